Context: an optimization exercise on an open-source flow, tuned for small area, a short achievable clock period and few clock cycles per item. The choices shown serve that exercise and are no tape-out recipe.
Only simulation tests tie the RTL to the original design; equivalence was not proved.
Order is by start time. A run may have started before the one above it ended, and the first run may already hold edits.
The series may have gaps, and a smaller design here may also do less where the tests do not look.
Power is estimated from default activity; no workload was simulated.

[flow/config.mk]
export PLATFORM = sky130hd
export DESIGN_NAME = scalar_kalman_filter_core
export DESIGN_NICKNAME = scalar_kalman_filter_core
export VERILOG_FILES = /design/flow/design.v
export SDC_FILE = /design/flow/constraint.sdc
export NUM_CORES = 4
export LEC_CHECK = 0
export CAP_MARGIN = 20
export CORE_MARGIN = 2
export CORE_UTILIZATION = 40
export SLEW_MARGIN = 20
[flow/run.sh]
#!/bin/bash
# synth_recipe.tcl (not shown) runs the flow's synth.tcl, then flattens the netlist and writes it again
# the make line also repeats each setting of config.mk as NAME=value (left out here)
make -C /OpenROAD-flow-scripts/flow DESIGN_CONFIG=/design/flow/config.mk WORK_HOME=/design/flow/orfs CLKGATE_MAP_FILE= SYNTH_SCRIPT=/design/flow/synth_recipe.tcl finish
[flow/constraint.sdc]
create_clock -name core_clock -period 10.0 [get_ports {clk}]
set_input_delay 2.0000 -clock core_clock [delete_from_list [all_inputs] [get_ports {clk}]]
set_output_delay 2.0000 -clock core_clock [all_outputs]
set_load 0.01 [all_outputs]
[flow/design.v]
module scalar_kalman_filter_core
#(
  parameter int DATA_WIDTH = 32,
  parameter int FRAC_BITS  = 16
) (
  input  logic                 clk,
  input  logic                 rst_n,
  input  logic                 in_tvalid,
  output logic                 in_tready,
  input  logic [63:0]          in_tdata,     
  output logic                 out_tvalid,
  input  logic                 out_tready,
  output logic [31:0]          out_tdata,    
  output logic                 out_tuser,    
  input  logic                 cfg_valid,
  output logic                 cfg_ready,
  input  logic [2:0]           cfg_index,
  input  logic [31:0]          cfg_data
);
  localparam int FIELD_W   = 32;
  localparam int CFG_IDX_W = 3;
  localparam int MDW       = 16;   
  localparam int PC_W      = 5;
  localparam int PROG_LEN  = 27;
  localparam logic [CFG_IDX_W-1:0] CFG_PROC_NOISE = 3'd0;
  localparam logic [CFG_IDX_W-1:0] CFG_MEAS_NOISE = 3'd1;
  localparam logic [CFG_IDX_W-1:0] CFG_STATE_GAIN = 3'd2;
  localparam logic [CFG_IDX_W-1:0] CFG_CTRL_GAIN  = 3'd3;
  localparam logic [CFG_IDX_W-1:0] CFG_MEAS_GAIN  = 3'd4;
  localparam logic [FIELD_W-1:0] OUT_MAX = 32'h7fff_ffff;
  localparam logic [FIELD_W-1:0] OUT_MIN = 32'h8000_0000;
  typedef enum logic [2:0] {
    ST_IDLE,
    ST_EXEC,
    ST_MUL,
    ST_DIV,
    ST_OUT
  } state_t;
  typedef enum logic [3:0] {
    UOP_MUL,
    UOP_ADD,
    UOP_SUB,
    UOP_DIV,
    UOP_JSTART,
    UOP_JZERO,
    UOP_INITDONE,
    UOP_DONE,
    UOP_FAULT
  } op_t;
  typedef enum logic [3:0] {
    SRC_M,
    SRC_U,
    SRC_A,
    SRC_B,
    SRC_C,
    SRC_R,
    SRC_Q,
    SRC_X,
    SRC_P,
    SRC_T,
    SRC_XP,
    SRC_PP,
    SRC_DEN,
    SRC_K
  } src_t;
  typedef enum logic [2:0] {
    DST_T,
    DST_XP,
    DST_PP,
    DST_DEN,
    DST_K,
    DST_X,
    DST_P
  } dst_t;
  typedef struct packed {
    op_t             op;
    src_t            src_a;
    src_t            src_b;
    dst_t            dst;
    logic [PC_W-1:0] target;
  } uword_t;
  localparam logic [PC_W-1:0] PC_NONE  = 5'd0;
  localparam logic [PC_W-1:0] PC_RUN   = 5'd6;
  localparam logic [PC_W-1:0] PC_FAULT = 5'd26;
  function automatic uword_t ucode(input logic [PC_W-1:0] pc);
    uword_t w;
    case (pc)
      5'd0:  w = {UOP_JSTART,   SRC_T,   SRC_T,   DST_T,   PC_RUN};
      5'd1:  w = {UOP_JZERO,    SRC_C,   SRC_T,   DST_T,   PC_FAULT};
      5'd2:  w = {UOP_DIV,      SRC_M,   SRC_C,   DST_X,   PC_NONE};
      5'd3:  w = {UOP_DIV,      SRC_Q,   SRC_C,   DST_T,   PC_NONE};
      5'd4:  w = {UOP_DIV,      SRC_T,   SRC_C,   DST_P,   PC_NONE};
      5'd5:  w = {UOP_INITDONE, SRC_T,   SRC_T,   DST_T,   PC_NONE};
      5'd6:  w = {UOP_MUL,      SRC_A,   SRC_X,   DST_T,   PC_NONE};
      5'd7:  w = {UOP_MUL,      SRC_B,   SRC_U,   DST_XP,  PC_NONE};
      5'd8:  w = {UOP_ADD,      SRC_T,   SRC_XP,  DST_XP,  PC_NONE};
      5'd9:  w = {UOP_MUL,      SRC_A,   SRC_P,   DST_T,   PC_NONE};
      5'd10: w = {UOP_MUL,      SRC_T,   SRC_A,   DST_T,   PC_NONE};
      5'd11: w = {UOP_ADD,      SRC_T,   SRC_R,   DST_PP,  PC_NONE};
      5'd12: w = {UOP_MUL,      SRC_C,   SRC_PP,  DST_T,   PC_NONE};
      5'd13: w = {UOP_MUL,      SRC_T,   SRC_C,   DST_T,   PC_NONE};
      5'd14: w = {UOP_ADD,      SRC_T,   SRC_Q,   DST_DEN, PC_NONE};
      5'd15: w = {UOP_JZERO,    SRC_DEN, SRC_T,   DST_T,   PC_FAULT};
      5'd16: w = {UOP_MUL,      SRC_PP,  SRC_C,   DST_T,   PC_NONE};
      5'd17: w = {UOP_DIV,      SRC_T,   SRC_DEN, DST_K,   PC_NONE};
      5'd18: w = {UOP_MUL,      SRC_C,   SRC_XP,  DST_T,   PC_NONE};
      5'd19: w = {UOP_SUB,      SRC_M,   SRC_T,   DST_T,   PC_NONE};
      5'd20: w = {UOP_MUL,      SRC_K,   SRC_T,   DST_T,   PC_NONE};
      5'd21: w = {UOP_ADD,      SRC_XP,  SRC_T,   DST_X,   PC_NONE};
      5'd22: w = {UOP_MUL,      SRC_K,   SRC_C,   DST_T,   PC_NONE};
      5'd23: w = {UOP_MUL,      SRC_T,   SRC_PP,  DST_T,   PC_NONE};
      5'd24: w = {UOP_SUB,      SRC_PP,  SRC_T,   DST_P,   PC_NONE};
      5'd25: w = {UOP_DONE,     SRC_T,   SRC_T,   DST_T,   PC_NONE};
      5'd26: w = {UOP_FAULT,    SRC_T,   SRC_T,   DST_T,   PC_NONE};
      default: w = {UOP_FAULT,  SRC_T,   SRC_T,   DST_T,   PC_NONE};
    endcase
    ucode = w;
  endfunction
  localparam int DW  = DATA_WIDTH;
  localparam int FB  = FRAC_BITS;
  localparam int EW  = (DW > FIELD_W) ? DW : FIELD_W;
  localparam int ND  = (DW + MDW - 1) / MDW;
  localparam int YW  = ND * MDW;
  localparam int QW  = DW + FB;
  localparam int PW  = 2 * DW;
  localparam int SW  = (PW > QW) ? PW : QW;
  localparam int MCW = $clog2(ND + 1);
  localparam int DCW = $clog2(QW + 1);
  localparam logic signed [DW-1:0] VMAX = {1'b0, {(DW-1){1'b1}}};
  localparam logic signed [DW-1:0] VMIN = {1'b1, {(DW-1){1'b0}}};
  function automatic logic signed [DW-1:0] sat_in(input logic [FIELD_W-1:0] v);
    logic signed [EW-1:0] ve;
    ve = EW'($signed(v));
    if (ve[EW-1:DW-1] == {(EW-DW+1){ve[EW-1]}}) begin
      sat_in = ve[DW-1:0];
    end else begin
      sat_in = ve[EW-1] ? VMIN : VMAX;
    end
  endfunction
  function automatic logic [DW-1:0] mag(input logic signed [DW-1:0] a);
    mag = a[DW-1] ? ({DW{1'b0}} - a) : a;
  endfunction
  function automatic logic signed [DW-1:0] from_mag(input logic [SW-1:0] m,
                                                     input logic neg);
    if (|m[SW-1:DW-1]) begin
      if (neg && (m[SW-1:DW-1] == {{(SW-DW){1'b0}}, 1'b1}) && ~|m[DW-2:0]) begin
        from_mag = VMIN;
      end else begin
        from_mag = neg ? VMIN : VMAX;
      end
    end else begin
      from_mag = neg ? ({DW{1'b0}} - m[DW-1:0]) : m[DW-1:0];
    end
  endfunction
  function automatic logic signed [DW-1:0] sat_sum(input logic signed [DW:0] s);
    if (s[DW] != s[DW-1]) begin
      sat_sum = s[DW] ? VMIN : VMAX;
    end else begin
      sat_sum = s[DW-1:0];
    end
  endfunction
  logic [30:0]        proc_noise_r, meas_noise_r;
  logic [31:0]        state_gain_r, ctrl_gain_r, meas_gain_r;
  state_t             st_r, st_nxt;
  logic [PC_W-1:0]    pc_r, pc_nxt;
  uword_t             uw;
  logic signed [DW-1:0] m_r, u_r, x_r, p_r, t_r, xp_r, pp_r, den_r, k_r;
  logic               started_r, fault_r;
  logic signed [DW-1:0] opa, opb, wb_val;
  logic               wb_en, mul_load, div_load, end_op, out_load, accept;
  logic [DW-1:0]      mx_r;
  logic [YW-1:0]      my_r;
  logic [PW-1:0]      macc_r;
  logic               mneg_r;
  logic [MCW-1:0]     mcnt_r;
  logic [DW+MDW-1:0]  mprod;
  logic [DW-1:0]      dd_r, drem_r;
  logic [QW-1:0]      dq_r;
  logic               dneg_r;
  logic [DCW-1:0]     dcnt_r;
  logic [DW:0]        drs;
  logic               dge;
  logic               out_tvalid_r, fault_out_r;
  logic [31:0]        est_out_r;
  logic signed [EW-1:0] xe;
  function automatic logic signed [DW-1:0] operand(input src_t s);
    case (s)
      SRC_M:   operand = m_r;
      SRC_U:   operand = u_r;
      SRC_A:   operand = sat_in(state_gain_r);
      SRC_B:   operand = sat_in(ctrl_gain_r);
      SRC_C:   operand = sat_in(meas_gain_r);
      SRC_R:   operand = sat_in({1'b0, proc_noise_r});
      SRC_Q:   operand = sat_in({1'b0, meas_noise_r});
      SRC_X:   operand = x_r;
      SRC_P:   operand = p_r;
      SRC_T:   operand = t_r;
      SRC_XP:  operand = xp_r;
      SRC_PP:  operand = pp_r;
      SRC_DEN: operand = den_r;
      SRC_K:   operand = k_r;
      default: operand = t_r;
    endcase
  endfunction
  assign uw        = ucode(pc_r);
  assign opa       = operand(uw.src_a);
  assign opb       = operand(uw.src_b);
  assign accept    = in_tvalid && in_tready;
  assign cfg_ready = 1'b1;
  assign mprod = mx_r * my_r[YW-1 -: MDW];
  assign drs   = {drem_r, dq_r[QW-1]};
  assign dge   = drs >= {1'b0, dd_r};
  always_comb begin
    st_nxt = st_r;
    case (st_r)
      ST_IDLE: begin
        if (accept) st_nxt = ST_EXEC;
      end
      ST_EXEC: begin
        case (uw.op)
          UOP_MUL:                          st_nxt = ST_MUL;
          UOP_DIV:                          st_nxt = ST_DIV;
          UOP_INITDONE, UOP_DONE, UOP_FAULT: st_nxt = ST_OUT;
          default:                          st_nxt = ST_EXEC;
        endcase
      end
      ST_MUL: begin
        if (mcnt_r == '0) st_nxt = ST_EXEC;
      end
      ST_DIV: begin
        if (dcnt_r == '0) st_nxt = ST_EXEC;
      end
      ST_OUT: begin
        if (!out_tvalid_r || out_tready) st_nxt = ST_IDLE;
      end
      default: st_nxt = ST_IDLE;
    endcase
  end
  always_comb begin
    in_tready = 1'b0;
    pc_nxt    = pc_r;
    wb_en     = 1'b0;
    wb_val    = t_r;
    mul_load  = 1'b0;
    div_load  = 1'b0;
    end_op    = 1'b0;
    out_load  = 1'b0;
    case (st_r)
      ST_IDLE: begin
        in_tready = 1'b1;
        pc_nxt    = '0;
      end
      ST_EXEC: begin
        case (uw.op)
          UOP_ADD: begin
            wb_en  = 1'b1;
            wb_val = sat_sum({opa[DW-1], opa} + {opb[DW-1], opb});
            pc_nxt = pc_r + 1'b1;
          end
          UOP_SUB: begin
            wb_en  = 1'b1;
            wb_val = sat_sum({opa[DW-1], opa} - {opb[DW-1], opb});
            pc_nxt = pc_r + 1'b1;
          end
          UOP_MUL:    mul_load = 1'b1;
          UOP_DIV:    div_load = 1'b1;
          UOP_JSTART: pc_nxt = started_r ? uw.target : pc_r + 1'b1;
          UOP_JZERO:  pc_nxt = (opa == '0) ? uw.target : pc_r + 1'b1;
          default:    end_op = 1'b1;
        endcase
      end
      ST_MUL: begin
        if (mcnt_r == '0) begin
          wb_en  = 1'b1;
          wb_val = from_mag(SW'(macc_r >> FB), mneg_r);
          pc_nxt = pc_r + 1'b1;
        end
      end
      ST_DIV: begin
        if (dcnt_r == '0) begin
          wb_en  = 1'b1;
          wb_val = from_mag(SW'(dq_r), dneg_r);
          pc_nxt = pc_r + 1'b1;
        end
      end
      ST_OUT: begin
        out_load = !out_tvalid_r || out_tready;
      end
      default: ;
    endcase
  end
  always_ff @(posedge clk) begin
    if (!rst_n) begin
      st_r         <= ST_IDLE;
      pc_r         <= '0;
      started_r    <= 1'b0;
      fault_r      <= 1'b0;
      x_r          <= '0;
      p_r          <= '0;
      out_tvalid_r <= 1'b0;
      proc_noise_r <= 31'd65536;
      meas_noise_r <= 31'd65536;
      state_gain_r <= 32'd65536;
      ctrl_gain_r  <= 32'd0;
      meas_gain_r  <= 32'd65536;
      mcnt_r       <= '0;
      dcnt_r       <= '0;
    end else begin
      st_r <= st_nxt;
      pc_r <= pc_nxt;
      if (cfg_valid && cfg_ready) begin
        case (cfg_index)
          CFG_PROC_NOISE: proc_noise_r <= cfg_data[30:0];
          CFG_MEAS_NOISE: meas_noise_r <= cfg_data[30:0];
          CFG_STATE_GAIN: state_gain_r <= cfg_data;
          CFG_CTRL_GAIN:  ctrl_gain_r  <= cfg_data;
          CFG_MEAS_GAIN:  meas_gain_r  <= cfg_data;
          default: ;
        endcase
      end
      if (end_op) begin
        fault_r <= (uw.op == UOP_FAULT);
        if (uw.op == UOP_INITDONE) started_r <= 1'b1;
      end
      if (wb_en) begin
        case (uw.dst)
          DST_X: x_r <= wb_val;
          DST_P: p_r <= wb_val;
          default: ;
        endcase
      end
      if (mul_load) begin
        mcnt_r <= MCW'(ND);
      end else if (st_r == ST_MUL && mcnt_r != '0) begin
        mcnt_r <= mcnt_r - 1'b1;
      end
      if (div_load) begin
        dcnt_r <= DCW'(QW);
      end else if (st_r == ST_DIV && dcnt_r != '0) begin
        dcnt_r <= dcnt_r - 1'b1;
      end
      if (out_load) begin
        out_tvalid_r <= 1'b1;
      end else if (out_tready) begin
        out_tvalid_r <= 1'b0;
      end
    end
  end
  always_ff @(posedge clk) begin
    if (accept) begin
      m_r <= sat_in(in_tdata[31:0]);
      u_r <= sat_in(in_tdata[63:32]);
    end
    if (wb_en) begin
      case (uw.dst)
        DST_T:   t_r   <= wb_val;
        DST_XP:  xp_r  <= wb_val;
        DST_PP:  pp_r  <= wb_val;
        DST_DEN: den_r <= wb_val;
        DST_K:   k_r   <= wb_val;
        default: ;
      endcase
    end
    if (mul_load) begin
      mx_r   <= mag(opa);
      my_r   <= YW'(mag(opb));
      macc_r <= '0;
      mneg_r <= opa[DW-1] ^ opb[DW-1];
    end else if (st_r == ST_MUL && mcnt_r != '0) begin
      macc_r <= (macc_r << MDW) + PW'(mprod);
      my_r   <= my_r << MDW;
    end
    if (div_load) begin
      dd_r   <= mag(opb);
      dq_r   <= {mag(opa), {FB{1'b0}}};
      drem_r <= '0;
      dneg_r <= opa[DW-1] ^ opb[DW-1];
    end else if (st_r == ST_DIV && dcnt_r != '0) begin
      drem_r <= dge ? DW'(drs - {1'b0, dd_r}) : drs[DW-1:0];
      dq_r   <= {dq_r[QW-2:0], dge};
    end
    if (out_load) begin
      est_out_r   <= (xe[EW-1:FIELD_W-1] == {(EW-FIELD_W+1){xe[EW-1]}}) ?
                     xe[FIELD_W-1:0] : (xe[EW-1] ? OUT_MIN : OUT_MAX);
      fault_out_r <= fault_r;
    end
  end
  assign xe         = EW'(x_r);
  assign out_tvalid = out_tvalid_r;
  assign out_tdata  = est_out_r;
  assign out_tuser  = fault_out_r;
endmodule
==> results of run 1 <==
==> cell type report <==
cell class,instances,area [sq um],area share
multi-input cells,4848,37500,0.551
diodes,5,12.5,0.000184
clock inverters,48,682,0.0100
clock buffers,120,2480,0.0364
repair buffers,342,2960,0.0435
flip-flops and latches,758,19100,0.280
well taps,2030,2540,0.0373
inverters,754,2830,0.0416
==> layer usage <==
| metal | GRT usage | vias up |
|---|---|---|
| met1 | 0.403 | 26400 |
| li1 | - | 23400 |
| met2 | 0.500 | 3225 |
| met3 | 0.0616 | 828 |
| met4 | 0.201 | 6 |
| met5 | 0 | - |
==> per-stage QoR <==
stage	worst slack, ns	util	area, sq um	hold slack, ns	power, mW
after floorplan	3.18	-	61000	0.417	6.07
after global placement	1.78	0.428	64900	0.427	7.62
after detailed placement	1.79	0.428	64900	0.440	7.60
after CTS	1.71	0.449	68100	0.452	11.2
after global routing	1.30	0.449	68100	0.471	11.7
final	1.68	0.449	68100	0.450	11.2
==> worst min-delay path, stage by stage (launching register included) <==
cell	delay, ns
dfxtp_1	0.31
nand2_1	0.05
o21ai_0	0.06
==> where the power goes <==
group | switching (mW) | internal [mW] | total [mW]
Combinational | 2.64 | 1.43 | 4.06
Clock | 1.51 | 2.03 | 3.54
Sequential | 0.179 | 3.42 | 3.60
Total | 4.33 | 6.87 | 11.2
==> cell families (layout without fill, tap and decap cells) <==
family | after synthesis | in the layout | share of synthesized area
AOI/OAI and AO/OA | 1738 | 1738 | 0.194
and+or+nand+nor | 2040 | 2040 | 0.159
adders and majority gates | 703 | 703 | 0.200
muxes | 143 | 143 | 0.0271
other | 1 | 6 | 0.0000615
buffers and inverters | 1177 | 1264 | 0.0761
xor gates and xnor gates | 223 | 223 | 0.0320
DFF | 758 | 758 | 0.312
==> cells in the mapped netlist (19+ instances only) <==
library cell  instances  area share
nor2b_1              72      0.0074
o22ai_1              41      0.0042
nand3_1             106      0.0087
mux2_2               50      0.0092
o211ai_1             20      0.0025
nor3_1               76      0.0062
a31oi_1              47      0.0048
o31ai_1              47      0.0058
edfxtp_1            387        0.19
or2_2                19      0.0019
a22oi_1              94       0.012
o21ai_0             395       0.032
a32oi_1              25      0.0036
inv_1               747       0.046
a211oi_1             43      0.0053
nand2b_1             46      0.0047
a222oi_1             25      0.0041
buf_2                55      0.0045
nor3b_1              36      0.0044
nor4_1               23      0.0024
o21bai_1             31      0.0038
dfxtp_1             371        0.12
nand4_1              33      0.0034
a22o_1              104       0.015
a21oi_1             336       0.028
a221oi_1             46      0.0066
xnor2_1             160       0.023
a21boi_0            176       0.022
o221ai_1             21      0.0030
mux2i_1              74       0.012
a21o_1               82       0.010
and3_1               50      0.0051
o21a_1               19      0.0023
or3_1                45      0.0046
ha_1                249       0.051
and2_1              260       0.027
buf_1                24      0.0015
xor2_1               63      0.0090
fa_1                453        0.15
nor2_1              270       0.017
clkbuf_1            316       0.019
nand2_1             946       0.058
==> path summary, 6_finish.rpt <==
kind | cells after the start | start | slack (ns) | end
max | 25 | my_r[26] | 1.68 | macc_r[56]
min | 2 | macc_r[61] | 0.45 | macc_r[61]
max reg2reg | 25 | my_r[26] | 1.68 | macc_r[56]
min reg2reg | 2 | macc_r[61] | 0.45 | macc_r[61]
==> flow_summary.yaml, run 1 <==
synth:
  synthArstFlopShare: 0
  synth_cell_types: 107
  ys_seq_elements: 758
  syn-cell-area_sq_mm: 0.0610
  synth-seq-area-share: 0.312
  synthFlopType: "edfxtp_1"
  yosys_warnings: 1
  syn_area_per_cell_sq_um: 8.99
  syn_inst: 6783
  syn_nets: 7589
  synth_edf_count: 387
grt:
  grt_pass1_wl_mm: 366
  grt_usage: 0.318
  grt_max_degree: 130
  grt.overflow.total: 0
  grt_pass1_vias: 52400
  antenna_found_initial: 14
detailed_routing:
  wl_met3_mm: 23.4
  wl_met2_mm: 113
  ant_nets: 0
  drtIter0Drc: 6601
  post_drt_via_cell_ratio: 6.05
  drc_errors: 0
  num_vias: 53900
  routed.top_layer: "met5"
  detail_route.first_pass.iterations: 15
  drt-met1-wl_mm: 98.5
  drt_wl_total_mm: 254
  wl_per_cell_um: 28.5
sta:
  rsz0062_at_grt: "false"
  setup-tns-final_ns: 0
  worst_slew_pin_slew_ns: 1.27
  drv_slew: 0
  max_slew_margin: 0.129
  finalSetupViolations: 0
  finalHoldViolCount: 0
  post-route-period-util: 0.832
  fin_worst_skew_ns: 0.0863
  period_needed_ns: 8.32
  max_freq_ghz: 0.120
worst_setup_path:
  cp-end-kind: "flip-flop"
  critical_path_buf_inv_count: 4
  crit_top_cell: "fa_1"
  cp_max_fo: 19
  crit_family: "adder cells"
  worst_ep_required_time_ns: 10.57
  max_stage_delay_ns: 0.77
  cpMaxStageDelayCell: "edfxtp_1"
  worstPathArrival_ns: 8.89
  startpoint_type: "flip-flop"
  path_class: "flip-flop to flip-flop"
finish:
  largest_register: "macc_r"
  largest_register_ffs: 64
  fillers: 14900
  drive_gt1_frac: 0.0763
  final_common_cell: "nand2_1"
  final_nets: 7600
  syn2layout_area_growth_pct: 11.7
  final_cell_mix: "nand2_1, inv_1, fa_1"
  reg_top3: "macc_r (64), dq_r (48)"
  stdcell_count: 8905
die:
  initial_core_util: 0.402
  ios: 140
  rows: 143
  die_w_um: 394
  core-area_sq_mm: 0.152
  die-area_sq_mm: 0.156
  die_height_um: 394
clock_tree:
  ctsHoldBuffers: 0
  cts_inserted_buffers: 90
  root_buffer: "clkbuf_16"
  cts_setup_buffers: 0
  cts_buffer_depth: 3
  clock_sinks: 758
  cts_tree: "done"
  cts.clk_slew.worst_paths_ns: 0.06
  ctsHtreeMaxLevel: 3
  clkLatencyLatePin_ns: 0.78
  cts_resized: 0
power:
  p_leak_nw: 27.4
  power.density_mw_per_mm2: 164
  ir_drop_uv: 134
worst_hold_path:
  hold_path.class: "flip-flop to flip-flop"
placed_design:
  port_buffers: 138
  finalWeightedCongestion: 1.04
  dp_hpwl_mm: 188
  placedCellCount: 8732
outcome:
  status: "no timing/DRC/antenna violations"
job:
  drv_cap: 0
Testbench counts, summed over its fixed seeds: cycles 84,448, items 800.
## Run 2: large edit since run 1, in outline
flow/design.v: 392 -> 2557 lines; modules unchanged: 0
  scalar_kalman_filter_core: edited, 392 -> 387 lines
  skf_mac_a: new, 2144 lines, shown in part
  skf_mac_b: new, 26 lines
==> module scalar_kalman_filter_core as of run 2 <==
module scalar_kalman_filter_core
#(
  parameter int DATA_WIDTH = 32,
  parameter int FRAC_BITS  = 16
) (
  input  logic                 clk,
  input  logic                 rst_n,
  input  logic                 in_tvalid,
  output logic                 in_tready,
  input  logic [63:0]          in_tdata,     
  output logic                 out_tvalid,
  input  logic                 out_tready,
  output logic [31:0]          out_tdata,    
  output logic                 out_tuser,    
  input  logic                 cfg_valid,
  output logic                 cfg_ready,
  input  logic [2:0]           cfg_index,
  input  logic [31:0]          cfg_data
);
  localparam logic [4:0] ST_I0   = 5'd0;    
  localparam logic [4:0] ST_IFLT = 5'd1;    
  localparam logic [4:0] ST_IX   = 5'd2;    
  localparam logic [4:0] ST_IDL2 = 5'd3;    
  localparam logic [4:0] ST_IDL3 = 5'd4;    
  localparam logic [4:0] ST_IP   = 5'd5;    
  localparam logic [4:0] ST_W    = 5'd6;    
  localparam logic [4:0] ST_XB   = 5'd7;
  localparam logic [4:0] ST_C0   = 5'd8;
  localparam logic [4:0] ST_C1   = 5'd9;
  localparam logic [4:0] ST_C2   = 5'd10;
  localparam logic [4:0] ST_H3   = 5'd11;
  localparam logic [4:0] ST_H4   = 5'd12;
  localparam logic [4:0] ST_H5   = 5'd13;
  localparam logic [4:0] ST_M3   = 5'd14;
  localparam logic [4:0] ST_M4   = 5'd15;
  localparam logic [4:0] ST_M5   = 5'd16;
  localparam logic [4:0] ST_M6   = 5'd17;
  localparam logic [4:0] ST_M7   = 5'd18;
  localparam logic [4:0] ST_M8   = 5'd19;
  localparam logic [4:0] ST_DL   = 5'd20;
  localparam logic [4:0] ST_DIV  = 5'd21;
  localparam logic [4:0] ST_P5   = 5'd22;
  localparam logic [4:0] ST_X3M  = 5'd23;
  localparam logic [4:0] ST_P6   = 5'd24;
  localparam logic [4:0] ST_FLT  = 5'd25;
  localparam logic [3:0] OP_NONE = 4'd0;
  localparam logic [3:0] OP_XB   = 4'd1;
  localparam logic [3:0] OP_X0   = 4'd2;
  localparam logic [3:0] OP_X2   = 4'd3;
  localparam logic [3:0] OP_X3   = 4'd4;
  localparam logic [3:0] OP_P0   = 4'd5;
  localparam logic [3:0] OP_P1   = 4'd6;
  localparam logic [3:0] OP_P2   = 4'd7;
  localparam logic [3:0] OP_P3   = 4'd8;
  localparam logic [3:0] OP_P5   = 4'd9;
  localparam logic [3:0] OP_P6   = 4'd10;
  localparam logic [1:0] DJ_K = 2'd0;
  localparam logic [1:0] DJ_X = 2'd1;
  localparam logic [1:0] DJ_T = 2'd2;
  localparam logic [1:0] DJ_P = 2'd3;
  logic [30:0] r_R, r_Q;
  logic [31:0] r_A, r_B, r_C;
  logic [4:0]  st, st_n;
  logic        started;
  logic [31:0] x_r, p_r, xp_r, t_r, ub_r, s_r, pp_r, k_r;
  logic        out_v, out_f;
  logic        ubok;          
  logic        xb_a;          
  logic        hit_r;         
  logic        nhit, nflt;    
  logic [1:0]  nsel;          
  logic [31:0] oa, ob, oc;
  logic        osub_a, osub_b;
  logic [3:0]  op_a, op_b;
  logic [47:0] sv_r, cv_r;
  logic        c16_r;
  logic [47:0] sv, cv;
  logic        c16;
  logic [31:0] my;
  logic [31:0] dvs_r, drem_r, dq_r;
  logic        dneg_r, dovf_r;
  logic [3:0]  dcnt_r;
  logic [1:0]  dj_r;
  logic [31:0] hp [3];
  logic [31:0] hk [3];
  logic [2:0]  hf, hv;
  wire slot = !out_v || out_tready;
  wire [31:0] m_in = in_tdata[31:0];
  wire [31:0] u_in = in_tdata[63:32];
  wire cfg_wr = cfg_valid;
  skf_mac_a u_maca (.a(oa), .b(ob), .sub(osub_a), .sv(sv), .cv(cv), .c16(c16));
  skf_mac_b u_macb (.sv(sv_r), .cv(cv_r), .c16(c16_r), .c(oc), .sub(osub_b), .y(my));
  wire [31:0] rd_x  = (op_b == OP_X3) ? my : x_r;
  wire [31:0] rd_xp = (op_b == OP_X0) ? my : xp_r;
  wire [31:0] rd_t  = (op_b == OP_X2) ? my : t_r;
  wire [31:0] rd_ub = (op_b == OP_XB) ? my : ub_r;
  wire [31:0] rd_p  = (op_b == OP_P6) ? my : p_r;
  wire [31:0] rd_pp = (op_b == OP_P1) ? my : pp_r;
  wire [31:0] rd_s  = (op_b == OP_P0 || op_b == OP_P2 || op_b == OP_P5) ? my : s_r;
  function automatic logic is_free(input logic [4:0] s);
    is_free = (s == ST_H5) || (s == ST_M4) || (s == ST_M6) || (s == ST_M8) ||
              (s == ST_DL) || (s == ST_DIV) || (s == ST_FLT);
  endfunction
  always_comb begin
    case (st)
      ST_XB:  op_a = OP_XB;
      ST_C0:  op_a = OP_X0;
      ST_C1:  op_a = OP_P0;
      ST_C2:  op_a = OP_X2;
      ST_H4, ST_X3M: op_a = slot ? OP_X3 : OP_NONE;
      ST_M3:  op_a = OP_P1;
      ST_M5:  op_a = OP_P2;
      ST_M7:  op_a = OP_P3;
      ST_P5:  op_a = OP_P5;
      ST_P6:  op_a = OP_P6;
      default: op_a = (is_free(st) && xb_a) ? OP_XB : OP_NONE;
    endcase
  end
  logic [31:0] dd_src, dv_src;
  always_comb begin
    case (st)
      ST_I0:   begin dd_src = m_in;          dv_src = r_C; end
      ST_IDL2: begin dd_src = {1'b0, r_Q};   dv_src = r_C; end
      ST_IDL3: begin dd_src = k_r;           dv_src = r_C; end
      default: begin dd_src = s_r;           dv_src = dvs_r; end
    endcase
  end
  wire [31:0] dd_mag = dd_src[31] ? (32'd0 - dd_src) : dd_src;
  wire [31:0] dv_mag = dv_src[31] ? (32'd0 - dv_src) : dv_src;
  wire [47:0] dstream = {dd_mag, 16'd0};
  wire        d_ovf = {15'd0, dd_mag[31:15]} >= dv_mag;    
  wire        d_lt1 = {11'd0, dd_mag[31:11]} <  dv_mag;    
  wire        d_lt2 = { 7'd0, dd_mag[31:7]}  <  dv_mag;    
  wire        d_lt3 = { 3'd0, dd_mag[31:3]}  <  dv_mag;    
  wire        d_lt4 = {dd_mag, 1'b0}         <  {1'b0, dv_mag};   
  logic [3:0]  d_cnt0;
  logic [31:0] d_rem0, d_q0;
  always_comb begin
    if (d_ovf) begin
      d_cnt0 = 4'd15; d_rem0 = 32'(dstream[47:31]); d_q0 = {dstream[30:0], 1'd0};
    end else if (d_lt4) begin
      d_cnt0 = 4'd8;  d_rem0 = 32'(dstream[47:15]); d_q0 = {dstream[14:0], 17'd0};
    end else if (d_lt3) begin
      d_cnt0 = 4'd6;  d_rem0 = 32'(dstream[47:19]); d_q0 = {dstream[18:0], 13'd0};
    end else if (d_lt2) begin
      d_cnt0 = 4'd4;  d_rem0 = 32'(dstream[47:23]); d_q0 = {dstream[22:0], 9'd0};
    end else if (d_lt1) begin
      d_cnt0 = 4'd2;  d_rem0 = 32'(dstream[47:27]); d_q0 = {dstream[26:0], 5'd0};
    end else begin
      d_cnt0 = 4'd0;  d_rem0 = 32'(dstream[47:31]); d_q0 = {dstream[30:0], 1'd0};
    end
  end
  logic [31:0] sr [3];
  logic [31:0] sq [3];
  always_comb begin
    logic [32:0] r2;
    logic [33:0] df;
    sr[0] = drem_r;
    sq[0] = dq_r;
    for (int i = 0; i < 2; i++) begin
      r2 = {sr[i], sq[i][31]};
      df = {1'b0, r2} - {2'b0, dvs_r};
      sr[i+1] = df[33] ? r2[31:0] : df[31:0];
      sq[i+1] = {sq[i][30:0], ~df[33]};
    end
  end
  wire        dlast = (dcnt_r == 4'd15);
  wire [30:0] qmag  = sq[1][30:0];
  wire [31:0] dres  = dovf_r ? (dneg_r ? 32'h8000_0000 : 32'h7fff_ffff)
                             : (dneg_r ? (32'd0 - {1'b0, qmag}) : {1'b0, qmag});
  wire        dload = (st == ST_I0 && in_tvalid) || st == ST_IDL2 || st == ST_IDL3 || st == ST_DL;
  always_comb begin
    in_tready = 1'b0;
    case (st)
      ST_I0:   in_tready = (r_C != '0);
      ST_IFLT: in_tready = slot;
      ST_C2:   in_tready = 1'b1;
      default: ;
    endcase
  end
  assign cfg_ready = 1'b1;
  wire ub_next = ubok || (op_a == OP_XB);
  always_comb begin
    st_n = st;
    case (st)
      ST_I0:   if (in_tvalid) st_n = (r_C == '0) ? ST_IFLT : ST_DIV;
      ST_IFLT: if (slot) st_n = ST_I0;
      ST_IX:   if (slot) st_n = ST_IDL2;
      ST_IDL2: st_n = ST_DIV;
      ST_IDL3: st_n = ST_DIV;
      ST_IP:   st_n = ST_W;
      ST_W:    if (in_tvalid) st_n = ST_XB;
      ST_XB:   st_n = ST_C0;
      ST_C0:   st_n = ST_C1;
      ST_C1:   st_n = ST_C2;
      ST_C2:   st_n = nhit ? (nflt ? ST_FLT : ST_H3) : ST_M3;
      ST_H3:   st_n = ST_H4;
      ST_H4:   if (slot) st_n = ST_H5;
      ST_H5:   st_n = ub_next ? ST_C0 : ST_W;
      ST_M3:   st_n = ST_M4;
      ST_M4:   st_n = ST_M5;
      ST_M5:   st_n = ST_M6;
      ST_M6:   st_n = ST_M7;
      ST_M7:   st_n = ST_M8;
      ST_M8:   st_n = ST_DL;
      ST_DL:   st_n = (dvs_r == '0) ? ST_FLT : ST_DIV;
      ST_DIV: begin
        if (dlast) begin
          case (dj_r)
            DJ_K:    st_n = ST_P5;
            DJ_X:    st_n = ST_IX;
            DJ_T:    st_n = ST_IDL3;
            default: st_n = ST_IP;
          endcase
        end
      end
      ST_P5:   st_n = ST_X3M;
      ST_X3M:  if (slot) st_n = ST_P6;
      ST_P6:   st_n = ub_next ? ST_C0 : ST_W;
      ST_FLT:  if (slot) st_n = ub_next ? ST_C0 : ST_W;
      default: st_n = ST_I0;
    endcase
  end
  wire xb_n = started && is_free(st_n) && !ub_next && in_tvalid &&
              (st != ST_C2) && (st != ST_XB) && (st != ST_W) && (st != ST_C0) && (st != ST_C1);
  wire [31:0] rd_k = (st == ST_H3) ? hk[nsel] : ((st == ST_DIV) ? dres : k_r);
  logic [31:0] oa_n, ob_n;
  logic        osub_n;
  always_comb begin
    oa_n = r_A; ob_n = rd_x; osub_n = 1'b0;
    case (st_n)
      ST_XB:   begin oa_n = r_B;   ob_n = u_in;  end
      ST_C0:   begin oa_n = r_A;   ob_n = rd_x;  end
      ST_C1:   begin oa_n = r_A;   ob_n = rd_p;  end
      ST_C2:   begin oa_n = r_C;   ob_n = rd_xp; osub_n = 1'b1; end
      ST_H4, ST_X3M:
               begin oa_n = rd_k;  ob_n = rd_t;  end
      ST_M3:   begin oa_n = r_A;   ob_n = rd_s;  end
      ST_M5:   begin oa_n = rd_pp; ob_n = r_C;   end
      ST_M7:   begin oa_n = r_C;   ob_n = rd_s;  end
      ST_P5:   begin oa_n = rd_k;  ob_n = r_C;   end
      ST_P6:   begin oa_n = rd_pp; ob_n = rd_s;  osub_n = 1'b1; end
      default: begin oa_n = r_B;   ob_n = u_in;  end    
    endcase
  end
  logic [31:0] oc_n;
  always_comb begin
    case (op_a)
      OP_X0:   oc_n = rd_ub;
      OP_X2:   oc_n = m_in;
      OP_X3:   oc_n = rd_xp;
      OP_P1:   oc_n = {1'b0, r_R};
      OP_P3:   oc_n = {1'b0, r_Q};
      OP_P6:   oc_n = rd_pp;
      default: oc_n = '0;
    endcase
  end
  wire        commit_h = (op_b == OP_X3) && hit_r;    
  wire        commit_m = (op_b == OP_P6);             
  wire [31:0] psucc = (nsel == 2'd0) ? p_r : ((nsel == 2'd1) ? hp[0] : hp[1]);
  wire [31:0] pn    = commit_h ? psucc : my;
  wire        e0 = (pn == p_r);
  wire        e1 = hv[0] && (pn == hp[0]);
  wire        e2 = hv[1] && (pn == hp[1]);
  task automatic push(input logic [31:0] pv, input logic [31:0] kv, input logic fv);
    hp[0] <= pv;    hk[0] <= kv;    hf[0] <= fv;    hv[0] <= 1'b1;
    hp[1] <= hp[0]; hk[1] <= hk[0]; hf[1] <= hf[0]; hv[1] <= hv[0];
    hp[2] <= hp[1]; hk[2] <= hk[1]; hf[2] <= hf[1]; hv[2] <= hv[1];
  endtask
  always_ff @(posedge clk) begin
    if (!rst_n) begin
      st      <= ST_I0;
      started <= 1'b0;
      x_r     <= '0;
      p_r     <= '0;
      out_v   <= 1'b0;
      out_f   <= 1'b0;
      hv      <= '0;
      nhit    <= 1'b0;
      ubok    <= 1'b0;
      xb_a    <= 1'b0;
      op_b    <= OP_NONE;
      r_R     <= 31'h0001_0000;
      r_Q     <= 31'h0001_0000;
      r_A     <= 32'h0001_0000;
      r_B     <= 32'h0000_0000;
      r_C     <= 32'h0001_0000;
    end else begin
      st   <= st_n;
      xb_a <= xb_n;
      op_b <= op_a;
      if (op_a == OP_XB) ubok <= 1'b1;
      else if (st == ST_C0) ubok <= 1'b0;
      if (out_tready) out_v <= 1'b0;
      case (op_b)
        OP_X3: begin
          x_r   <= my;
          out_v <= 1'b1;
          out_f <= 1'b0;
        end
        OP_P6: p_r <= my;
        default: ;
      endcase
      if (commit_h) p_r <= psucc;
      if (commit_h || commit_m) begin
        push(p_r, k_r, 1'b0);
        nhit <= e0 | e1 | e2;
        nsel <= e0 ? 2'd0 : (e1 ? 2'd1 : 2'd2);
        nflt <= e0 ? 1'b0 : (e1 ? hf[0] : hf[1]);
      end
      case (st)
        ST_IFLT: if (slot) begin
          out_v <= 1'b1;
          out_f <= 1'b1;
        end
        ST_IX: if (slot) x_r <= k_r;
        ST_IP: begin
          p_r     <= k_r;
          started <= 1'b1;
          hv      <= '0;
          nhit    <= 1'b0;
          out_v   <= 1'b1;
          out_f   <= 1'b0;
        end
        ST_C2:  hit_r <= nhit;
        ST_H3:  k_r <= hk[nsel];
        ST_DIV: if (dlast) k_r <= dres;
        ST_FLT: if (slot) begin
          out_v <= 1'b1;
          out_f <= 1'b1;
          push(p_r, k_r, 1'b1);
          nhit  <= 1'b1;
          nsel  <= 2'd0;
          nflt  <= 1'b1;
        end
        default: ;
      endcase
      if (cfg_wr) begin
        case (cfg_index)
          3'd0: r_R <= cfg_data[30:0];
          3'd1: r_Q <= cfg_data[30:0];
          3'd2: r_A <= cfg_data;
          3'd3: r_B <= cfg_data;
          3'd4: r_C <= cfg_data;
          default: ;
        endcase
        hv   <= '0;
        nhit <= 1'b0;
      end
    end
  end
  always_ff @(posedge clk) begin
    oa     <= oa_n;
    ob     <= ob_n;
    osub_a <= osub_n;
    sv_r   <= sv;
    cv_r   <= cv;
    c16_r  <= c16;
    oc     <= oc_n;
    osub_b <= osub_a;
    case (op_b)
      OP_XB: ub_r <= my;
      OP_X0: xp_r <= my;
      OP_X2: t_r  <= my;
      OP_P0, OP_P2, OP_P5: s_r <= my;
      OP_P1: pp_r <= my;
      OP_P3: dvs_r <= my;
      default: ;
    endcase
    if (dload) begin
      dvs_r  <= dv_mag;
      drem_r <= d_rem0;
      dq_r   <= d_q0;
      dneg_r <= dd_src[31] ^ dv_src[31];
      dovf_r <= d_ovf;
      dcnt_r <= d_cnt0;
      dj_r   <= (st == ST_I0) ? DJ_X : (st == ST_IDL2) ? DJ_T : (st == ST_IDL3) ? DJ_P : DJ_K;
    end else if (st == ST_DIV) begin
      drem_r <= sr[2];
      dq_r   <= sq[2];
      dcnt_r <= dcnt_r + 4'd1;
    end
  end
  assign out_tvalid = out_v;
  assign out_tdata  = x_r;
  assign out_tuser  = out_f;
endmodule
==> module skf_mac_a as of run 2, first 45 of 2144 lines <==
module skf_mac_a (
  input  logic [31:0] a,
  input  logic [31:0] b,
  input  logic        sub,
  output logic [47:0] sv,
  output logic [47:0] cv,
  output logic        c16
);
  wire [33:0] b1 = {b[31], b[31], b};
  wire [33:0] b2 = {b[31], b, 1'b0};
  wire [32:0] ae = {a, 1'b0};
  wire [15:0] ng;
  wire pneg = a[31] ^ sub ^ b[31];
  wire [33:0] pp0;
  wire one0 = ae[1] ^ ae[0];
  wire two0 = (ae[2] & ~ae[1] & ~ae[0]) | (~ae[2] & ae[1] & ae[0]);
  assign ng[0] = (ae[2] ^ sub) & (one0 | two0);
  assign pp0 = ({34{one0}} & b1 | {34{two0}} & b2) ^ {34{ng[0]}};
  wire [33:0] pp1;
  wire one1 = ae[3] ^ ae[2];
  wire two1 = (ae[4] & ~ae[3] & ~ae[2]) | (~ae[4] & ae[3] & ae[2]);
  assign ng[1] = (ae[4] ^ sub) & (one1 | two1);
  assign pp1 = ({34{one1}} & b1 | {34{two1}} & b2) ^ {34{ng[1]}};
  wire [33:0] pp2;
  wire one2 = ae[5] ^ ae[4];
  wire two2 = (ae[6] & ~ae[5] & ~ae[4]) | (~ae[6] & ae[5] & ae[4]);
  assign ng[2] = (ae[6] ^ sub) & (one2 | two2);
  assign pp2 = ({34{one2}} & b1 | {34{two2}} & b2) ^ {34{ng[2]}};
  wire [33:0] pp3;
  wire one3 = ae[7] ^ ae[6];
  wire two3 = (ae[8] & ~ae[7] & ~ae[6]) | (~ae[8] & ae[7] & ae[6]);
  assign ng[3] = (ae[8] ^ sub) & (one3 | two3);
  assign pp3 = ({34{one3}} & b1 | {34{two3}} & b2) ^ {34{ng[3]}};
  wire [33:0] pp4;
  wire one4 = ae[9] ^ ae[8];
  wire two4 = (ae[10] & ~ae[9] & ~ae[8]) | (~ae[10] & ae[9] & ae[8]);
  assign ng[4] = (ae[10] ^ sub) & (one4 | two4);
  assign pp4 = ({34{one4}} & b1 | {34{two4}} & b2) ^ {34{ng[4]}};
  wire [33:0] pp5;
  wire one5 = ae[11] ^ ae[10];
  wire two5 = (ae[12] & ~ae[11] & ~ae[10]) | (~ae[12] & ae[11] & ae[10]);
  assign ng[5] = (ae[12] ^ sub) & (one5 | two5);
  assign pp5 = ({34{one5}} & b1 | {34{two5}} & b2) ^ {34{ng[5]}};
  wire [33:0] pp6;
  wire one6 = ae[13] ^ ae[12];
==> module skf_mac_b as of run 2 <==
module skf_mac_b (
  input  logic [47:0] sv,
  input  logic [47:0] cv,
  input  logic        c16,
  input  logic [31:0] c,
  input  logic        sub,
  output logic [31:0] y
);
  wire [47:0] k1 = {48{sub}};
  wire [47:0] s1x = sv ^ cv ^ k1;
  wire [47:0] s1c = {(sv[46:0] & cv[46:0]) | (sv[46:0] & k1[46:0]) | (cv[46:0] & k1[46:0]), c16};
  wire [47:0] sum1 = s1x + s1c;
  wire ovf = ~((&sum1[47:31]) | ~(|sum1[47:31]));
  wire osgn = sum1[47];
  wire [47:0] k2 = {{16{c[31]}}, c};
  wire [47:0] s2x = sv ^ cv ^ k2;
  wire [47:0] s2c = {(sv[46:0] & cv[46:0]) | (sv[46:0] & k2[46:0]) | (cv[46:0] & k2[46:0]), c16};
  wire [47:0] sum2 = s2x + s2c;
  wire [31:0] yf = (sum2[47:31] == {17{sum2[47]}}) ? sum2[31:0] :
                   (sum2[47] ? 32'h8000_0000 : 32'h7fff_ffff);
  wire [33:0] cp = {{2{c[31]}}, c} + (sub ? 34'h0_8000_0000 : 34'h0_7fff_ffff);
  wire [33:0] cn = {{2{c[31]}}, c} + (sub ? 34'h3_8000_0001 : 34'h3_8000_0000);
  wire [31:0] ycp = (cp[33:31] == {3{cp[33]}}) ? cp[31:0] : (cp[33] ? 32'h8000_0000 : 32'h7fff_ffff);
  wire [31:0] ycn = (cn[33:31] == {3{cn[33]}}) ? cn[31:0] : (cn[33] ? 32'h8000_0000 : 32'h7fff_ffff);
  assign y = ovf ? (osgn ? ycn : ycp) : yf;
endmodule
==> flow_summary.yaml, run 2 <==
outcome:
  status: "no timing/DRC/antenna violations"
clock_tree:
  clkLatencyLatePin_ns: 0.80
  cts_tree: "done"
  cts_setup_buffers: 0
  ctsHtreeMaxLevel: 3
  root_buffer: "clkbuf_16"
  cts_buffer_depth: 3
  cts_inserted_buffers: 106
  cts.clk_slew.worst_paths_ns: 0.06
  cts_resized: 0
  clock_sinks: 895
  ctsHoldBuffers: 0
grt:
  grt_usage: 0.375
  grt.overflow.total: 0
  grt_pass1_wl_mm: 582
  grt_pass1_vias: 77900
  antenna_found_initial: 40
  grt_max_degree: 106
detailed_routing:
  drt_wl_total_mm: 411
  detail_route.first_pass.iterations: 10
  wl_per_cell_um: 32.0
  post_drt_via_cell_ratio: 6.46
  drc_errors: 0
  ant_nets: 0
  num_vias: 83000
  drtIter0Drc: 13100
synth:
  yosysTopAreaCellShare: 0.134
  synthArstFlopShare: 0
  synth_cell_types: 106
  synth_area_leaders: "dfxtp_1, fa_1, edfxtp_1, nand2_1, ha_1"
  syn_nets: 11200
  synth_commonest_cells: "nand2_1, clkbuf_1, o21ai_0"
  synth_compound_area_frac: 0.241
  synthSimpleGateAreaFrac: 0.160
  synth.area.mux_share: 0.0175
  yosysMostFrequentCell: "nand2_1"
  ys_seq_elements: 895
  synth_top_area_cell: "dfxtp_1"
  synth_edf_count: 334
  syn-cell-area_sq_mm: 0.0838
  yosys_warnings: 5
  syn_inst: 10100
  synth-adder-area-share: 0.187
  synthXorXnorAreaFrac: 0.0815
  synthFlopType: "dfxtp_1"
  syn_area_per_cell_sq_um: 8.27
  synth_comb_area_leader: "compound AO/OA/AOI/OAI gates"
  synth-seq-area-share: 0.254
sta:
  fin_worst_skew_ns: 0.0808
  post-route-period-util: 0.916
  finalHoldViolCount: 0
  period_needed_ns: 9.16
  worst_slew_pin_slew_ns: 1.34
  max_freq_ghz: 0.109
  drv_slew: 0
  rsz0062_at_grt: "false"
  finalSetupViolations: 0
  max_slew_margin: 0.107
  setup-tns-final_ns: 0
placed_design:
  dp_hpwl_mm: 299
  finalWeightedCongestion: 1.04
  port_buffers: 138
worst_setup_path:
  path_class: "flip-flop to flip-flop"
  crit_family: "compound AO/OA/AOI/OAI gates"
  cp-end-kind: "flip-flop"
  worst_ep_required_time_ns: 10.53
  worstPathArrival_ns: 9.68
  cpMaxStageDelayCell: "dfxtp_4"
  crit_chain: "inv_1 -> fa_1 -> inv_1 -> ha_1 -> o21ai_0 -> a22oi_1 -> o211ai_1 -> buf_4 -> o21ai_0 -> o21ai_0 -> xnor2_1 -> or4_1 -> nor4_1 -> nand3_1 -> o21a_2 -> buf_4 -> nor2_1 -> o2bb2ai_1 -> buf_4 -> nor2_1 -> a21oi_1 -> o22ai_1 -> a221oi_1 -> a31oi_1"
  startpoint_type: "flip-flop"
  critical_path_buf_inv_count: 5
  max_stage_delay_ns: 0.82
  cp_max_fo: 40
finish:
  final_nets: 11000
  syn2layout_area_growth_pct: 10.3
  final_common_cell: "nand2_1"
  drive_gt1_frac: 0.0681
  reg_top3: "hk (96), hp (64), cv_r (48)"
  largest_register_ffs: 96
  final_cell_mix: "nand2_1, o21ai_0, a22oi_1"
  largest_register: "hk"
die:
  core-area_sq_mm: 0.209
  ios: 140
  rows: 168
  die_height_um: 462
  initial_core_util: 0.401
  die-area_sq_mm: 0.213
  die_w_um: 462
job:
  drv_cap: 0
worst_hold_path:
  hold_path.class: "flip-flop to flip-flop"
==> run 2: changes by cell type after synthesis, sizes merged, moves of 89 or more <==
cell	previous run	this run
nand2	946	1663
a22oi	94	610
xor2	63	455
clkbuf	317	689
nor2	272	581
o21ai	403	666
a21oi	336	537
and2	263	63
inv	751	551
dfxtp	371	561
xnor2	160	325
ha	249	388
a22o	104	7
fa	453	542
==> run 2: worst paths after layout <==
check	from	end	slack, ns	depth (start not counted)
max reg2reg	osub_b	ob[8]	0.84	24
min reg2reg	t_r[1]	t_r[1]	0.46	2
min	t_r[1]	t_r[1]	0.46	2
max	osub_b	ob[8]	0.84	24
==> run 2: worst register-to-register path, delay by kind of cell, from the launching register on <==
kind | cells | cell delay [ns]
fa+ha+maj | 2 | 0.89
simple gates | 5 | 2.14
flops | 1 | 0.82
xor+xnor | 1 | 0.21
compound gates | 11 | 3.59
buf+inv | 5 | 1.27
==> run 2: area by class of cell <==
class	instances	area (sq um)
well taps	2805	3510
fillers	20700	117000
clock inverters	44	505
multi-input cells	7931	58200
flip-flops and latches	895	21300
inverters	554	2080
repair buffers	447	3730
diodes	13	32.5
clock buffers	157	3090
==> run 2: routing by layer <==
metal | track usage | vias up | routed length (um)
met5 | 0.00294 | - | 262
met3 | 0.0923 | 1425 | 46900
met4 | 0.286 | 26 | 39800
met2 | 0.550 | 5778 | 171000
met1 | 0.473 | 40300 | 152000
li1 | - | 35500 | -
==> run 2: logic make-up after synthesis <==
| family | count (synthesis) |
|---|---|
| AO/OA/AOI/OAI | 3013 |
| XOR/XNOR | 780 |
| adder cells (fa/ha/maj) | 930 |
| buffers and inverters | 1309 |
| flip-flops | 895 |
| multiplexers | 144 |
| other | 1 |
| AND/OR/NAND/NOR | 3063 |
==> run 2: through the flow <==
step	util	hold slack (ns)	cells	setup slack, ns	area (sq um)
final	0.442	0.460	12800	0.844	92400
after global routing	0.442	0.480	12800	0.255	92400
after CTS	0.442	0.460	12800	1.09	92300
after detailed placement	0.425	0.444	12600	0.711	88700
after global placement	0.425	0.435	12600	0.810	88700
after floorplan	-	0.382	10100	0.663	83800
Testbench counts for the RTL of run 2, summed over its fixed seeds: cycles 7,307, items 800.
Power of run 2 is left out: the tool's default activity adds up to more than one toggle a clock period on the data nets, which glitch-free logic cannot reach.
==> inputs of run 3 (changes only) <==
--- a/flow/design.v
+++ b/flow/design.v
@@ -62,44 +62,54 @@
   logic [31:0] r_A, r_B, r_C;
   logic [4:0]  st, st_n;
   logic        started;
-  logic [31:0] x_r, p_r, xp_r, t_r, ub_r, s_r, pp_r, k_r;
+  logic [31:0] x_r, p_r, xp_r, t_r, ub_r, s_r, pp_r;
+  logic [31:0] k_r;           
+  logic        k_neg;
   logic        out_v, out_f;
+  logic [31:0] u_r;           
+  logic        cmp_pend;      
   logic        ubok;          
   logic        xb_a;          
   logic        hit_r;         
   logic        nhit, nflt;    
   logic [1:0]  nsel;          
   logic [31:0] oa, ob, oc;
-  logic        osub_a, osub_b;
+  logic [4:0]  sa_r, sa_n;     
+  logic [6:0]  sb_r, sb_n;     
+  logic        oneg_a;         
+  logic        osub_a, osub_b;  
   logic [3:0]  op_a, op_b;
   logic [47:0] sv_r, cv_r;
   logic        c16_r;
   logic [47:0] sv, cv;
   logic        c16;
   logic [31:0] my;
-  logic [31:0] dvs_r, drem_r, dq_r;
+  logic [31:0] dvs_r, drem_r;    
+  logic [33:0] dv3_r;
   logic        dneg_r, dovf_r;
-  logic [3:0]  dcnt_r;
+  logic [2:0]  dcnt_r;
   logic [1:0]  dj_r;
   logic [31:0] hp [3];
   logic [31:0] hk [3];
-  logic [2:0]  hf, hv;
+  logic [2:0]  hkn, hf, hv;
   wire slot = !out_v || out_tready;
   wire [31:0] m_in = in_tdata[31:0];
   wire [31:0] u_in = in_tdata[63:32];
   wire cfg_wr = cfg_valid;
-  skf_mac_a u_maca (.a(oa), .b(ob), .sub(osub_a), .sv(sv), .cv(cv), .c16(c16));
+  skf_mac_a u_maca (.a(oa), .b(ob), .sub(oneg_a), .sv(sv), .cv(cv), .c16(c16));
   skf_mac_b u_macb (.sv(sv_r), .cv(cv_r), .c16(c16_r), .c(oc), .sub(osub_b), .y(my));
-  wire [31:0] rd_x  = (op_b == OP_X3) ? my : x_r;
-  wire [31:0] rd_xp = (op_b == OP_X0) ? my : xp_r;
-  wire [31:0] rd_t  = (op_b == OP_X2) ? my : t_r;
+  always_comb begin
+    oa = ({32{sa_r[0]}} & r_A)  | ({32{sa_r[1]}} & r_B) | ({32{sa_r[2]}} & r_C) |
+         ({32{sa_r[3]}} & k_r)  | ({32{sa_r[4]}} & pp_r);
+    ob = ({32{sb_r[0]}} & u_r)  | ({32{sb_r[1]}} & x_r) | ({32{sb_r[2]}} & xp_r) |
+         ({32{sb_r[3]}} & t_r)  | ({32{sb_r[4]}} & p_r) | ({32{sb_r[5]}} & s_r) |
+         ({32{sb_r[6]}} & r_C);
+  end
   wire [31:0] rd_ub = (op_b == OP_XB) ? my : ub_r;
-  wire [31:0] rd_p  = (op_b == OP_P6) ? my : p_r;
-  wire [31:0] rd_pp = (op_b == OP_P1) ? my : pp_r;
-  wire [31:0] rd_s  = (op_b == OP_P0 || op_b == OP_P2 || op_b == OP_P5) ? my : s_r;
   function automatic logic is_free(input logic [4:0] s);
     is_free = (s == ST_H5) || (s == ST_M4) || (s == ST_M6) || (s == ST_M8) ||
-              (s == ST_DL) || (s == ST_DIV) || (s == ST_FLT);
+              (s == ST_DL) || (s == ST_DIV) || (s == ST_FLT) ||
+              (s == ST_IX) || (s == ST_IDL2) || (s == ST_IDL3) || (s == ST_IP);
   endfunction
   always_comb begin
     case (st)
@@ -116,58 +126,67 @@
       default: op_a = (is_free(st) && xb_a) ? OP_XB : OP_NONE;
     endcase
   end
-  logic [31:0] dd_src, dv_src;
+  wire [31:0] k_sgn = k_neg ? (32'd0 - k_r) : k_r;
+  logic [31:0] dd_src, dv_src, dd_mag;
+  logic        dd_s;
   always_comb begin
     case (st)
       ST_I0:   begin dd_src = m_in;          dv_src = r_C; end
       ST_IDL2: begin dd_src = {1'b0, r_Q};   dv_src = r_C; end
-      ST_IDL3: begin dd_src = k_r;           dv_src = r_C; end
       default: begin dd_src = s_r;           dv_src = dvs_r; end
     endcase
+    dd_mag = dd_src[31] ? (32'd0 - dd_src) : dd_src;
+    dd_s   = dd_src[31];
+    if (st == ST_IDL3) begin
+      dd_mag = k_r;
+      dd_s   = k_neg ^ k_r[31];
+      dv_src = r_C;
+    end
   end
-  wire [31:0] dd_mag = dd_src[31] ? (32'd0 - dd_src) : dd_src;
   wire [31:0] dv_mag = dv_src[31] ? (32'd0 - dv_src) : dv_src;
   wire [47:0] dstream = {dd_mag, 16'd0};
   wire        d_ovf = {15'd0, dd_mag[31:15]} >= dv_mag;    
-  wire        d_lt1 = {11'd0, dd_mag[31:11]} <  dv_mag;    
-  wire        d_lt2 = { 7'd0, dd_mag[31:7]}  <  dv_mag;    
-  wire        d_lt3 = { 3'd0, dd_mag[31:3]}  <  dv_mag;    
-  wire        d_lt4 = {dd_mag, 1'b0}         <  {1'b0, dv_mag};   
-  logic [3:0]  d_cnt0;
+  wire        d_lt1 = {12'd0, dd_mag[31:12]} <  dv_mag;    
+  wire        d_lt2 = { 8'd0, dd_mag[31:8]}  <  dv_mag;    
+  wire        d_lt3 = { 4'd0, dd_mag[31:4]}  <  dv_mag;    
+  wire        d_lt4 = dd_mag                 <  dv_mag;    
+  logic [2:0]  d_cnt0;
   logic [31:0] d_rem0, d_q0;
   always_comb begin
     if (d_ovf) begin
-      d_cnt0 = 4'd15; d_rem0 = 32'(dstream[47:31]); d_q0 = {dstream[30:0], 1'd0};
+      d_cnt0 = 3'd7; d_rem0 = 32'(dstream[47:32]); d_q0 = dstream[31:0];
     end else if (d_lt4) begin
-      d_cnt0 = 4'd8;  d_rem0 = 32'(dstream[47:15]); d_q0 = {dstream[14:0], 17'd0};
+      d_cnt0 = 3'd4; d_rem0 = 32'(dstream[47:16]); d_q0 = {dstream[15:0], 16'd0};
     end else if (d_lt3) begin
-      d_cnt0 = 4'd6;  d_rem0 = 32'(dstream[47:19]); d_q0 = {dstream[18:0], 13'd0};
+      d_cnt0 = 3'd3; d_rem0 = 32'(dstream[47:20]); d_q0 = {dstream[19:0], 12'd0};
     end else if (d_lt2) begin
-      d_cnt0 = 4'd4;  d_rem0 = 32'(dstream[47:23]); d_q0 = {dstream[22:0], 9'd0};
+      d_cnt0 = 3'd2; d_rem0 = 32'(dstream[47:24]); d_q0 = {dstream[23:0], 8'd0};
     end else if (d_lt1) begin
-      d_cnt0 = 4'd2;  d_rem0 = 32'(dstream[47:27]); d_q0 = {dstream[26:0], 5'd0};
+      d_cnt0 = 3'd1; d_rem0 = 32'(dstream[47:28]); d_q0 = {dstream[27:0], 4'd0};
     end else begin
-      d_cnt0 = 4'd0;  d_rem0 = 32'(dstream[47:31]); d_q0 = {dstream[30:0], 1'd0};
+      d_cnt0 = 3'd0; d_rem0 = 32'(dstream[47:32]); d_q0 = dstream[31:0];
     end
   end
   logic [31:0] sr [3];
   logic [31:0] sq [3];
   always_comb begin
-    logic [32:0] r2;
-    logic [33:0] df;
+    logic [34:0] r4, f1, f2, f3;
     sr[0] = drem_r;
-    sq[0] = dq_r;
+    sq[0] = s_r;
     for (int i = 0; i < 2; i++) begin
-      r2 = {sr[i], sq[i][31]};
-      df = {1'b0, r2} - {2'b0, dvs_r};
-      sr[i+1] = df[33] ? r2[31:0] : df[31:0];
-      sq[i+1] = {sq[i][30:0], ~df[33]};
+      r4 = {1'b0, sr[i], sq[i][31:30]};
+      f1 = r4 - {3'b0, dvs_r};
+      f2 = r4 - {2'b0, dvs_r, 1'b0};
+      f3 = r4 - {1'b0, dv3_r};
+      if (!f3[34])      begin sr[i+1] = f3[31:0]; sq[i+1] = {sq[i][29:0], 2'd3}; end
+      else if (!f2[34]) begin sr[i+1] = f2[31:0]; sq[i+1] = {sq[i][29:0], 2'd2}; end
+      else if (!f1[34]) begin sr[i+1] = f1[31:0]; sq[i+1] = {sq[i][29:0], 2'd1}; end
+      else              begin sr[i+1] = r4[31:0]; sq[i+1] = {sq[i][29:0], 2'd0}; end
     end
   end
-  wire        dlast = (dcnt_r == 4'd15);
-  wire [30:0] qmag  = sq[1][30:0];
-  wire [31:0] dres  = dovf_r ? (dneg_r ? 32'h8000_0000 : 32'h7fff_ffff)
-                             : (dneg_r ? (32'd0 - {1'b0, qmag}) : {1'b0, qmag});
+  wire        dlast  = (dcnt_r == 3'd7);
+  wire [31:0] dres   = dovf_r ? (dneg_r ? 32'h8000_0000 : 32'h7fff_ffff) : sq[2];
+  wire        dres_n = !dovf_r && dneg_r;
   wire        dload = (st == ST_I0 && in_tvalid) || st == ST_IDL2 || st == ST_IDL3 || st == ST_DL;
   always_comb begin
     in_tready = 1'b0;
@@ -188,7 +207,7 @@
       ST_IX:   if (slot) st_n = ST_IDL2;
       ST_IDL2: st_n = ST_DIV;
       ST_IDL3: st_n = ST_DIV;
-      ST_IP:   st_n = ST_W;
+      ST_IP:   st_n = ub_next ? ST_C0 : ST_W;
       ST_W:    if (in_tvalid) st_n = ST_XB;
       ST_XB:   st_n = ST_C0;
       ST_C0:   st_n = ST_C1;
@@ -221,26 +240,26 @@
       default: st_n = ST_I0;
     endcase
   end
-  wire xb_n = started && is_free(st_n) && !ub_next && in_tvalid &&
-              (st != ST_C2) && (st != ST_XB) && (st != ST_W) && (st != ST_C0) && (st != ST_C1);
-  wire [31:0] rd_k = (st == ST_H3) ? hk[nsel] : ((st == ST_DIV) ? dres : k_r);
-  logic [31:0] oa_n, ob_n;
-  logic        osub_n;
+  wire xb_n = is_free(st_n) && !ub_next && in_tvalid &&
+              (st != ST_I0) && (st != ST_IFLT) && (st != ST_C2) && (st != ST_XB) &&
+              (st != ST_W) && (st != ST_C0) && (st != ST_C1);
+  wire        rd_kn = (st == ST_H3) ? hkn[nsel] : ((st == ST_DIV) ? dres_n : k_neg);
+  logic        oneg_n, osub_n;
   always_comb begin
-    oa_n = r_A; ob_n = rd_x; osub_n = 1'b0;
+    sa_n = 5'b00001; sb_n = 7'b0000010; oneg_n = 1'b0; osub_n = 1'b0;
     case (st_n)
-      ST_XB:   begin oa_n = r_B;   ob_n = u_in;  end
-      ST_C0:   begin oa_n = r_A;   ob_n = rd_x;  end
-      ST_C1:   begin oa_n = r_A;   ob_n = rd_p;  end
-      ST_C2:   begin oa_n = r_C;   ob_n = rd_xp; osub_n = 1'b1; end
+      ST_XB:   begin sa_n = 5'b00010; sb_n = 7'b0000001; end           
+      ST_C0:   begin sa_n = 5'b00001; sb_n = 7'b0000010; end           
+      ST_C1:   begin sa_n = 5'b00001; sb_n = 7'b0010000; end           
+      ST_C2:   begin sa_n = 5'b00100; sb_n = 7'b0000100; oneg_n = 1'b1; osub_n = 1'b1; end  
       ST_H4, ST_X3M:
-               begin oa_n = rd_k;  ob_n = rd_t;  end
-      ST_M3:   begin oa_n = r_A;   ob_n = rd_s;  end
-      ST_M5:   begin oa_n = rd_pp; ob_n = r_C;   end
-      ST_M7:   begin oa_n = r_C;   ob_n = rd_s;  end
-      ST_P5:   begin oa_n = rd_k;  ob_n = r_C;   end
-      ST_P6:   begin oa_n = rd_pp; ob_n = rd_s;  osub_n = 1'b1; end
-      default: begin oa_n = r_B;   ob_n = u_in;  end    
+               begin sa_n = 5'b01000; sb_n = 7'b0001000; oneg_n = rd_kn; end   
+      ST_M3:   begin sa_n = 5'b00001; sb_n = 7'b0100000; end           
+      ST_M5:   begin sa_n = 5'b10000; sb_n = 7'b1000000; end           
+      ST_M7:   begin sa_n = 5'b00100; sb_n = 7'b0100000; end           
+      ST_P5:   begin sa_n = 5'b01000; sb_n = 7'b1000000; oneg_n = rd_kn; end   
+      ST_P6:   begin sa_n = 5'b10000; sb_n = 7'b0100000; oneg_n = 1'b1; osub_n = 1'b1; end  
+      default: begin sa_n = 5'b00010; sb_n = 7'b0000001; end           
     endcase
   end
   logic [31:0] oc_n;
@@ -248,24 +267,33 @@
     case (op_a)
       OP_X0:   oc_n = rd_ub;
       OP_X2:   oc_n = m_in;
-      OP_X3:   oc_n = rd_xp;
+      OP_X3:   oc_n = xp_r;
       OP_P1:   oc_n = {1'b0, r_R};
       OP_P3:   oc_n = {1'b0, r_Q};
-      OP_P6:   oc_n = rd_pp;
+      OP_P6:   oc_n = pp_r;
       default: oc_n = '0;
     endcase
   end
   wire        commit_h = (op_b == OP_X3) && hit_r;    
   wire        commit_m = (op_b == OP_P6);             
   wire [31:0] psucc = (nsel == 2'd0) ? p_r : ((nsel == 2'd1) ? hp[0] : hp[1]);
-  wire [31:0] pn    = commit_h ? psucc : my;
-  wire        e0 = (pn == p_r);
-  wire        e1 = hv[0] && (pn == hp[0]);
-  wire        e2 = hv[1] && (pn == hp[1]);
-  task automatic push(input logic [31:0] pv, input logic [31:0] kv, input logic fv);
-    hp[0] <= pv;    hk[0] <= kv;    hf[0] <= fv;    hv[0] <= 1'b1;
-    hp[1] <= hp[0]; hk[1] <= hk[0]; hf[1] <= hf[0]; hv[1] <= hv[0];
-    hp[2] <= hp[1]; hk[2] <= hk[1]; hf[2] <= hf[1]; hv[2] <= hv[1];
+  wire [31:0] pn  = cmp_pend ? p_r : psucc;
+  wire [31:0] lk0 = cmp_pend ? hp[0] : p_r;
+  wire [31:0] lk1 = cmp_pend ? hp[1] : hp[0];
+  wire [31:0] lk2 = cmp_pend ? hp[2] : hp[1];
+  wire        lv0 = cmp_pend ? hv[0] : 1'b1;
+  wire        lv1 = cmp_pend ? hv[1] : hv[0];
+  wire        lv2 = cmp_pend ? hv[2] : hv[1];
+  wire        lf0 = cmp_pend ? hf[0] : 1'b0;
+  wire        lf1 = cmp_pend ? hf[1] : hf[0];
+  wire        lf2 = cmp_pend ? hf[2] : hf[1];
+  wire        e0 = lv0 && (pn == lk0);
+  wire        e1 = lv1 && (pn == lk1);
+  wire        e2 = lv2 && (pn == lk2);
+  task automatic push(input logic [31:0] pv, input logic [31:0] kv, input logic kn, input logic fv);
+    hp[0] <= pv;    hk[0] <= kv;    hkn[0] <= kn;     hf[0] <= fv;    hv[0] <= 1'b1;
+    hp[1] <= hp[0]; hk[1] <= hk[0]; hkn[1] <= hkn[0]; hf[1] <= hf[0]; hv[1] <= hv[0];
+    hp[2] <= hp[1]; hk[2] <= hk[1]; hkn[2] <= hkn[1]; hf[2] <= hf[1]; hv[2] <= hv[1];
   endtask
   always_ff @(posedge clk) begin
     if (!rst_n) begin
@@ -279,6 +307,7 @@
       nhit    <= 1'b0;
       ubok    <= 1'b0;
       xb_a    <= 1'b0;
+      cmp_pend <= 1'b0;
       op_b    <= OP_NONE;
       r_R     <= 31'h0001_0000;
       r_Q     <= 31'h0001_0000;
@@ -302,20 +331,21 @@
         default: ;
       endcase
       if (commit_h) p_r <= psucc;
-      if (commit_h || commit_m) begin
-        push(p_r, k_r, 1'b0);
+      if (commit_h || commit_m) push(p_r, k_r, k_neg, 1'b0);
+      cmp_pend <= commit_m;
+      if (commit_h || cmp_pend) begin
         nhit <= e0 | e1 | e2;
         nsel <= e0 ? 2'd0 : (e1 ? 2'd1 : 2'd2);
-        nflt <= e0 ? 1'b0 : (e1 ? hf[0] : hf[1]);
+        nflt <= e0 ? lf0 : (e1 ? lf1 : lf2);
       end
       case (st)
         ST_IFLT: if (slot) begin
           out_v <= 1'b1;
           out_f <= 1'b1;
         end
-        ST_IX: if (slot) x_r <= k_r;
+        ST_IX: if (slot) x_r <= k_sgn;
         ST_IP: begin
-          p_r     <= k_r;
+          p_r     <= k_sgn;
           started <= 1'b1;
           hv      <= '0;
           nhit    <= 1'b0;
@@ -323,12 +353,12 @@
           out_f   <= 1'b0;
         end
         ST_C2:  hit_r <= nhit;
-        ST_H3:  k_r <= hk[nsel];
-        ST_DIV: if (dlast) k_r <= dres;
+        ST_H3:  begin k_r <= hk[nsel]; k_neg <= hkn[nsel]; end
+        ST_DIV: if (dlast) begin k_r <= dres; k_neg <= dres_n; end
         ST_FLT: if (slot) begin
           out_v <= 1'b1;
           out_f <= 1'b1;
-          push(p_r, k_r, 1'b1);
+          push(p_r, k_r, k_neg, 1'b1);
           nhit  <= 1'b1;
           nsel  <= 2'd0;
           nflt  <= 1'b1;
@@ -350,8 +380,10 @@
     end
   end
   always_ff @(posedge clk) begin
-    oa     <= oa_n;
-    ob     <= ob_n;
+    sa_r   <= sa_n;
+    sb_r   <= sb_n;
+    oneg_a <= oneg_n;
+    if (in_tvalid) u_r <= u_in;
     osub_a <= osub_n;
     sv_r   <= sv;
     cv_r   <= cv;
@@ -369,16 +401,17 @@
     endcase
     if (dload) begin
       dvs_r  <= dv_mag;
+      dv3_r  <= {2'b0, dv_mag} + {1'b0, dv_mag, 1'b0};
       drem_r <= d_rem0;
-      dq_r   <= d_q0;
-      dneg_r <= dd_src[31] ^ dv_src[31];
+      s_r    <= d_q0;
+      dneg_r <= dd_s ^ dv_src[31];
       dovf_r <= d_ovf;
       dcnt_r <= d_cnt0;
       dj_r   <= (st == ST_I0) ? DJ_X : (st == ST_IDL2) ? DJ_T : (st == ST_IDL3) ? DJ_P : DJ_K;
     end else if (st == ST_DIV) begin
       drem_r <= sr[2];
-      dq_r   <= sq[2];
-      dcnt_r <= dcnt_r + 4'd1;
+      s_r    <= sq[2];
+      dcnt_r <= dcnt_r + 3'd1;
     end
   end
   assign out_tvalid = out_v;
@@ -2537,11 +2570,12 @@
   input  logic        sub,
   output logic [31:0] y
 );
-  wire [47:0] k1 = {48{sub}};
-  wire [47:0] s1x = sv ^ cv ^ k1;
-  wire [47:0] s1c = {(sv[46:0] & cv[46:0]) | (sv[46:0] & k1[46:0]) | (cv[46:0] & k1[46:0]), c16};
-  wire [47:0] sum1 = s1x + s1c;
-  wire ovf = ~((&sum1[47:31]) | ~(|sum1[47:31]));
+  wire [47:0] sum1 = sv + cv + {47'd0, c16};
+  wire o_add = ~((&sum1[47:31]) | ~(|sum1[47:31]));
+  wire lo0   = ~(|sum1[30:0]);
+  wire p_max = (sum1[47:31] == 17'h00001) & lo0;    
+  wire p_min = (&sum1[47:31]) & lo0;                
+  wire ovf = sub ? ((o_add & ~p_max) | p_min) : o_add;
   wire osgn = sum1[47];
   wire [47:0] k2 = {{16{c[31]}}, c};
   wire [47:0] s2x = sv ^ cv ^ k2;
--- a/flow/config.mk
+++ b/flow/config.mk
@@ -8,4 +8,5 @@
 export CAP_MARGIN = 20
 export CORE_MARGIN = 2
 export CORE_UTILIZATION = 40
+export SETUP_SLACK_MARGIN = 2.5
 export SLEW_MARGIN = 20
==> flow_summary.yaml, run 3 <==
synth:
  synthFlopType: "edfxtp_1"
  synth_edf_count: 500
  synth-seq-area-share: 0.250
  yosys_warnings: 5
  yosysTopAreaCellShare: 0.161
  synth.area.mux_share: 0.0354
  syn_inst: 10900
  synth_comb_area_leader: "compound AO/OA/AOI/OAI gates"
  yosysMostFrequentCell: "nand2_1"
  synth_area_leaders: "edfxtp_1, fa_1, dfxtp_1, ha_1, xnor2_1"
  ys_seq_elements: 915
  syn_area_per_cell_sq_um: 8.52
  synth_compound_area_frac: 0.250
  synthXorXnorAreaFrac: 0.0879
  synth_cell_types: 114
  synth_top_area_cell: "edfxtp_1"
  synth_commonest_cells: "nand2_1, a21oi_1, nor2_1"
  synth-adder-area-share: 0.183
  syn-cell-area_sq_mm: 0.0933
  syn_nets: 12100
  synthArstFlopShare: 0
  synthSimpleGateAreaFrac: 0.136
grt:
  grt_pass1_vias: 89600
  antenna_found_initial: 52
  grt_pass1_wl_mm: 675
  grt_usage: 0.395
  grt.overflow.total: 0
  grt_max_degree: 90
die:
  initial_core_util: 0.402
  die-area_sq_mm: 0.237
  core-area_sq_mm: 0.232
  rows: 177
  ios: 140
  die_height_um: 487
  die_w_um: 487
clock_tree:
  clkLatencyLatePin_ns: 0.87
  clock_sinks: 915
  ctsHtreeMaxLevel: 3
  cts.clk_slew.worst_paths_ns: 0.07
  cts_tree: "done"
  cts_buffer_depth: 3
  root_buffer: "clkbuf_16"
  cts_inserted_buffers: 112
  ctsHoldBuffers: 0
finish:
  final_area_sq_mm: 0.105
  multi_input_area_sq_mm: 0.0661
  final_cell_mix: "nand2_1, a21oi_1, nor2_1"
  fillers: 22500
  syn2layout_area_growth_pct: 12.2
  drive_gt1_frac: 0.109
  final_nets: 12100
  ff_latch_area_sq_mm: 0.0233
  final_common_cell: "nand2_1"
  reg_top3: "hk (96), hp (96), cv_r (48)"
sta:
  rsz0062_at_grt: "false"
  max_freq_ghz: 0.133
  finalSetupViolations: 0
  setup-tns-final_ns: 0
  post-route-period-util: 0.751
  setup_ws_ns: 2.49
  worst_slew_pin_slew_ns: 1.39
  max_slew_margin: 0.0719
  finalHoldViolCount: 0
  fin_worst_skew_ns: 0.148
  period_needed_ns: 7.51
  drv_slew: 0
outcome:
  status: "no timing/DRC/antenna violations"
detailed_routing:
  detail_route.first_pass.iterations: 11
  num_vias: 95200
  wl_per_cell_um: 34.6
  drc_errors: 0
  ant_nets: 0
  drtIter0Drc: 14000
  drt_wl_total_mm: 487
  post_drt_via_cell_ratio: 6.77
worst_hold_path:
  hold_path.class: "flip-flop to flip-flop"
  min_to: "osub_b"
  holdPathStages: 0
  min_from: "osub_a"
worst_setup_path:
  path_class: "flip-flop to flip-flop"
  critPathLaunch: "sa_r[0]"
  cp-end-kind: "flip-flop"
  reg2reg_to: "cv_r[23]"
  startpoint_type: "flip-flop"
  reg2reg_depth: 18
  r2r-start: "sa_r[0]"
  worstPathArrival_ns: 8.05
  cp_max_fo: 32
  r2r_slack_ns: 2.49
  worst_ep_required_time_ns: 10.53
placed_design:
  port_buffers: 138
  pre_cts_ws_ns: 0.864
  placed_cell_area_sq_mm: 0.0989
  finalWeightedCongestion: 1.06
  dp_hpwl_mm: 364
job:
  drv_cap: 0
[run 3: cell types whose count changed after synthesis, sizes merged, moves of 118 or more]
cell    previous run  this run
a21boi           184        12
a21o             115       247
a21oi            537       789
a22oi            610       249
dfxtp            561       415
edfxtp           334       500
ha               388       561
mux2              20       209
nand2           1663      1109
nor2             581       709
o22ai             93       385
o31ai             55       173
xnor2            325       625
xor2             455       309
[run 3: timing repair]
| item | 4_1_cts | 5_1_grt |
|---|---|---|
| pin swaps | 15 | 36 |
| setup endpoints to repair | 66 | 100 |
| resized for setup | 78 | 121 |
| setup buffers | 27 | 71 |
| gates cloned | 2 | 1 |
[run 3: kinds of logic after synthesis]
logic type,after synthesis
AOI/OAI and AO/OA,3551
and+or+nand+nor,2772
buffers and inverters,1407
adders and majority gates,1063
xor gates and xnor gates,934
DFF,915
muxes,303
other,1
[run 3: how the worst max path moves through the flow]
stage / end / slack (ns) / cells after the start
after global routing: drem_r[15] / 2.45 / 31
after detailed placement: drem_r[6] / 0.86 / 27
after floorplan: drem_r[24] / 2.70 / 26
after global placement: drem_r[6] / 0.97 / 27
after CTS: drem_r[15] / 2.46 / 33
final: cv_r[23] / 2.49 / 18
[run 3: area by class of cell]
class,count,area share
flip-flops and latches,915,0.223
well taps,3043,0.0364
clock inverters,67,0.00732
clock buffers,146,0.0304
multi-input cells,8626,0.631
repair buffers,608,0.0483
diodes,25,0.000598
inverters,633,0.0230
[run 3: worst max-delay path, cell delays in order (launching register included)]
cell,delay (ns)
dfxtp_1,0.30
buf_4,0.31
a222oi_1,1.01
nand2_1,0.37
nand2_1,0.22
o21a_1,0.13
buf_4,0.39
nand2_2,0.41
o21ai_0,0.32
a22oi_1,0.18
fa_1,0.53
fa_1,0.56
inv_1,0.06
fa_1,0.50
inv_1,0.05
fa_1,0.51
fa_1,0.57
inv_1,0.06
fa_1,0.66
[run 3: routing by layer]
| metal | global-route usage | up-vias | wire (um) |
|---|---|---|---|
| met4 | 0.279 | 50 | 43400 |
| met5 | 0 | - | 360 |
| met3 | 0.152 | 1761 | 67400 |
| li1 | - | 40000 | - |
| met2 | 0.555 | 7020 | 194000 |
| met1 | 0.493 | 46400 | 182000 |
[run 3: through the flow]
stage / hold WS (ns) / utilization / cells
final: 0.342 / 0.451 / 14100
after global routing: 0.341 / 0.450 / 14000
after CTS: 0.342 / 0.445 / 14000
after detailed placement: 0.329 / 0.426 / 13700
after global placement: 0.315 / 0.426 / 13700
after floorplan: 0.310 / - / 10900
Testbench counts for the RTL of run 3, summed over its fixed seeds: cycles 6,498, items 800.
Power of run 3 is left out for the same reason.
==> inputs of run 4 (changes only) <==
--- a/flow/design.v
+++ b/flow/design.v
@@ -146,23 +146,20 @@
   wire [31:0] dv_mag = dv_src[31] ? (32'd0 - dv_src) : dv_src;
   wire [47:0] dstream = {dd_mag, 16'd0};
   wire        d_ovf = {15'd0, dd_mag[31:15]} >= dv_mag;    
-  wire        d_lt1 = {12'd0, dd_mag[31:12]} <  dv_mag;    
-  wire        d_lt2 = { 8'd0, dd_mag[31:8]}  <  dv_mag;    
-  wire        d_lt3 = { 4'd0, dd_mag[31:4]}  <  dv_mag;    
-  wire        d_lt4 = dd_mag                 <  dv_mag;    
+  wire        d_lt20 = {4'd0, dd_mag[31:4]} < dv_mag;    
+  wire        d_lt16 = dd_mag < dv_mag;    
+  wire        d_lt12 = {dd_mag, 4'd0} < {4'd0, dv_mag};    
   logic [2:0]  d_cnt0;
   logic [31:0] d_rem0, d_q0;
   always_comb begin
     if (d_ovf) begin
       d_cnt0 = 3'd7; d_rem0 = 32'(dstream[47:32]); d_q0 = dstream[31:0];
-    end else if (d_lt4) begin
+    end else if (d_lt12) begin
+      d_cnt0 = 3'd5; d_rem0 = 32'(dstream[47:12]); d_q0 = {dstream[11:0], 20'd0};
+    end else if (d_lt16) begin
       d_cnt0 = 3'd4; d_rem0 = 32'(dstream[47:16]); d_q0 = {dstream[15:0], 16'd0};
-    end else if (d_lt3) begin
+    end else if (d_lt20) begin
       d_cnt0 = 3'd3; d_rem0 = 32'(dstream[47:20]); d_q0 = {dstream[19:0], 12'd0};
-    end else if (d_lt2) begin
-      d_cnt0 = 3'd2; d_rem0 = 32'(dstream[47:24]); d_q0 = {dstream[23:0], 8'd0};
-    end else if (d_lt1) begin
-      d_cnt0 = 3'd1; d_rem0 = 32'(dstream[47:28]); d_q0 = {dstream[27:0], 4'd0};
     end else begin
       d_cnt0 = 3'd0; d_rem0 = 32'(dstream[47:32]); d_q0 = dstream[31:0];
     end
@@ -277,19 +274,9 @@
   wire        commit_h = (op_b == OP_X3) && hit_r;    
   wire        commit_m = (op_b == OP_P6);             
   wire [31:0] psucc = (nsel == 2'd0) ? p_r : ((nsel == 2'd1) ? hp[0] : hp[1]);
-  wire [31:0] pn  = cmp_pend ? p_r : psucc;
-  wire [31:0] lk0 = cmp_pend ? hp[0] : p_r;
-  wire [31:0] lk1 = cmp_pend ? hp[1] : hp[0];
-  wire [31:0] lk2 = cmp_pend ? hp[2] : hp[1];
-  wire        lv0 = cmp_pend ? hv[0] : 1'b1;
-  wire        lv1 = cmp_pend ? hv[1] : hv[0];
-  wire        lv2 = cmp_pend ? hv[2] : hv[1];
-  wire        lf0 = cmp_pend ? hf[0] : 1'b0;
-  wire        lf1 = cmp_pend ? hf[1] : hf[0];
-  wire        lf2 = cmp_pend ? hf[2] : hf[1];
-  wire        e0 = lv0 && (pn == lk0);
-  wire        e1 = lv1 && (pn == lk1);
-  wire        e2 = lv2 && (pn == lk2);
+  wire        e0 = hv[0] && (p_r == hp[0]);
+  wire        e1 = hv[1] && (p_r == hp[1]);
+  wire        e2 = hv[2] && (p_r == hp[2]);
   task automatic push(input logic [31:0] pv, input logic [31:0] kv, input logic kn, input logic fv);
     hp[0] <= pv;    hk[0] <= kv;    hkn[0] <= kn;     hf[0] <= fv;    hv[0] <= 1'b1;
     hp[1] <= hp[0]; hk[1] <= hk[0]; hkn[1] <= hkn[0]; hf[1] <= hf[0]; hv[1] <= hv[0];
@@ -332,11 +319,11 @@
       endcase
       if (commit_h) p_r <= psucc;
       if (commit_h || commit_m) push(p_r, k_r, k_neg, 1'b0);
-      cmp_pend <= commit_m;
-      if (commit_h || cmp_pend) begin
+      cmp_pend <= commit_h || commit_m;
+      if (cmp_pend) begin
         nhit <= e0 | e1 | e2;
         nsel <= e0 ? 2'd0 : (e1 ? 2'd1 : 2'd2);
-        nflt <= e0 ? lf0 : (e1 ? lf1 : lf2);
+        nflt <= e0 ? hf[0] : (e1 ? hf[1] : hf[2]);
       end
       case (st)
         ST_IFLT: if (slot) begin
==> flow_summary.yaml, run 4 <==
outcome:
  status: "no timing/DRC/antenna violations"
sta:
  max_slew_margin: 0.167
  finalSetupViolations: 0
  setup-tns-final_ns: 0
  period_needed_ns: 7.48
  post-route-period-util: 0.748
  rsz0062_at_grt: "true"
  finalHoldViolCount: 0
  worst_slew_pin_slew_ns: 1.25
  max_freq_ghz: 0.134
  drv_slew: 0
  fin_worst_skew_ns: 0.0978
detailed_routing:
  drc_errors: 0
  post_drt_via_cell_ratio: 6.63
  drt_wl_total_mm: 454
  ant_nets: 0
  detail_route.first_pass.iterations: 12
  drtIter0Drc: 13600
  wl_per_cell_um: 33.8
  num_vias: 89000
synth:
  syn_nets: 11500
  syn_area_per_cell_sq_um: 8.73
  yosys_warnings: 5
  syn-cell-area_sq_mm: 0.0901
  synthFlopType: "edfxtp_1"
  synth_area_leaders: "edfxtp_1, fa_1, dfxtp_1, ha_1, xnor2_1"
  ys_seq_elements: 915
  synth_cell_types: 94
  yosysMostFrequentCell: "nand2_1"
  syn_inst: 10300
  synth-seq-area-share: 0.259
  synth_edf_count: 500
  yosysTopAreaCellShare: 0.167
  synth_top_area_cell: "edfxtp_1"
  synth_commonest_cells: "nand2_1, a21oi_1, clkbuf_1"
  synthArstFlopShare: 0
die:
  die_w_um: 479
  rows: 174
  initial_core_util: 0.402
  core-area_sq_mm: 0.224
  ios: 140
  die-area_sq_mm: 0.229
  die_height_um: 479
placed_design:
  finalWeightedCongestion: 1.03
  dp_hpwl_mm: 339
  placedCellCount: 13100
  placed_cell_area_sq_mm: 0.0958
  port_buffers: 138
finish:
  stdcell_count: 13400
  final_util: 0.456
  reg_top3: "hk (96), hp (96), cv_r (48)"
  final_nets: 11500
  ff_latch_area_sq_mm: 0.0233
  final_cell_mix: "nand2_1, a21oi_1, nor2_1"
  multi_input_area_sq_mm: 0.0639
  syn2layout_area_growth_pct: 13.6
  final_area_sq_mm: 0.102
  drive_gt1_frac: 0.124
  final_common_cell: "nand2_1"
  fillers: 21700
clock_tree:
  cts_buffer_depth: 3
  cts_inserted_buffers: 110
  cts_tree: "done"
  cts.clk_slew.worst_paths_ns: 0.08
  ctsHtreeMaxLevel: 3
  clock_sinks: 915
  clkLatencyLatePin_ns: 0.81
  root_buffer: "clkbuf_16"
grt:
  grt_max_degree: 177
  grt_pass1_wl_mm: 632
  grt_pass1_vias: 83800
  grt.overflow.total: 0
  antenna_found_initial: 22
  grt_usage: 0.381
worst_setup_path:
  cpMaxStageDelayCell: "edfxtp_1"
  max_stage_delay_ns: 0.49
  cp_max_fo: 10
  path_class: "flip-flop to flip-flop"
  startpoint_type: "flip-flop"
  worst_ep_required_time_ns: 10.59
  cp-end-kind: "flip-flop"
  worstPathArrival_ns: 8.08
worst_hold_path:
  hold_path.class: "flip-flop to flip-flop"
job:
  drv_cap: 0
[run 4: changes by cell type after synthesis, moves of 43 or more]
cell	delta
inv_1	-48
a21oi_1	-69
o31ai_1	+48
xnor2_1	-57
a221o_1	+47
o21ai_0	-152
nand2_1	-124
nor2_1	-56
nor3_1	-43
[run 4: final cells by class]
class / instances / share of cell area
multi-input combinational: 8088 / 0.624
sequential: 915 / 0.228
timing repair buffer: 613 / 0.0517
tap: 2992 / 0.0366
clock buffer: 146 / 0.0299
inverter: 586 / 0.0218
clock inverter: 63 / 0.00804
antenna: 16 / 0.000391
[run 4: repair_timing]
| item | in CTS | in global routing |
|---|---|---|
| hold buffers | 0 | 0 |
| gates resized for setup | 122 | 186 |
| setup endpoints to repair | 60 | 144 |
| pin swaps | 29 | 72 |
| setup buffers | 51 | 78 |
| gates cloned | 4 | 5 |
| hold endpoints to repair | 0 | 0 |
[run 4: critical path: cells and delay by family (launching register included)]
| kind | cells | cell delay, ns |
|---|---|---|
| adder cells (fa/ha/maj) | 3 | 0.62 |
| AO/OA/AOI/OAI | 19 | 3.60 |
| flip-flops | 1 | 0.49 |
| multiplexers | 2 | 0.65 |
| AND/OR/NAND/NOR | 3 | 0.59 |
| buffers and inverters | 9 | 1.33 |
[run 4: layer usage]
| metal | global-route usage | wire length (um) |
|---|---|---|
| met1 | 0.496 | 176000 |
| met2 | 0.556 | 188000 |
| met3 | 0.105 | 53500 |
| met4 | 0.237 | 35600 |
| met5 | 0 | 140 |
[run 4: metrics by stage]
stage          worst slack (ns)  hold slack, ns
2_1_floorplan              2.51           0.310
3_3_place_gp              0.643           0.320
3_5_place_dp              0.538           0.327
4_1_cts                    2.47           0.361
5_1_grt                    2.30           0.357
6_report                   2.52           0.360
[run 4: cells by family (layout without fill, tap and decap cells)]
kind of cell / count (synthesis) / after routing / share of synthesized area
compound gates: 3284 / 3287 / 0.242
simple gates: 2501 / 2501 / 0.126
buf+inv: 1328 / 1408 / 0.0558
fa+ha+maj: 1051 / 1051 / 0.188
flops: 915 / 915 / 0.259
xor+xnor: 906 / 906 / 0.0880
mux: 342 / 342 / 0.0415
other cells: 1 / 17 / 0.0000416
[run 4: final timing paths]
path | slack, ns | to | depth (start not counted) | startpoint
max | 2.52 | drem_r[0] | 36 | s_r[30]
min | 0.36 | osub_b | 0 | osub_a
min reg2reg | 0.36 | osub_b | 0 | osub_a
max reg2reg | 2.52 | drem_r[0] | 36 | s_r[30]
Testbench counts for the RTL of run 4, summed over its fixed seeds: cycles 6,510, items 800.
Power of run 4 is left out for the same reason.
==> inputs of run 5 (changes only) <==
--- a/flow/config.mk
+++ b/flow/config.mk
@@ -5,8 +5,8 @@
 export SDC_FILE = /design/flow/constraint.sdc
 export NUM_CORES = 4
 export LEC_CHECK = 0
-export CAP_MARGIN = 20
+export CAP_MARGIN = 30
 export CORE_MARGIN = 2
 export CORE_UTILIZATION = 40
-export SETUP_SLACK_MARGIN = 2.5
+export SETUP_SLACK_MARGIN = 3.2
 export SLEW_MARGIN = 20
==> flow_summary.yaml, run 5 <==
finish:
  fillers: 21400
  final_util: 0.466
  syn2layout_area_growth_pct: 16.0
  ff_latch_area_sq_mm: 0.0233
  reg_top3: "hk (96), hp (96), cv_r (48)"
  drive_gt1_frac: 0.147
  final_cell_mix: "nand2_1, a21oi_1, nor2_1"
  final_nets: 11600
  stdcell_count: 13500
  final_common_cell: "nand2_1"
  multi_input_area_sq_mm: 0.0649
sta:
  setup-tns-final_ns: 0
  finalHoldViolCount: 0
  fin_worst_skew_ns: 0.102
  rsz0062_at_grt: "true"
  max_slew_margin: 0.224
  post-route-period-util: 0.738
  drv_slew: 0
  finalSetupViolations: 0
  worst_slew_pin_slew_ns: 1.16
  period_needed_ns: 7.38
  max_freq_ghz: 0.136
die:
  die_height_um: 479
  initial_core_util: 0.402
  die-area_sq_mm: 0.229
  die_w_um: 479
  core-area_sq_mm: 0.224
  ios: 140
  rows: 174
detailed_routing:
  num_vias: 90000
  detail_route.first_pass.iterations: 10
  ant_nets: 0
  drt_wl_total_mm: 443
  drc_errors: 0
  wl_per_cell_um: 32.8
  drtIter0Drc: 13600
  post_drt_via_cell_ratio: 6.65
synth:
  syn_nets: 11500
  yosysTopAreaCellShare: 0.167
  synthFlopType: "edfxtp_1"
  synth_edf_count: 500
  synth-seq-area-share: 0.259
  ys_seq_elements: 915
  synth_commonest_cells: "nand2_1, a21oi_1, clkbuf_1"
  syn-cell-area_sq_mm: 0.0901
  synth_area_leaders: "edfxtp_1, fa_1, dfxtp_1, ha_1, xnor2_1"
  synthArstFlopShare: 0
  syn_area_per_cell_sq_um: 8.73
  syn_inst: 10300
  synth_cell_types: 94
  synth_top_area_cell: "edfxtp_1"
  yosysMostFrequentCell: "nand2_1"
  yosys_warnings: 5
outcome:
  status: "no timing/DRC/antenna violations"
clock_tree:
  clkLatencyLatePin_ns: 0.82
  cts_tree: "done"
  cts.clk_slew.worst_paths_ns: 0.06
  cts_inserted_buffers: 108
  root_buffer: "clkbuf_16"
  cts_buffer_depth: 3
  clock_sinks: 915
  ctsHtreeMaxLevel: 3
grt:
  grt_pass1_wl_mm: 622
  grt_pass1_vias: 85500
  grt_usage: 0.372
  grt.overflow.total: 0
  antenna_found_initial: 27
  grt_max_degree: 200
worst_setup_path:
  crit_family: "compound AO/OA/AOI/OAI gates"
  reg2reg_to: "drem_r[21]"
  r2r-start: "s_r[30]"
  startpoint_type: "flip-flop"
  path_class: "flip-flop to flip-flop"
  reg2reg_depth: 36
  cp_max_fo: 6
  crit_top_cell: "buf_12"
  max_stage_delay_ns: 0.54
  worstPathArrival_ns: 7.91
  cp-end-kind: "flip-flop"
  critical_path_buf_inv_count: 11
  cpMaxStageDelayCell: "edfxtp_1"
  r2r_slack_ns: 2.62
  worst_ep_required_time_ns: 10.53
worst_hold_path:
  holdPathStages: 0
  hold_path.class: "flip-flop to flip-flop"
  min_to: "osub_b"
  min_from: "osub_a"
placed_design:
  placedCellCount: 13000
  port_buffers: 138
  dp_hpwl_mm: 323
  finalWeightedCongestion: 1.03
job:
  drv_cap: 0
[run 5: cell counts after synthesis]
Identical to the previous run, type by type.
[run 5: cell families (layout without fill, tap and decap cells)]
group	after synthesis	after routing	share of synthesized area
xor+xnor	906	906	0.0880
simple gates	2501	2506	0.126
mux	342	342	0.0415
buf+inv	1328	1511	0.0558
flops	915	915	0.259
other cells	1	13	0.0000416
compound gates	3284	3286	0.242
fa+ha+maj	1051	1051	0.188
[run 5: final cells by class]
class	count	share of cell area
Clock buffer	155	0.0293
Clock inverter	48	0.00574
Multi-Input combinational cell	8092	0.621
Antenna cell	12	0.000287
Tap cell	2992	0.0358
Timing Repair Buffer	722	0.0632
Sequential cell	915	0.223
Inverter	586	0.0213
[run 5: how the worst max path moves through the flow]
stage                 from         end  slack [ns]  cells after the start
5_1_grt            s_r[30]  drem_r[21]        2.51                     36
2_1_floorplan  in_tdata[9]   drem_r[6]        2.75                     25
3_3_place_gp       s_r[30]   drem_r[0]        0.69                     29
3_5_place_dp       s_r[30]   drem_r[0]        0.67                     29
4_1_cts            s_r[30]  drem_r[21]        2.81                     36
6_report           s_r[30]  drem_r[21]        2.62                     36
[run 5: layer usage]
layer / GRT usage / wire length (um) / vias up
li1: - / - / 38000
met1: 0.476 / 167000 / 43800
met2: 0.535 / 181000 / 6613
met3: 0.112 / 57400 / 1525
met4: 0.255 / 37900 / 22
met5: 0 / 179 / -
[run 5: metrics by stage]
step	worst slack (ns)	hold WS [ns]	instance area, sq um
3_5_place_dp	0.667	0.331	95700
5_1_grt	2.51	0.356	105000
2_1_floorplan	2.75	0.310	90300
3_3_place_gp	0.690	0.312	95600
4_1_cts	2.81	0.345	103000
6_report	2.62	0.350	105000
[run 5: worst reg2reg max path, delay by kind of cell, from the launching register on]
| family | cells | cell delay, ns |
|---|---|---|
| AO/OA/AOI/OAI | 17 | 3.93 |
| buffers and inverters | 11 | 1.48 |
| flip-flops | 1 | 0.54 |
| adder cells (fa/ha/maj) | 3 | 0.80 |
| AND/OR/NAND/NOR | 5 | 0.39 |
[run 5: timing repair]
action | in CTS | in global routing
gates cloned | 13 | 3
setup buffers | 183 | 74
hold buffers | 0 | 0
pin swaps | 119 | 120
resized for setup | 400 | 230
endpoints found under the setup margin | 248 | 208
Power of run 5 is left out for the same reason.
==> inputs of run 6 (changes only) <==
--- a/flow/config.mk
+++ b/flow/config.mk
@@ -8,5 +8,5 @@
 export CAP_MARGIN = 30
 export CORE_MARGIN = 2
 export CORE_UTILIZATION = 40
-export SETUP_SLACK_MARGIN = 3.2
+export SETUP_SLACK_MARGIN = 3.8
 export SLEW_MARGIN = 20
==> flow_summary.yaml, run 6 <==
worst_hold_path:
  min_to: "osub_b"
  hold_path.class: "flip-flop to flip-flop"
  holdPathStages: 0
  min_from: "osub_a"
die:
  die_w_um: 479
  initial_core_util: 0.402
  ios: 140
  die_height_um: 479
  die-area_sq_mm: 0.229
  core-area_sq_mm: 0.224
  rows: 174
sta:
  drv_slew: 0
  max_freq_ghz: 0.137
  post-route-period-util: 0.730
  rsz0062_at_grt: "true"
  finalHoldViolCount: 0
  period_needed_ns: 7.30
  worst_slew_pin_slew_ns: 1.11
  setup-tns-final_ns: 0
  finalSetupViolations: 0
  fin_worst_skew_ns: 0.130
  max_slew_margin: 0.263
synth:
  synthArstFlopShare: 0
  synthFlopType: "edfxtp_1"
  ys_seq_elements: 915
  syn-cell-area_sq_mm: 0.0901
  synth_area_leaders: "edfxtp_1, fa_1, dfxtp_1, ha_1, xnor2_1"
  synth_cell_types: 94
  yosys_warnings: 5
  synth-seq-area-share: 0.259
  yosysTopAreaCellShare: 0.167
  syn_nets: 11500
  syn_inst: 10300
  synth_top_area_cell: "edfxtp_1"
  yosysMostFrequentCell: "nand2_1"
  synth_edf_count: 500
  synth_commonest_cells: "nand2_1, a21oi_1, clkbuf_1"
  syn_area_per_cell_sq_um: 8.73
worst_setup_path:
  startpoint_type: "flip-flop"
  critical_path_buf_inv_count: 9
  path_class: "flip-flop to flip-flop"
  critPathLaunch: "s_r[30]"
  worst_ep_required_time_ns: 10.52
  cp_max_fo: 5
  crit_top_cell: "buf_6"
  cp-end-kind: "flip-flop"
  reg2reg_depth: 34
  r2r_slack_ns: 2.70
  cp.depth: 34
  max_stage_delay_ns: 0.51
  r2r-start: "s_r[30]"
  reg2reg_to: "drem_r[21]"
  cpMaxStageDelayCell: "edfxtp_1"
  crit_family: "compound AO/OA/AOI/OAI gates"
  worstPathArrival_ns: 7.81
grt:
  grt_pass1_vias: 85100
  grt_max_degree: 173
  antenna_found_initial: 22
  grt_usage: 0.389
  grt_pass1_wl_mm: 646
  grt.overflow.total: 0
clock_tree:
  ctsHtreeMaxLevel: 3
  cts_buffer_depth: 3
  ctsHoldBuffers: 0
  cts.clk_slew.worst_paths_ns: 0.07
  clock_sinks: 915
  root_buffer: "clkbuf_16"
  cts_inserted_buffers: 110
  cts_tree: "done"
  clkLatencyLatePin_ns: 0.84
finish:
  final_common_cell: "nand2_1"
  reg_top3: "hk (96), hp (96), cv_r (48)"
  final_nets: 11700
  final_area_sq_mm: 0.107
  drive_gt1_frac: 0.169
  final_cell_mix: "nand2_1, a21oi_1, nor2_1"
  syn2layout_area_growth_pct: 18.8
detailed_routing:
  drt_wl_total_mm: 464
  ant_nets: 0
  drc_errors: 0
  num_vias: 90600
  drtIter0Drc: 13000
  wl_per_cell_um: 34.1
  post_drt_via_cell_ratio: 6.64
  detail_route.first_pass.iterations: 10
placed_design:
  finalWeightedCongestion: 1.06
  placed_cell_area_sq_mm: 0.0962
  dp_hpwl_mm: 345
  port_buffers: 138
job:
  drv_cap: 0
outcome:
  status: "no timing/DRC/antenna violations"
run 6: cell counts after synthesis:
No cell type changed its count.
run 6: logic make-up after synthesis:
family,synth area share
compound gates,0.242
simple gates,0.126
buf+inv,0.0558
fa+ha+maj,0.188
flops,0.259
xor+xnor,0.0880
mux,0.0415
other cells,0.0000416
run 6: repair_timing:
action,CTS,global route
setup buffers,184,119
setup endpoints to repair,406,274
pin swaps,150,163
gates cloned,14,9
hold endpoints to repair,0,0
gates resized for setup,569,334
run 6: area by class of cell:
class	count	area, sq um
Clock buffer	152	3140
Multi-Input combinational cell	8091	65800
Sequential cell	915	23400
Fill cell	21300	117000
Inverter	586	2250
Timing Repair Buffer	828	8040
Clock inverter	58	658
Antenna cell	15	37.5
Tap cell	2992	3740
run 6: layer usage:
| metal | part of all wire | GRT usage | routed length (um) |
|---|---|---|---|
| met1 | 0.39 | 0.510 | 180000 |
| met5 | 0.00030 | 0 | 139 |
| met3 | 0.12 | 0.107 | 55900 |
| met4 | 0.082 | 0.248 | 38200 |
| met2 | 0.41 | 0.564 | 190000 |
run 6: per-stage QoR:
stage               std cells  hold WS (ns)  worst slack (ns)  utilization
detailed placement      13100         0.341              1.06        0.428
global route            13600         0.356              2.60        0.477
global placement        13100         0.320             0.962        0.428
floorplan               10300         0.310              2.75            -
finish                  13600         0.360              2.70        0.477
CTS                     13500         0.354              2.92        0.464
run 6: worst max-delay path by stage:
stage	slack (ns)	endpoint
floorplan	2.75	drem_r[6]
global placement	0.96	drem_r[30]
detailed placement	1.06	s_r[31]
CTS	2.92	drem_r[13]
global route	2.60	drem_r[21]
finish	2.70	drem_r[21]
Power of run 6 is left out for the same reason.

-- what the ideal ports hide --
In the flow no input, the clock included, has a driving cell. The finished layouts below were timed again as built, in two steps.
Step 1 (the two cells are an assumption about what drives the block):
set clk [get_ports {clk}]
set_driving_cell -lib_cell sky130_fd_sc_hd__clkbuf_16 $clk
set_driving_cell -lib_cell sky130_fd_sc_hd__buf_2 [delete_from_list [all_inputs] $clk]
Step 2 adds t to the input delays and takes it off the output delays; t is the mean of the earliest and latest rising clock arrival at the registers after step 1. Input paths then give back, and output paths get back, about the clock's delay inside the block.
a / b / c = ideal ports / drivers / drivers and shift; a / b = the first two.
| run | shift t [ns] | slack for setup (ns) | worst setup path at the end |
|---|---|---|---|
| run 1 | 0.823 | 1.676 / 1.676 / 1.676 | register to register |
| run 2 | 0.867 | 0.844 / 0.844 / 0.474 | input to register |
| run 3 | 0.882 | 2.488 / 2.488 / 1.891 | input to register |
| run 4 | 0.862 | 2.517 / 2.517 / 1.780 | input to register |
| run 5 | 0.862 | 2.620 / 2.620 / 2.225 | input to register |
| run 6 | 0.877 | 2.702 / 2.702 / 2.112 | input to register |
After both steps setup and hold are still met in every run listed. The setup slack of run 4, which loses most, moves by 0.000 ns with the drivers and by -0.737 ns with both steps.
